What follows belongs to an exercise in optimizing a design on an open flow for a short achievable clock period and few clock cycles; a production flow would make more cautious choices.
At most, simulation tests tie the RTL to the original design; equivalence was not proved.
Runs are listed by start time; runs that overlapped did not see each other's results, and the first one shown may already differ from the original design.
Not every run is shown, and edits may drop behaviour that the tests do not exercise.
Function not checked in run 2: the RTL went through the layout flow alone.
Power figures rest on the tool's default switching activity, not on a simulated workload.

**flow/config.mk**
```make
export PLATFORM = sky130hd
export DESIGN_NAME = ww_top
export DESIGN_NICKNAME = ww_top
export VERILOG_FILES = /design/flow/design.v
export SDC_FILE = /design/flow/constraint.sdc
export NUM_CORES = 4
export LEC_CHECK = 0
export CAP_MARGIN = 20
export CORE_MARGIN = 2
export CORE_UTILIZATION = 40
export SLEW_MARGIN = 20
```
**flow/constraint.sdc**
```tcl
create_clock -name core_clock -period 7.0 [get_ports {clk}]
set_input_delay 1.4000 -clock core_clock [delete_from_list [all_inputs] [get_ports {clk}]]
set_output_delay 1.4000 -clock core_clock [all_outputs]
set_load 0.01 [all_outputs]
```
**flow/design.v**
```verilog
`timescale 1ns/100ps
package ww_pkg;
	localparam int WORD_W = 16;
	localparam int ADDR_W = 11;
	localparam int OP_W = 5;
	localparam int TP_DIV = 4;		 
	localparam int DIV_W = $clog2(TP_DIV);
	localparam int FF_BASE = 'o3740;
	localparam int FF_WORDS = 5;
	localparam int FF_IDX_W = $clog2(FF_WORDS);
	localparam int TS_BASE = 'o3745;
	localparam int TS_WORDS = 27;
	localparam int TS_IDX_W = $clog2(TS_WORDS);
	localparam int CTRL_ADDR = 0;
	localparam int PANEL_W = 1 + ADDR_W;
	typedef logic [WORD_W-1:0] word_t;	 
	typedef logic [ADDR_W-1:0] addr_t;
	typedef enum logic [OP_W-1:0] {
		OP_TS = 5'o10,
		OP_CP = 5'o16,
		OP_SP = 5'o17,
		OP_CA = 5'o20,
		OP_AD = 5'o22,
		OP_SU = 5'o23
	} opcode_e;
	typedef struct packed {
		opcode_e op;
		addr_t addr;
	} instr_t;
	typedef enum logic [2:0] {TP1, TP2, TP3, TP4, TP5, TP6, TP7, TP8} tp_e;
	typedef struct packed {
		logic pr_load;
		logic pc_inc;
		logic ar_load;
		logic ac_clear;
		logic ac_add;
		logic ac_sub;
		logic st_write;
		logic jump;
		logic addr_sel_pc;	 
	} ctl_t;
	typedef struct packed {
		logic cyc;
		logic stb;
		logic we;
		addr_t adr;
		word_t dat;
	} wb_req_t;
	typedef struct packed {
		logic ack;
		word_t dat;
	} wb_rsp_t;
	typedef struct packed {
		logic run;
		addr_t start_pc;
	} panel_t;
	typedef struct packed {
		logic en;
		addr_t addr;
		word_t dat;
	} host_wr_t;
	typedef struct packed {
		logic running;
		addr_t pc;
		word_t ac;
	} status_t;
	function automatic logic is_ff_addr(addr_t a);
		is_ff_addr = (a >= addr_t'(FF_BASE)) && (a < addr_t'(FF_BASE + FF_WORDS));
	endfunction
	function automatic logic is_ts_addr(addr_t a);
		is_ts_addr = (a >= addr_t'(TS_BASE)) && (int'(a) < TS_BASE + TS_WORDS);
	endfunction
	function automatic logic [FF_IDX_W-1:0] ff_index(addr_t a);
		ff_index = FF_IDX_W'(a - addr_t'(FF_BASE));
	endfunction
	function automatic logic [TS_IDX_W-1:0] ts_index(addr_t a);
		ts_index = TS_IDX_W'(a - addr_t'(TS_BASE));
	endfunction
endpackage
`timescale 1ns/100ps
module ww_switch_regs (
	input logic clk,
	input logic reset,
	input ww_pkg::wb_req_t wb_req,
	output ww_pkg::wb_rsp_t wb_rsp,
	output ww_pkg::panel_t panel,
	output ww_pkg::host_wr_t host_wr,
	input ww_pkg::addr_t ts_addr,
	output ww_pkg::word_t ts_word,
	input ww_pkg::word_t ff_rdata
);
	localparam int PANEL_PAD = ww_pkg::WORD_W - ww_pkg::PANEL_W;
	ww_pkg::word_t ts_mem [ww_pkg::TS_WORDS];	 
	logic ack;
	logic access;
	logic is_ctrl;
	ww_pkg::word_t rd_mux;
	ww_pkg::word_t rd_dat;
	assign access = wb_req.cyc && wb_req.stb && !ack;
	assign is_ctrl = wb_req.adr == ww_pkg::addr_t'(ww_pkg::CTRL_ADDR);
	always_comb begin
		if (is_ctrl) begin
			rd_mux = {{PANEL_PAD{1'b0}}, panel};
		end else if (ww_pkg::is_ts_addr(wb_req.adr)) begin
			rd_mux = ts_mem[ww_pkg::ts_index(wb_req.adr)];
		end else if (ww_pkg::is_ff_addr(wb_req.adr)) begin
			rd_mux = ff_rdata;		 
		end else begin
			rd_mux = '0;
		end
	end
	always_ff @(posedge clk or negedge reset) begin
		if (!reset) begin
			ack <= 1'b0;
			panel <= '0;
			for (int i = 0; i < ww_pkg::TS_WORDS; i++) begin
				ts_mem[i] <= '0;
			end
		end else begin
			ack <= access;
			if (access && wb_req.we) begin
				if (is_ctrl) begin
					panel <= ww_pkg::panel_t'(wb_req.dat[ww_pkg::PANEL_W-1:0]);
				end else if (ww_pkg::is_ts_addr(wb_req.adr)) begin
					ts_mem[ww_pkg::ts_index(wb_req.adr)] <= wb_req.dat;
				end
			end
		end
	end
	always_ff @(posedge clk) begin
		if (access) begin
			rd_dat <= rd_mux;	 
		end
	end
	assign wb_rsp = {ack, rd_dat};
	assign host_wr = {access && wb_req.we && ww_pkg::is_ff_addr(wb_req.adr), wb_req.adr, wb_req.dat};
	assign ts_word = ww_pkg::is_ts_addr(ts_addr) ? ts_mem[ww_pkg::ts_index(ts_addr)] : '0;
endmodule
`timescale 1ns/100ps
module ww_storage (
	input logic clk,
	input logic reset,
	input ww_pkg::ctl_t ctl,
	input ww_pkg::addr_t pc,
	input ww_pkg::instr_t instr,
	input ww_pkg::word_t ac,
	input ww_pkg::host_wr_t host_wr,
	input ww_pkg::addr_t host_addr,
	output ww_pkg::word_t ff_rdata,
	output ww_pkg::addr_t ts_addr,
	input ww_pkg::word_t ts_word,
	output ww_pkg::word_t st_word
);
	ww_pkg::word_t ff_mem [ww_pkg::FF_WORDS];	 
	ww_pkg::addr_t st_addr;
	logic st_is_ff;
	logic [ww_pkg::FF_IDX_W-1:0] st_idx;
	logic host_hit;
	assign st_addr = ctl.addr_sel_pc ? pc : instr.addr;
	assign st_is_ff = ww_pkg::is_ff_addr(st_addr);
	assign st_idx = ww_pkg::ff_index(st_addr);
	assign ts_addr = st_addr;
	assign st_word = st_is_ff ? ff_mem[st_idx] : ts_word;
	assign ff_rdata = ww_pkg::is_ff_addr(host_addr) ? ff_mem[ww_pkg::ff_index(host_addr)] : '0;
	assign host_hit = host_wr.en && (host_wr.addr == st_addr);
	always_ff @(posedge clk or negedge reset) begin
		if (!reset) begin
			for (int i = 0; i < ww_pkg::FF_WORDS; i++) begin
				ff_mem[i] <= '0;
			end
		end else begin
			if (ctl.st_write && st_is_ff) begin
				ff_mem[st_idx] <= ac;		 
			end
			if (host_wr.en) begin
				ff_mem[ww_pkg::ff_index(host_wr.addr)] <= host_wr.dat;	 
			end
		end
	end
endmodule
`timescale 1ns/100ps
module ww_control (
	input logic clk,
	input logic reset,
	input ww_pkg::panel_t panel,
	input ww_pkg::instr_t instr,
	input logic ac_neg,
	input ww_pkg::addr_t pc,
	output ww_pkg::ctl_t ctl,
	output logic running
);
	logic [ww_pkg::DIV_W-1:0] div_cnt;	 
	ww_pkg::tp_e tp;			 
	logic run_q;
	logic start;
	logic strobe;
	logic arith_op;
	logic halt;
	assign start = panel.run && !run_q;
	assign strobe = running && panel.run && (div_cnt == ww_pkg::DIV_W'(ww_pkg::TP_DIV - 1));
	assign halt = ctl.jump && (instr.addr == ww_pkg::addr_t'(pc - 1'b1));
	assign arith_op = (instr.op == ww_pkg::OP_CA) || (instr.op == ww_pkg::OP_AD) || (instr.op == ww_pkg::OP_SU);
	always_ff @(posedge clk or negedge reset) begin
		if (!reset) begin
			run_q <= 1'b0;
			running <= 1'b0;
			div_cnt <= '0;
			tp <= ww_pkg::TP1;
		end else begin
			run_q <= panel.run;
			if (start) begin
				running <= 1'b1;
				div_cnt <= '0;
				tp <= ww_pkg::TP1;
			end else if (!panel.run) begin
				running <= 1'b0;	 
			end else if (running) begin
				if (strobe) begin
					if (halt) begin
						running <= 1'b0;
					end
					div_cnt <= '0;
					tp <= ww_pkg::tp_e'(tp + 3'd1);	 
				end else begin
					div_cnt <= div_cnt + 1'b1;
				end
			end
		end
	end
	always_comb begin
		ctl = '0;
		ctl.addr_sel_pc = (tp == ww_pkg::TP1) || (tp == ww_pkg::TP2) || (tp == ww_pkg::TP3) || (tp == ww_pkg::TP4);
		if (strobe) begin
			case (tp)
				ww_pkg::TP2: ctl.pr_load = 1'b1;
				ww_pkg::TP3: ctl.pc_inc = 1'b1;
				ww_pkg::TP6: begin
					ctl.ar_load = arith_op;
					ctl.ac_clear = instr.op == ww_pkg::OP_CA;
				end
				ww_pkg::TP7: begin
					ctl.ac_add = (instr.op == ww_pkg::OP_CA) || (instr.op == ww_pkg::OP_AD);
					ctl.ac_sub = instr.op == ww_pkg::OP_SU;
					ctl.st_write = instr.op == ww_pkg::OP_TS;
					ctl.jump = (instr.op == ww_pkg::OP_SP) || ((instr.op == ww_pkg::OP_CP) && ac_neg);
				end
				default: ;
			endcase
		end
	end
endmodule
`timescale 1ns/100ps
module ww_program (
	input logic clk,
	input logic reset,
	input ww_pkg::panel_t panel,
	input ww_pkg::ctl_t ctl,
	input ww_pkg::word_t st_word,
	output ww_pkg::instr_t instr,
	output ww_pkg::addr_t pc
);
	logic run_q;
	logic start;
	assign start = panel.run && !run_q;
	always_ff @(posedge clk or negedge reset) begin
		if (!reset) begin
			run_q <= 1'b0;
			pc <= '0;
		end else begin
			run_q <= panel.run;
			if (start) begin
				pc <= panel.start_pc;
			end else if (ctl.jump) begin
				pc <= instr.addr;	 
			end else if (ctl.pc_inc) begin
				pc <= pc + 1'b1;
			end
		end
	end
	always_ff @(posedge clk or negedge reset) begin
		if (!reset) begin
			instr <= '0;
		end else if (ctl.pr_load) begin
			instr <= ww_pkg::instr_t'(st_word);
		end
	end
endmodule
`timescale 1ns/100ps
module ww_arith (
	input logic clk,
	input logic reset,
	input ww_pkg::ctl_t ctl,
	input ww_pkg::word_t st_word,
	output ww_pkg::word_t ac,
	output logic ac_neg
);
	ww_pkg::word_t ar;			 
	ww_pkg::word_t operand;
	logic [ww_pkg::WORD_W:0] raw_sum;
	ww_pkg::word_t oc_sum;
	assign operand = ctl.ac_sub ? ~ar : ar;
	assign raw_sum = {1'b0, ac} + {1'b0, operand};
	assign oc_sum = raw_sum[ww_pkg::WORD_W-1:0] + ww_pkg::word_t'(raw_sum[ww_pkg::WORD_W]);
	assign ac_neg = ac[ww_pkg::WORD_W-1];
	always_ff @(posedge clk or negedge reset) begin
		if (!reset) begin
			ar <= '0;
		end else if (ctl.ar_load) begin
			ar <= st_word;
		end
	end
	always_ff @(posedge clk or negedge reset) begin
		if (!reset) begin
			ac <= '0;
		end else if (ctl.ac_clear) begin
			ac <= '0;
		end else if (ctl.ac_add || ctl.ac_sub) begin
			ac <= oc_sum;
		end
	end
endmodule
`timescale 1ns/100ps
module ww_top (
	input logic clk,
	input logic reset,
	input logic wb_cyc_i,
	input logic wb_stb_i,
	input logic wb_we_i,
	input logic [10:0] wb_adr_i,
	input logic [15:0] wb_dat_i,
	output logic wb_ack_o,
	output logic [15:0] wb_dat_o,
	output logic status_running,
	output logic [10:0] status_pc,
	output logic [15:0] status_ac
);
	ww_pkg::wb_req_t wb_req;
	ww_pkg::wb_rsp_t wb_rsp;
	ww_pkg::status_t status;
	assign wb_req = {wb_cyc_i, wb_stb_i, wb_we_i, wb_adr_i, wb_dat_i};
	assign {wb_ack_o, wb_dat_o} = wb_rsp;
	assign {status_running, status_pc, status_ac} = status;
	ww_pkg::panel_t panel;
	ww_pkg::host_wr_t host_wr;
	ww_pkg::addr_t ts_addr;
	ww_pkg::word_t ts_word;
	ww_pkg::word_t ff_rdata;
	ww_pkg::ctl_t ctl;
	ww_pkg::instr_t instr;
	ww_pkg::addr_t pc;
	ww_pkg::word_t st_word;
	ww_pkg::word_t ac;
	logic ac_neg;
	logic running;
	ww_switch_regs ww_switch_regs_i (
		.clk(clk),
		.reset(reset),
		.wb_req(wb_req),
		.wb_rsp(wb_rsp),
		.panel(panel),
		.host_wr(host_wr),
		.ts_addr(ts_addr),
		.ts_word(ts_word),
		.ff_rdata(ff_rdata)
	);
	ww_storage ww_storage_i (
		.clk(clk),
		.reset(reset),
		.ctl(ctl),
		.pc(pc),
		.instr(instr),
		.ac(ac),
		.host_wr(host_wr),
		.host_addr(wb_req.adr),		 
		.ff_rdata(ff_rdata),
		.ts_addr(ts_addr),
		.ts_word(ts_word),
		.st_word(st_word)
	);
	ww_control ww_control_i (
		.clk(clk),
		.reset(reset),
		.panel(panel),
		.instr(instr),
		.ac_neg(ac_neg),
		.pc(pc),
		.ctl(ctl),
		.running(running)
	);
	ww_program ww_program_i (
		.clk(clk),
		.reset(reset),
		.panel(panel),
		.ctl(ctl),
		.st_word(st_word),
		.instr(instr),
		.pc(pc)
	);
	ww_arith ww_arith_i (
		.clk(clk),
		.reset(reset),
		.ctl(ctl),
		.st_word(st_word),
		.ac(ac),
		.ac_neg(ac_neg)
	);
	assign status = {running, pc, ac};
endmodule
```
**flow/run.sh**
```bash
#!/bin/bash
# synth_recipe.tcl (not shown) runs the flow's synth.tcl, then flattens the netlist and writes it again
# the make line also repeats each setting of config.mk as NAME=value (left out here)
make -C /OpenROAD-flow-scripts/flow DESIGN_CONFIG=/design/flow/config.mk WORK_HOME=/design/flow/orfs CLKGATE_MAP_FILE= SYNTH_SCRIPT=/design/flow/synth_recipe.tcl finish
```
==> impl_results.html, run 1 <==
<table>
<tr><th>Metric</th><th>Value</th></tr>
<tr><th colspan="2">Run status</th></tr>
<tr><td>Run status</td><td>finished clean</td></tr>
<tr><th colspan="2">Place</th></tr>
<tr><td>Placer congestion estimate</td><td>1.01</td></tr>
<tr><td>Pre-CTS WS</td><td>632 ps</td></tr>
<tr><td>Placement Cell Area</td><td>35600 µm²</td></tr>
<tr><td>Port Buf Inserts</td><td>76</td></tr>
<tr><td>Hpwl dp</td><td>107000 µm</td></tr>
<tr><th colspan="2">Setup path</th></tr>
<tr><td>Element type at the critical path end</td><td>register</td></tr>
<tr><td>Critical path fanouts, max</td><td>8</td></tr>
<tr><td>Biggest cell delay along the critical path</td><td>450 ps</td></tr>
<tr><td>Cells on worst reg2reg path</td><td>25</td></tr>
<tr><td>Kind of launch point of the worst setup path</td><td>register</td></tr>
<tr><td>Required arrival time at the worst endpoint</td><td>7530 ps</td></tr>
<tr><td>Cell family with most CP delay</td><td>simple AND/OR/NAND/NOR gates</td></tr>
<tr><td>Total number of cells along the worst setup path</td><td>25</td></tr>
<tr><td>Critical path class</td><td>register to register</td></tr>
<tr><td>CP max-delay cell</td><td>sky130_fd_sc_hd__nor4b_2</td></tr>
<tr><td>R2R Setup Slk</td><td>720 ps</td></tr>
<tr><td>Worst Path Buf+Inv</td><td>1</td></tr>
<tr><td>Arrival time of the worst setup path</td><td>6810 ps</td></tr>
<tr><th colspan="2">Floorplan</th></tr>
<tr><td>Effective utilization at floorplan</td><td>40.5%</td></tr>
<tr><td>Top Ports</td><td>77</td></tr>
<tr><td>Area enclosed by the die boundary</td><td>85400 µm²</td></tr>
<tr><td>Row cnt</td><td>105</td></tr>
<tr><td>Y dimension of the die</td><td>292 µm</td></tr>
<tr><td>Horizontal die dimension</td><td>292 µm</td></tr>
<tr><td>Core area</td><td>82100 µm²</td></tr>
<tr><th colspan="2">Global route</th></tr>
<tr><td>Maximum number of pins on one net before global-route repair</td><td>176</td></tr>
<tr><td>Initial antenna violation count</td><td>14</td></tr>
<tr><td>Global route total overflow</td><td>0</td></tr>
<tr><td>Wire length of the first global-routing pass</td><td>226000 µm</td></tr>
<tr><td>Vias in the first global route</td><td>29300</td></tr>
<tr><td>Global Route Usage Sum</td><td>37.2%</td></tr>
<tr><th colspan="2">CTS</th></tr>
<tr><td>Clock network latency to the later pin of the worst-skew pair</td><td>650 ps</td></tr>
<tr><td>Inserted Clock Buffers</td><td>74</td></tr>
<tr><td>Clk slew on worst S/H paths</td><td>60 ps</td></tr>
<tr><td>Count of H-tree levels built during CTS</td><td>3</td></tr>
<tr><td>Root Buffer</td><td>sky130_fd_sc_hd__clkbuf_16</td></tr>
<tr><td>Maximum root-to-sink buffer count</td><td>3</td></tr>
<tr><td>CTS tree</td><td>built</td></tr>
<tr><td>Clock net sink count</td><td>607</td></tr>
<tr><td>Post-cts hold buffer count</td><td>0</td></tr>
<tr><th colspan="2">Routing</th></tr>
<tr><td>Mean routed wirelength per cell</td><td>38.0 µm</td></tr>
<tr><td>Final routed wirelength across all metal layers</td><td>162000 µm</td></tr>
<tr><td>Vias</td><td>30200</td></tr>
<tr><td>First-pass iteration count of the detailed router</td><td>9</td></tr>
<tr><td>Post-DRT Antenna Nets</td><td>0</td></tr>
<tr><td>Via-to-Cell Ratio</td><td>7.08</td></tr>
<tr><td>DRC marker count from the first detailed-route iteration</td><td>5268</td></tr>
<tr><td>Detailed-route DRC error count</td><td>0</td></tr>
<tr><th colspan="2">Timing</th></tr>
<tr><td>Slack of the critical path</td><td>720 ps</td></tr>
<tr><td>Maximum clock frequency</td><td>159 MHz</td></tr>
<tr><td># setup viols final</td><td>0</td></tr>
<tr><td>Max-slew headroom at the worst pin</td><td>15.9%</td></tr>
<tr><td>RSZ-0062 raised after global routing</td><td>false</td></tr>
<tr><td>Count of final max-slew check failures</td><td>0</td></tr>
<tr><td>Minimum clock period</td><td>6280 ps</td></tr>
<tr><td>Final clock skew</td><td>26.3 ps</td></tr>
<tr><td>Final period util</td><td>89.7%</td></tr>
<tr><td>Count of endpoints failing hold in the final timing report</td><td>0</td></tr>
<tr><td>Total negative setup slack</td><td>0 ps</td></tr>
<tr><td>Transition time at the pin with the least slew margin</td><td>1260 ps</td></tr>
<tr><th colspan="2">Power and ir drop</th></tr>
<tr><td>Post-route total power</td><td>7.94 mW</td></tr>
<tr><td>Worst IR Drop VDD</td><td>0.156 mV</td></tr>
<tr><td>Static Leak</td><td>17.2 nW</td></tr>
<tr><td>Power density relative to cell area</td><td>208 nW/µm²</td></tr>
<tr><th colspan="2">Yosys</th></tr>
<tr><td>Area share of the leading cell type in the synthesized netlist</td><td>44.5%</td></tr>
<tr><td>Most instantiated flip-flop cell in the synthesis netlist</td><td>sky130_fd_sc_hd__dfrtp_1</td></tr>
<tr><td>Distinct cell type count of the synthesized netlist</td><td>92</td></tr>
<tr><td>Fraction of registers with async set or reset after synthesis</td><td>97.4%</td></tr>
<tr><td>Area of the mapped netlist</td><td>33200 µm²</td></tr>
<tr><td>Top post-synthesis cells by area</td><td>sky130_fd_sc_hd__dfrtp_1 (44%), sky130_fd_sc_hd__mux2_2 (16%), sky130_fd_sc_hd__a22oi_1 (5.2%)</td></tr>
<tr><td>Synthesized net count</td><td>3137</td></tr>
<tr><td>Flops &amp; latches, synth</td><td>607</td></tr>
<tr><td>Post-Syn Instances</td><td>3075</td></tr>
<tr><td>Portion of the post-synthesis area used by sequential elements</td><td>45.9%</td></tr>
<tr><td>Total number of yosys warnings</td><td>7</td></tr>
<tr><td>Count of flip-flops with a built-in enable after synthesis</td><td>16</td></tr>
<tr><td>Cell taking the most area after synthesis</td><td>sky130_fd_sc_hd__dfrtp_1</td></tr>
<tr><td>Post-synthesis area per instance</td><td>10.8 µm²</td></tr>
<tr><th colspan="2">Worst hold path</th></tr>
<tr><td>Min-Delay Path Depth</td><td>2</td></tr>
<tr><td>Tightest Hold Check Type</td><td>register to register</td></tr>
<tr><th colspan="2">Cells and area</th></tr>
<tr><td>Fraction of layout cells with a size suffix above 1</td><td>25.7%</td></tr>
<tr><td># fillers</td><td>7509</td></tr>
<tr><td>Leading cell type in the layout, fill and taps excluded</td><td>sky130_fd_sc_hd__dfrtp_1</td></tr>
<tr><td>Final #Nets</td><td>3185</td></tr>
<tr><td>Top library cells by usage in the layout, fill and taps aside</td><td>sky130_fd_sc_hd__dfrtp_1 (591), sky130_fd_sc_hd__mux2_2 (468), sky130_fd_sc_hd__nand2_1 (244)</td></tr>
<tr><td>Register cell area after layout</td><td>15300 µm²</td></tr>
<tr><td>Area overhead of the layout relative to synthesis</td><td>14.7%</td></tr>
<tr><td>Final standard cell area without fillers</td><td>38100 µm²</td></tr>
<tr><td>Area of the multi-input gates</td><td>17000 µm²</td></tr>
<tr><th colspan="2">Run</th></tr>
<tr><td>Max Cap Viol</td><td>0</td></tr>
</table>
## worst register-to-register path: cells and delay by family, from the launching register on
kind,cells,cell delay (ps)
buffers and inverters,1,60
AO/OA/AOI/OAI,6,1120
XOR/XNOR,2,390
AND/OR/NAND/NOR,12,3280
adder cells (fa/ha/maj),4,940
flip-flops,1,380
## routing by layer
layer,routed length [µm],vias up,global-route usage (%)
li1,-,11800,-
met1,60700,15100,47.4
met2,66800,2460,53.8
met3,22000,755,13.7
met4,12300,14,22.7
met5,99,-,0
## registers in the layout, summed over array words and instances (netlist names), 3 cells and up
| name | count |
|---|---|
| ww_switch_regs_i.ts_mem | 432 |
| ww_switch_regs_i.rd_dat | 16 |
| ww_program_i.pc | 11 |
| ww_switch_regs_i.panel | 12 |
| ww_program_i.instr | 16 |
| ww_control_i.tp | 3 |
| ww_arith_i.ac | 16 |
| ww_storage_i.ff_mem | 80 |
| ww_arith_i.ar | 16 |
## kinds of logic after synthesis
group / after synthesis / share of synthesized area, %
fa+ha+maj: 30 / 1.15
compound gates: 809 / 17.5
buf+inv: 275 / 3.69
mux: 599 / 19.9
xor+xnor: 67 / 1.77
flops: 607 / 45.9
simple gates: 688 / 10.0
## cells in the mapped netlist (16+ instances only)
| master | instances |
|---|---|
| sky130_fd_sc_hd__inv_1 | 21 |
| sky130_fd_sc_hd__and3_1 | 27 |
| sky130_fd_sc_hd__o22ai_1 | 24 |
| sky130_fd_sc_hd__dfrtp_1 | 591 |
| sky130_fd_sc_hd__a211oi_1 | 25 |
| sky130_fd_sc_hd__and2_1 | 16 |
| sky130_fd_sc_hd__edfxtp_1 | 16 |
| sky130_fd_sc_hd__nand2_1 | 244 |
| sky130_fd_sc_hd__mux2_2 | 468 |
| sky130_fd_sc_hd__clkbuf_1 | 160 |
| sky130_fd_sc_hd__mux2i_1 | 124 |
| sky130_fd_sc_hd__xor2_1 | 16 |
| sky130_fd_sc_hd__a21oi_1 | 90 |
| sky130_fd_sc_hd__a222oi_1 | 28 |
| sky130_fd_sc_hd__a22oi_1 | 230 |
| sky130_fd_sc_hd__xnor2_1 | 51 |
| sky130_fd_sc_hd__o21ai_0 | 142 |
| sky130_fd_sc_hd__ha_1 | 29 |
| sky130_fd_sc_hd__nor3_1 | 26 |
| sky130_fd_sc_hd__buf_2 | 66 |
| sky130_fd_sc_hd__nor2_1 | 160 |
| sky130_fd_sc_hd__nand4_1 | 49 |
| sky130_fd_sc_hd__a22o_1 | 43 |
| sky130_fd_sc_hd__nand3_1 | 69 |
| sky130_fd_sc_hd__a31oi_1 | 34 |
| sky130_fd_sc_hd__a221oi_1 | 41 |
## worst paths after layout
check	start	end
max in group asynchronous	reset	ww_storage_i.ff_mem[1][14]$_DFF_PN0_
worst min register to register	ww_switch_regs_i.panel[0]$_DFFE_PN0P_	ww_program_i.pc[0]$_DFFE_PN0P_
worst max-delay path	ww_control_i.div_cnt[0]$_DFFE_PN0P_	ww_arith_i.ac[12]$_DFFE_PN0P_
worst max register to register	ww_control_i.div_cnt[0]$_DFFE_PN0P_	ww_arith_i.ac[12]$_DFFE_PN0P_
worst min-delay path	ww_switch_regs_i.panel[0]$_DFFE_PN0P_	ww_program_i.pc[0]$_DFFE_PN0P_
min in group asynchronous	reset	ww_switch_regs_i.ts_mem[26][1]$_DFFE_PN0P_
## cell type report
| type | instances | share of cell area (%) |
|---|---|---|
| multi-input combinational | 2193 | 44.6 |
| sequential | 607 | 40.1 |
| clock buffer | 100 | 5.43 |
| timing repair buffer | 226 | 5.10 |
| tap | 1070 | 3.51 |
| clock inverter | 36 | 1.08 |
| inverter | 21 | 0.207 |
| antenna | 5 | 0.0328 |
## through the flow
step | cells | util [%] | hold WS [ps]
CTS | 4253 | 46.4 | 528
finish | 4258 | 46.4 | 534
global route | 4253 | 46.4 | 546
detailed placement | 4117 | 43.4 | 515
floorplan | 3075 | - | 349
global placement | 4116 | 43.3 | 495
## power breakdown
part	internal, mW	leakage (nW)	switching (mW)
Combinational	0.0820	7.98	0.310
Sequential	3.53	8.01	0.0105
Clock	2.35	1.21	1.65
Total	5.96	17.2	1.97
## timing repair
item                       in CTS  in global routing
gates resized for setup         0                  1
setup endpoints to repair       0                  2
setup buffers                   0                  0
Testbench counts, summed over its fixed seeds: cycles 844,128.
==> run 2, diff against run 1 <==
==> flow/design.v (replaced) <==
`timescale 1ns/100ps
package ww_pkg;
	localparam logic [4:0] OP_TS = 5'o10;
	localparam logic [4:0] OP_CP = 5'o16;
	localparam logic [4:0] OP_SP = 5'o17;
	localparam logic [4:0] OP_CA = 5'o20;
	localparam logic [4:0] OP_AD = 5'o22;
	localparam logic [4:0] OP_SU = 5'o23;
	function automatic logic [15:0] oc_add(logic [15:0] a, logic [15:0] b);
		logic [15:0] g;
		logic [15:0] p;
		logic [15:0] gg;
		logic [15:0] pp;
		logic [15:0] c;
		g = a & b;
		p = a ^ b;
		gg = g;
		pp = p;
		for (int d = 1; d < 16; d = d * 2) begin
			for (int i = 15; i >= d; i--) begin
				gg[i] = gg[i] | (pp[i] & gg[i-d]);
				pp[i] = pp[i] & pp[i-d];
			end
		end
		c[0] = gg[15];
		for (int i = 1; i < 16; i++) begin
			c[i] = gg[i-1] | (pp[i-1] & gg[15]);
		end
		oc_add = p ^ c;
	endfunction
	function automatic logic [31:0] oc_csa(logic [15:0] a, logic [15:0] b, logic [15:0] c);
		logic [15:0] s;
		logic [15:0] m;
		s = a ^ b ^ c;
		m = (a & b) | (a & c) | (b & c);
		oc_csa = {s, m[14:0], m[15]};
	endfunction
	function automatic logic is_op(logic [15:0] w, logic [4:0] op);
		is_op = w[15:11] == op;
	endfunction
	function automatic logic is_st_addr(logic [10:0] a);
		is_st_addr = (&a[10:5]) && (a[4:0] < 5'd5);
	endfunction
endpackage
`timescale 1ns/100ps
`timescale 1ns/100ps
`timescale 1ns/100ps
`timescale 1ns/100ps
`timescale 1ns/100ps
`timescale 1ns/100ps
module ww_top (
	input logic clk,
	input logic reset,
	input logic wb_cyc_i,
	input logic wb_stb_i,
	input logic wb_we_i,
	input logic [10:0] wb_adr_i,
	input logic [15:0] wb_dat_i,
	output logic wb_ack_o,
	output logic [15:0] wb_dat_o,
	output logic status_running,
	output logic [10:0] status_pc,
	output logic [15:0] status_ac
);
	localparam int W = 4;		 
	logic ack;
	logic run;
	logic [10:0] start_pc;
	logic [31:0][15:0] mem;		 
	logic [15:0] rd_dat;
	logic start_q;
	logic access;
	logic bus_wr;
	logic b_ctrl;
	logic b_blk;
	assign access = wb_cyc_i && wb_stb_i && !ack;
	assign bus_wr = access && wb_we_i;
	assign b_ctrl = wb_adr_i == 11'd0;
	assign b_blk = &wb_adr_i[10:5];
	always_ff @(posedge clk) begin
		if (b_ctrl) begin
			rd_dat <= {4'd0, run, start_pc};
		end else if (b_blk) begin
			rd_dat <= mem[wb_adr_i[4:0]];
		end else begin
			rd_dat <= '0;
		end
	end
	always_ff @(posedge clk or negedge reset) begin
		if (!reset) begin
			ack <= 1'b0;
			run <= 1'b0;
			start_pc <= '0;
			start_q <= 1'b0;
		end else begin
			ack <= access;
			start_q <= bus_wr && b_ctrl && wb_dat_i[11] && !run;
			if (bus_wr && b_ctrl) begin
				run <= wb_dat_i[11];
				start_pc <= wb_dat_i[10:0];
			end
		end
	end
	assign wb_ack_o = ack;
	assign wb_dat_o = rd_dat;
	logic running;
	logic rl;			 
	logic [10:0] pc;		 
	logic [15:0] ac;
	logic [W-1:0][15:0] I;
	logic [W-1:0][15:0] O;
	logic [31:0][15:0] dtab;
	logic [4:0] ddirty;		 
	function automatic logic [15:0] rdw(logic [31:0][15:0] m, logic [10:0] x);
		rdw = (&x[10:5]) ? m[x[4:0]] : 16'd0;
	endfunction
	logic adv;
	logic exmode;
	logic loadmode;
	assign adv = running && run;
	assign exmode = adv && !rl && !start_q;
	assign loadmode = start_q || (adv && rl);
	logic [W-1:0][10:0] a;
	logic [W-1:0] ca, ad, su, ar, st, sp, cp, slf;
	always_comb begin
		for (int k = 0; k < W; k++) begin
			a[k] = I[k][10:0];
			ca[k] = ww_pkg::is_op(I[k], ww_pkg::OP_CA);
			ad[k] = ww_pkg::is_op(I[k], ww_pkg::OP_AD);
			su[k] = ww_pkg::is_op(I[k], ww_pkg::OP_SU);
			ar[k] = ca[k] || ad[k] || su[k];
			st[k] = ww_pkg::is_op(I[k], ww_pkg::OP_TS) && ww_pkg::is_st_addr(a[k]);
			sp[k] = ww_pkg::is_op(I[k], ww_pkg::OP_SP);
			cp[k] = ww_pkg::is_op(I[k], ww_pkg::OP_CP);
			slf[k] = a[k] == 11'(pc + 11'(k));
		end
	end
	logic [W-1:0] vld;
	logic [W-1:0] fwd;
	always_comb begin
		logic raw;
		logic early;
		logic bad;
		logic arb;
		vld[0] = 1'b1;
		fwd[0] = 1'b0;
		for (int k = 1; k < W; k++) begin
			raw = 1'b0;
			early = 1'b0;
			bad = 1'b0;
			arb = 1'b0;
			for (int i = 0; i < k; i++) begin
				if (st[i] && a[i] == 11'(pc + 11'(k))) begin
					bad = 1'b1;
				end
				if (st[i] && a[i] == a[k]) begin
					raw = 1'b1;
					early = !arb;
				end
				arb = arb || ar[i];
			end
			if (ar[k] && raw && !early) begin
				bad = 1'b1;
			end
			fwd[k] = raw && early;
			vld[k] = vld[k-1] && !bad;
		end
	end
	logic [W:0][15:0] acs;
	logic [W-1:0][15:0] opx;
	always_comb begin
		logic [15:0] s;
		logic [15:0] c;
		logic [15:0] t;
		logic stop;
		for (int k = 0; k < W; k++) begin
			opx[k] = (fwd[k] ? ac : O[k]) ^ {16{su[k]}};
		end
		acs[0] = ac;
		for (int k = 1; k <= W; k++) begin
			s = '0;
			c = '0;
			stop = 1'b0;
			for (int j = k - 1; j >= 0; j--) begin
				t = (!stop && ar[j]) ? opx[j] : 16'd0;
				{s, c} = ww_pkg::oc_csa(s, c, t);
				stop = stop || ca[j];
			end
			t = stop ? 16'd0 : ac;
			{s, c} = ww_pkg::oc_csa(s, c, t);
			acs[k] = ww_pkg::oc_add(s, c);
		end
	end
	logic [W-1:0] taken;
	logic [W-1:0] ex;		 
	logic [W-1:0] tk;		 
	logic [W-1:0] spl;		 
	logic [W-1:0] stw;		 
	logic nt_all;
	logic halt_x;
	always_comb begin
		for (int k = 0; k < W; k++) begin
			taken[k] = sp[k] || (cp[k] && acs[k][15]);
		end
		ex[0] = exmode;
		spl[0] = 1'b0;
		for (int k = 1; k < W; k++) begin
			ex[k] = ex[k-1] && !taken[k-1] && vld[k];
			spl[k] = ex[k-1] && !taken[k-1] && !vld[k];
		end
		halt_x = 1'b0;
		for (int k = 0; k < W; k++) begin
			tk[k] = ex[k] && taken[k];
			stw[k] = ex[k] && st[k];
			halt_x = halt_x || (tk[k] && slf[k]);
		end
		nt_all = ex[W-1] && !taken[W-1];
	end
	logic [10:0] sbase;
	assign sbase = start_q ? start_pc : (rl ? pc : 11'(pc + 11'(W)));
	logic [W:0][10:0] cb;
	logic [W:0][W-1:0][15:0] ci;
	logic [W:0][W-1:0][15:0] co;
	logic [W:0] hz;
	logic [W:0] h_sp;
	logic [W:0] h_cp;
	always_comb begin
		logic [10:0] x;
		logic [15:0] d;
		logic dirty;
		for (int c = 0; c <= W; c++) begin
			cb[c] = (c < W) ? a[c] : sbase;
			hz[c] = 1'b0;
			for (int m = 0; m < W; m++) begin
				x = 11'(cb[c] + 11'(m));
				ci[c][m] = rdw(mem, x);
				d = rdw(dtab, x);
				for (int k = 0; k < W; k++) begin
					if (k < c && exmode && st[k]) begin
						if (a[k] == ci[c][m][10:0]) begin
							d = acs[k];
						end
						if (a[k] == x) begin
							hz[c] = 1'b1;
						end
					end
				end
				co[c][m] = d;
				dirty = (&x[10:5]) && (x[4:0] < 5'd5) && ddirty[x[2:0]];
				hz[c] = hz[c] || dirty;
			end
			h_sp[c] = ww_pkg::is_op(ci[c][0], ww_pkg::OP_SP) && ci[c][0][10:0] == cb[c];
			h_cp[c] = ww_pkg::is_op(ci[c][0], ww_pkg::OP_CP) && ci[c][0][10:0] == cb[c];
		end
	end
	logic [W:0] sel;		 
	logic spl_any;
	logic [10:0] pc_n;
	logic [15:0] ac_n;
	logic [W-1:0][15:0] i_n;
	logic [W-1:0][15:0] o_n;
	logic rl_n;
	always_comb begin
		for (int c = 0; c < W; c++) begin
			sel[c] = tk[c] && !slf[c];
		end
		sel[W] = nt_all || loadmode;
		spl_any = |spl;
		pc_n = '0;
		ac_n = '0;
		i_n = '0;
		o_n = '0;
		rl_n = 1'b0;
		for (int c = 0; c < W; c++) begin
			if (tk[c]) begin
				pc_n = pc_n | (slf[c] ? 11'(pc + 11'(c)) : cb[c]);
				ac_n = ac_n | acs[c];
			end
			if (spl[c]) begin
				pc_n = pc_n | 11'(pc + 11'(c));
				ac_n = ac_n | acs[c];
			end
		end
		if (nt_all) begin
			pc_n = pc_n | cb[W];
			ac_n = ac_n | acs[W];
		end
		if (loadmode) begin
			pc_n = pc_n | cb[W];
			ac_n = ac_n | ac;
		end
		for (int c = 0; c <= W; c++) begin
			if (sel[c]) begin
				i_n = i_n | ci[c];
				o_n = o_n | co[c];
				rl_n = rl_n | hz[c];
			end
		end
		rl_n = rl_n || spl_any;
	end
	logic h0;
	always_comb begin
		h0 = 1'b0;
		for (int c = 0; c <= W; c++) begin
			if (sel[c] && !hz[c]) begin
				h0 = h0 || h_sp[c] || (h_cp[c] && ac_n[15]);
			end
		end
	end
	always_ff @(posedge clk or negedge reset) begin
		if (!reset) begin
			running <= 1'b0;
			rl <= 1'b0;
			pc <= '0;
			ac <= '0;
			I <= '0;
			O <= '0;
		end else if (start_q || adv) begin
			running <= run && !halt_x && !h0;
			rl <= rl_n;
			pc <= pc_n;
			ac <= ac_n;
			I <= i_n;
			O <= o_n;
		end else begin
			running <= 1'b0;
		end
	end
	logic [4:0] st_hit;
	logic [4:0][15:0] st_val;
	always_comb begin
		st_hit = '0;
		st_val = '0;
		for (int k = 0; k < W; k++) begin
			for (int j = 0; j < 5; j++) begin
				if (stw[k] && a[k][4:0] == 5'(j)) begin
					st_hit[j] = 1'b1;
					st_val[j] = acs[k];
				end
			end
		end
	end
	always_ff @(posedge clk or negedge reset) begin
		if (!reset) begin
			mem <= '0;
		end else begin
			for (int j = 0; j < 5; j++) begin
				if (st_hit[j]) begin
					mem[j] <= st_val[j];
				end
			end
			if (bus_wr && b_blk) begin
				mem[wb_adr_i[4:0]] <= wb_dat_i;
			end
		end
	end
	logic [31:0][15:0] dtab_n;
	always_comb begin
		logic [15:0] d;
		for (int j = 0; j < 32; j++) begin
			d = rdw(mem, mem[j][10:0]);
			for (int k = 0; k < W; k++) begin
				if (stw[k] && a[k] == mem[j][10:0]) begin
					d = acs[k];
				end
			end
			dtab_n[j] = d;
		end
	end
	always_ff @(posedge clk or negedge reset) begin
		if (!reset) begin
			dtab <= '0;
			ddirty <= '0;
		end else begin
			dtab <= dtab_n;
			ddirty <= st_hit;
		end
	end
	assign status_running = running;
	assign status_pc = pc;
	assign status_ac = ac;
endmodule
--- a/flow/config.mk
+++ b/flow/config.mk
@@ -5,7 +5,11 @@
 export SDC_FILE = /design/flow/constraint.sdc
 export NUM_CORES = 4
 export LEC_CHECK = 0
+export ABC_CLOCK_PERIOD_IN_PS = 3000
 export CAP_MARGIN = 20
 export CORE_MARGIN = 2
 export CORE_UTILIZATION = 40
+export GPL_TIMING_DRIVEN = 1
+export SETUP_SLACK_MARGIN = 3.5
 export SLEW_MARGIN = 20
+export TNS_END_PERCENT = 20
==> run 2 against run 1 <==
  * Area after synthesis rose to 13 times the previous value
  * Synthesized cell count rose to 13 times the previous value
  * The flow now stops in global routing
==> impl_results.html, run 2 <==
<table>
<tr><th>Metric</th><th>Value</th></tr>
<tr><th colspan="2">Yosys</th></tr>
<tr><td>Top post-synthesis cells by area</td><td>sky130_fd_sc_hd__mux4_2 (52%), sky130_fd_sc_hd__dfrtp_1 (7.0%), sky130_fd_sc_hd__clkbuf_1 (5.8%)</td></tr>
<tr><td>Total number of yosys warnings</td><td>1</td></tr>
<tr><td>Area share of the leading cell type in the synthesized netlist</td><td>51.9%</td></tr>
<tr><td>Distinct cell type count of the synthesized netlist</td><td>138</td></tr>
<tr><td>Count leader, synth</td><td>sky130_fd_sc_hd__mux4_2</td></tr>
<tr><td>Post-synthesis area per instance</td><td>10.3 µm²</td></tr>
<tr><td>Top post-synthesis cells by count</td><td>sky130_fd_sc_hd__mux4_2 (9886), sky130_fd_sc_hd__clkbuf_1 (6643), sky130_fd_sc_hd__nand2_1 (4189)</td></tr>
<tr><td>Count of flip-flops with a built-in enable after synthesis</td><td>0</td></tr>
<tr><td>Flops &amp; latches, synth</td><td>1216</td></tr>
<tr><td>Synthesized net count</td><td>41800</td></tr>
<tr><td>Most instantiated flip-flop cell in the synthesis netlist</td><td>sky130_fd_sc_hd__dfrtp_1</td></tr>
<tr><td>Post-Syn Instances</td><td>41500</td></tr>
<tr><td>Area of the mapped netlist</td><td>429000 µm²</td></tr>
<tr><td>Cell taking the most area after synthesis</td><td>sky130_fd_sc_hd__mux4_2</td></tr>
<tr><td>Portion of the post-synthesis area used by sequential elements</td><td>7.07%</td></tr>
<tr><td>Fraction of registers with async set or reset after synthesis</td><td>98.7%</td></tr>
<tr><th colspan="2">Floorplan</th></tr>
<tr><td>Row cnt</td><td>380</td></tr>
<tr><td>Y dimension of the die</td><td>1040 µm</td></tr>
<tr><td>Effective utilization at floorplan</td><td>40.1%</td></tr>
<tr><td>Horizontal die dimension</td><td>1040 µm</td></tr>
<tr><td>Top Ports</td><td>77</td></tr>
<tr><th colspan="2">Place</th></tr>
<tr><td>Hpwl dp</td><td>3180000 µm</td></tr>
<tr><td>Placer congestion estimate</td><td>1.31</td></tr>
<tr><td>Cell Count Post-Placement</td><td>54600</td></tr>
<tr><td>Placement Cell Area</td><td>490000 µm²</td></tr>
<tr><td>Port Buf Inserts</td><td>76</td></tr>
<tr><th colspan="2">Global route</th></tr>
<tr><td>Maximum number of pins on one net before global-route repair</td><td>137</td></tr>
<tr><td>Vias in the first global route</td><td>559000</td></tr>
<tr><td>Global route total overflow</td><td>4142</td></tr>
<tr><td>Wire length of the first global-routing pass</td><td>6040000 µm</td></tr>
<tr><td>Global Route Usage Sum</td><td>84.1%</td></tr>
<tr><th colspan="2">CTS</th></tr>
<tr><td>Count of H-tree levels built during CTS</td><td>4</td></tr>
<tr><td>Maximum root-to-sink buffer count</td><td>5</td></tr>
<tr><td>Clock net sink count</td><td>1216</td></tr>
<tr><td>Root Buffer</td><td>sky130_fd_sc_hd__clkbuf_16</td></tr>
<tr><td>Inserted Clock Buffers</td><td>198</td></tr>
<tr><td>Post-cts hold buffer count</td><td>0</td></tr>
<tr><th colspan="2">Run status</th></tr>
<tr><td>Run status</td><td>did not finish</td></tr>
<tr><td>Halt point of the flow</td><td>global routing</td></tr>
<tr><td>Run Error</td><td>[ERROR GRT-0116] Global routing finished with congestion. Check the congestion regions in the DRC Viewer.</td></tr>
</table>
==> run 2: changes by cell type after synthesis, sizes merged, moves of 1555 or more <==
cell	previous run	this run
mux4	1	9886
clkbuf	160	6643
nand2	251	4193
buf	94	2027
xnor2	51	1829
nor2	162	1717
==> run 2: timing repair <==
item | in CTS
endpoints found under the setup margin | 1197
resized for setup | 433
cloned | 4
setup buffers | 86
endpoints found under the hold margin | 0
pin swaps | 146
==> run 2: worst max-delay path by stage <==
stage	from	end	slack, ps	cells after the start
3_3_place_gp	I[42]$_DFFE_PN0P_	I[27]$_DFFE_PN0P_	-4030	38
4_1_cts	I[9]$_DFFE_PN0P_	I[31]$_DFFE_PN0P_	-1630	36
2_1_floorplan	I[32]$_DFFE_PN0P_	running$_DFF_PN0_	-1100	39
3_5_place_dp	I[42]$_DFFE_PN0P_	I[29]$_DFFE_PN0P_	-2610	37
==> run 2: per-stage QoR <==
| stage | worst slack, ps | utilization (%) |
|---|---|---|
| floorplan | -1100 | - |
| global placement | -4030 | 45.8 |
| detailed placement | -2610 | 45.8 |
| CTS | -1630 | 46.8 |
==> run 2: kinds of logic after synthesis <==
family / count (synthesis) / share of synthesized area, %
AND/OR/NAND/NOR: 9810 / 10.5
buffers and inverters: 9028 / 8.38
flip-flops: 1216 / 7.07
adder cells (fa/ha/maj): 271 / 0.965
XOR/XNOR: 2282 / 4.68
AO/OA/AOI/OAI: 6343 / 9.98
multiplexers: 12600 / 58.4
==> run 2: power by group through the flow <==
stage | sequential (mW) | clock [mW] | combinational, mW
4_1_cts | 7.13 | 11.9 | 2.05
3_5_place_dp | 7.26 | 0 | 2.04
3_3_place_gp | 7.27 | 0 | 2.02
2_1_floorplan | 7.18 | 0 | 0.865
==> run 2: routing by layer <==
layer / overflow / GRT usage (%)
met1: 530 / 83.9
met2: 1561 / 92.9
met3: 722 / 77.2
met4: 1242 / 81.2
met5: 87 / 65.4
==> run 3, diff against run 2 <==
==> flow/design.v (replaced) <==
`timescale 1ns/100ps
package ww_pkg;
	localparam logic [4:0] OP_TS = 5'o10;
	localparam logic [4:0] OP_CP = 5'o16;
	localparam logic [4:0] OP_SP = 5'o17;
	localparam logic [4:0] OP_CA = 5'o20;
	localparam logic [4:0] OP_AD = 5'o22;
	localparam logic [4:0] OP_SU = 5'o23;
	function automatic logic [15:0] oc_add(logic [15:0] a, logic [15:0] b);
		logic [15:0] g;
		logic [15:0] p;
		logic [15:0] gg;
		logic [15:0] pp;
		logic [15:0] c;
		g = a & b;
		p = a ^ b;
		gg = g;
		pp = p;
		for (int d = 1; d < 16; d = d * 2) begin
			for (int i = 15; i >= d; i--) begin
				gg[i] = gg[i] | (pp[i] & gg[i-d]);
				pp[i] = pp[i] & pp[i-d];
			end
		end
		c[0] = gg[15];
		for (int i = 1; i < 16; i++) begin
			c[i] = gg[i-1] | (pp[i-1] & gg[15]);
		end
		oc_add = p ^ c;
	endfunction
	function automatic logic [31:0] oc_csa(logic [15:0] a, logic [15:0] b, logic [15:0] c);
		logic [15:0] s;
		logic [15:0] m;
		s = a ^ b ^ c;
		m = (a & b) | (a & c) | (b & c);
		oc_csa = {s, m[14:0], m[15]};
	endfunction
	function automatic logic is_op(logic [15:0] w, logic [4:0] op);
		is_op = w[15:11] == op;
	endfunction
	function automatic logic is_st_addr(logic [10:0] a);
		is_st_addr = (&a[10:5]) && (a[4:0] < 5'd5);
	endfunction
	function automatic logic [15:0] rdm(logic [31:0][15:0] mem, logic [10:0] b, int m);
		logic [31:0][15:0] rot;
		logic ok;
		for (int j = 0; j < 32; j++) begin
			rot[j] = mem[(j + m) % 32];
		end
		if (m == 0) begin
			ok = &b[10:5];
		end else begin
			ok = ((&b[10:5]) && (b[4:0] <= 5'(31 - m))) ||
				((b[10:5] == 6'b111110) && (b[4:0] >= 5'(32 - m)));
		end
		rdm = ok ? rot[b[4:0]] : 16'd0;
	endfunction
endpackage
`timescale 1ns/100ps
`timescale 1ns/100ps
`timescale 1ns/100ps
`timescale 1ns/100ps
`timescale 1ns/100ps
`timescale 1ns/100ps
module ww_top (
	input logic clk,
	input logic reset,
	input logic wb_cyc_i,
	input logic wb_stb_i,
	input logic wb_we_i,
	input logic [10:0] wb_adr_i,
	input logic [15:0] wb_dat_i,
	output logic wb_ack_o,
	output logic [15:0] wb_dat_o,
	output logic status_running,
	output logic [10:0] status_pc,
	output logic [15:0] status_ac
);
	localparam int W = 2;		 
	logic ack;
	logic run;
	logic [10:0] start_pc;
	logic [31:0][15:0] mem;		 
	logic [15:0] rd_dat;
	logic start_q;
	logic access;
	logic bus_wr;
	logic b_ctrl;
	logic b_blk;
	assign access = wb_cyc_i && wb_stb_i && !ack;
	assign bus_wr = access && wb_we_i;
	assign b_ctrl = wb_adr_i == 11'd0;
	assign b_blk = &wb_adr_i[10:5];
	always_ff @(posedge clk) begin
		if (b_ctrl) begin
			rd_dat <= {4'd0, run, start_pc};
		end else if (b_blk) begin
			rd_dat <= mem[wb_adr_i[4:0]];
		end else begin
			rd_dat <= '0;
		end
	end
	always_ff @(posedge clk or negedge reset) begin
		if (!reset) begin
			ack <= 1'b0;
			run <= 1'b0;
			start_pc <= '0;
			start_q <= 1'b0;
		end else begin
			ack <= access;
			start_q <= bus_wr && b_ctrl && wb_dat_i[11] && !run;
			if (bus_wr && b_ctrl) begin
				run <= wb_dat_i[11];
				start_pc <= wb_dat_i[10:0];
			end
		end
	end
	assign wb_ack_o = ack;
	assign wb_dat_o = rd_dat;
	localparam int D_CA = 6;
	localparam int D_AD = 5;
	localparam int D_SU = 4;
	localparam int D_ST = 3;
	localparam int D_SP = 2;
	localparam int D_CP = 1;
	localparam int D_SF = 0;
	function automatic logic [6:0] dec(logic [15:0] w, logic [10:0] at);
		dec = {ww_pkg::is_op(w, ww_pkg::OP_CA),
			ww_pkg::is_op(w, ww_pkg::OP_AD),
			ww_pkg::is_op(w, ww_pkg::OP_SU),
			ww_pkg::is_op(w, ww_pkg::OP_TS) && ww_pkg::is_st_addr(w[10:0]),
			ww_pkg::is_op(w, ww_pkg::OP_SP),
			ww_pkg::is_op(w, ww_pkg::OP_CP),
			w[10:0] == at};
	endfunction
	localparam int NI = W * (W + 1) / 2;	 
	localparam int GW = 2 * W + NI + W;
	function automatic int ib(int k, int j);
		ib = (k - 1) * k / 2 + j;
	endfunction
	function automatic logic [GW-1:0] grpchk(logic [W-1:0][15:0] g, logic [10:0] b);
		logic [W-1:0] vld;
		logic [W-1:0] fwd;
		logic raw;
		logic early;
		logic bad;
		logic arb;
		logic [6:0] di;
		logic [6:0] dk;
		logic [NI-1:0] incl;
		logic [W-1:0] binc;
		logic stop;
		for (int k = 1; k <= W; k++) begin
			stop = 1'b0;
			for (int j = k - 1; j >= 0; j--) begin
				di = dec(g[j], 11'd0);
				incl[ib(k, j)] = !stop && (di[D_CA] || di[D_AD] || di[D_SU]);
				stop = stop || di[D_CA];
			end
			binc[k-1] = !stop;
		end
		vld[0] = 1'b1;
		fwd[0] = 1'b0;
		for (int k = 1; k < W; k++) begin
			raw = 1'b0;
			early = 1'b0;
			bad = 1'b0;
			arb = 1'b0;
			dk = dec(g[k], 11'd0);
			for (int i = 0; i < k; i++) begin
				di = dec(g[i], 11'd0);
				if (di[D_ST] && g[i][10:0] == 11'(b + 11'(k))) begin
					bad = 1'b1;
				end
				if (di[D_ST] && g[i][10:0] == g[k][10:0]) begin
					raw = 1'b1;
					early = !arb;
				end
				arb = arb || di[D_CA] || di[D_AD] || di[D_SU];
			end
			if ((dk[D_CA] || dk[D_AD] || dk[D_SU]) && raw && !early) begin
				bad = 1'b1;
			end
			fwd[k] = raw && early;
			vld[k] = vld[k-1] && !bad;
		end
		grpchk = {binc, incl, vld, fwd};
	endfunction
	logic running;
	logic [1:0] rl;			 
	logic [10:0] pc;		 
	logic [15:0] ac;
	logic [W-1:0][15:0] I;
	logic [W-1:0][15:0] O;
	logic [W-1:0][W-2:0][15:0] T;
	logic [W-1:0][15:0] F;
	logic [W-1:0][6:0] d;		 
	logic [W-1:0] vld;
	logic [W-1:0] fwd;
	logic [NI-1:0] incl;
	logic [W-1:0] binc;
	logic adv;
	logic exmode;
	logic stepb;
	assign adv = running && run;
	assign exmode = adv && (rl == 2'd0);
	assign stepb = start_q || (adv && rl == 2'd1);
	logic [W-1:0][10:0] a;
	logic [W-1:0] ca, ar, st, sp, cp, sf;
	always_comb begin
		for (int k = 0; k < W; k++) begin
			a[k] = I[k][10:0];
			ca[k] = d[k][D_CA];
			ar[k] = d[k][D_CA] || d[k][D_AD] || d[k][D_SU];
			st[k] = d[k][D_ST];
			sp[k] = d[k][D_SP];
			cp[k] = d[k][D_CP];
			sf[k] = d[k][D_SF];
		end
	end
	logic [W:0][15:0] acs;
	logic [W-1:0][15:0] opx;
	always_comb begin
		logic [15:0] s;
		logic [15:0] c;
		logic [15:0] t;
		for (int k = 0; k < W; k++) begin
			opx[k] = (fwd[k] ? ac : O[k]) ^ {16{d[k][D_SU]}};
		end
		acs[0] = ac;
		for (int k = 1; k <= W; k++) begin
			s = ac & {16{binc[k-1]}};
			c = opx[k-1] & {16{incl[ib(k, k-1)]}};
			for (int j = k - 2; j >= 0; j--) begin
				t = opx[j] & {16{incl[ib(k, j)]}};
				{s, c} = ww_pkg::oc_csa(s, c, t);
			end
			acs[k] = ww_pkg::oc_add(s, c);
		end
	end
	logic [W-1:0] taken;
	logic [W-1:0] ex;		 
	logic [W-1:0] tk;		 
	logic [W-1:0] spl;		 
	logic [W-1:0] stw;		 
	logic nt_all;
	logic halt_x;
	always_comb begin
		for (int k = 0; k < W; k++) begin
			taken[k] = sp[k] || (cp[k] && acs[k][15]);
		end
		ex[0] = exmode;
		spl[0] = 1'b0;
		for (int k = 1; k < W; k++) begin
			ex[k] = ex[k-1] && !taken[k-1] && vld[k];
			spl[k] = ex[k-1] && !taken[k-1] && !vld[k];
		end
		halt_x = 1'b0;
		for (int k = 0; k < W; k++) begin
			tk[k] = ex[k] && taken[k];
			stw[k] = ex[k] && st[k];
			halt_x = halt_x || (tk[k] && sf[k]);
		end
		nt_all = ex[W-1] && !taken[W-1];
	end
	logic [W:0][10:0] cb;
	logic [W:0][W-1:0][15:0] cw;
	logic [W:0][W-1:0][15:0] co;
	logic [W:0][W-1:0][W-2:0][15:0] ct;
	logic [W:0][W-1:0][15:0] cf;
	logic [W:0][W-1:0][6:0] cd;
	logic [W:0][GW-1:0] cg;
	logic [W:0] hz;
	logic [W:0] h_sp;
	logic [W:0] h_cp;
	always_comb begin
		logic [10:0] x;
		logic [15:0] v;
		for (int c = 0; c <= W; c++) begin
			cb[c] = (c < W) ? a[c] : 11'(pc + 11'(W));
			for (int m = 0; m < W; m++) begin
				if (c < W) begin
					cw[c][m] = (m == 0) ? O[c] : T[c][(m == 0) ? 0 : m - 1];
				end else begin
					cw[c][m] = F[m];
				end
			end
			hz[c] = 1'b0;
			for (int k = 0; k < W; k++) begin
				if (k < c && st[k]) begin
					for (int m = 0; m < W; m++) begin
						if (a[k] == 11'(cb[c] + 11'(m))) begin
							hz[c] = 1'b1;
						end
					end
				end
			end
			for (int m = 0; m < W; m++) begin
				x = cw[c][m][10:0];
				v = ww_pkg::rdm(mem, x, 0);
				for (int k = 0; k < W; k++) begin
					if (k < c && st[k] && a[k] == x) begin
						v = acs[k];
					end
				end
				co[c][m] = v;
				for (int j = 1; j < W; j++) begin
					x = 11'(cw[c][m][10:0] + 11'(j));
					v = ww_pkg::rdm(mem, cw[c][m][10:0], j);
					for (int k = 0; k < W; k++) begin
						if (k < c && st[k] && a[k] == x) begin
							v = acs[k];
						end
					end
					ct[c][m][j-1] = v;
				end
				x = 11'(cb[c] + 11'(W + m));
				v = ww_pkg::rdm(mem, cb[c], W + m);
				for (int k = 0; k < W; k++) begin
					if (k < c && st[k] && a[k] == x) begin
						v = acs[k];
					end
				end
				cf[c][m] = v;
				cd[c][m] = dec(cw[c][m], 11'(cb[c] + 11'(m)));
			end
			cg[c] = grpchk(cw[c], cb[c]);
			h_sp[c] = !hz[c] && cd[c][0][D_SF] && cd[c][0][D_SP];
			h_cp[c] = !hz[c] && cd[c][0][D_SF] && cd[c][0][D_CP];
		end
	end
	logic [10:0] rb_pc;
	assign rb_pc = start_q ? start_pc : pc;
	logic [W-1:0][6:0] rb_d;
	logic [GW-1:0] rb_g;
	always_comb begin
		for (int m = 0; m < W; m++) begin
			rb_d[m] = dec(I[m], 11'(rb_pc + 11'(m)));
		end
		rb_g = grpchk(I, rb_pc);
	end
	logic [W:0] sel;		 
	logic [10:0] pc_n;
	logic [15:0] ac_n;
	logic rl_n;
	logic h0;			 
	always_comb begin
		for (int c = 0; c < W; c++) begin
			sel[c] = tk[c] && !sf[c];
		end
		sel[W] = nt_all;
		pc_n = '0;
		ac_n = '0;
		rl_n = |spl;
		for (int c = 0; c < W; c++) begin
			if (tk[c]) begin
				pc_n = pc_n | (sf[c] ? 11'(pc + 11'(c)) : cb[c]);
				ac_n = ac_n | acs[c];
			end
			if (spl[c]) begin
				pc_n = pc_n | 11'(pc + 11'(c));
				ac_n = ac_n | acs[c];
			end
		end
		if (nt_all) begin
			pc_n = pc_n | cb[W];
			ac_n = ac_n | acs[W];
		end
		h0 = 1'b0;
		for (int c = 0; c <= W; c++) begin
			if (sel[c]) begin
				rl_n = rl_n | hz[c];
				h0 = h0 | h_sp[c] | (h_cp[c] && acs[c][15]);
			end
		end
	end
	logic [W-1:0][15:0] i_n;
	logic [W-1:0][15:0] o_n;
	logic [W-1:0][W-2:0][15:0] t_n;
	logic [W-1:0][15:0] f_n;
	logic [W-1:0][6:0] d_n;
	logic [GW-1:0] g_n;
	always_comb begin
		i_n = '0;
		o_n = '0;
		t_n = '0;
		f_n = '0;
		d_n = '0;
		g_n = '0;
		for (int c = 0; c <= W; c++) begin
			if (sel[c]) begin
				i_n = i_n | cw[c];
				o_n = o_n | co[c];
				t_n = t_n | ct[c];
				f_n = f_n | cf[c];
				d_n = d_n | cd[c];
				g_n = g_n | cg[c];
			end
		end
	end
	logic h0_rb;
	assign h0_rb = rb_d[0][D_SF] && (rb_d[0][D_SP] || (rb_d[0][D_CP] && ac[15]));
	always_ff @(posedge clk or negedge reset) begin
		if (!reset) begin
			running <= 1'b0;
			rl <= 2'd0;
			pc <= '0;
			ac <= '0;
			I <= '0;
			O <= '0;
			T <= '0;
			F <= '0;
			d <= '0;
			vld <= '0;
			fwd <= '0;
			incl <= '0;
			binc <= '0;
		end else if (stepb) begin
			running <= run && !h0_rb;
			rl <= 2'd0;
			pc <= rb_pc;
			for (int m = 0; m < W; m++) begin
				O[m] <= ww_pkg::rdm(mem, a[m], 0);
				for (int j = 1; j < W; j++) begin
					T[m][j-1] <= ww_pkg::rdm(mem, a[m], j);
				end
			end
			d <= rb_d;
			{binc, incl, vld, fwd} <= rb_g;
		end else if (adv && rl == 2'd2) begin
			rl <= 2'd1;
			for (int m = 0; m < W; m++) begin
				I[m] <= ww_pkg::rdm(mem, pc, m);
				F[m] <= ww_pkg::rdm(mem, pc, W + m);
			end
		end else if (exmode) begin
			running <= !h0 && !halt_x;
			pc <= pc_n;
			ac <= ac_n;
			rl <= rl_n ? 2'd2 : 2'd0;
			I <= i_n;
			O <= o_n;
			T <= t_n;
			F <= f_n;
			d <= d_n;
			{binc, incl, vld, fwd} <= g_n;
		end else begin
			if (!adv) begin
				running <= 1'b0;
			end
			if (!running) begin
				for (int m = 0; m < W; m++) begin
					I[m] <= ww_pkg::rdm(mem, wb_dat_i[10:0], m);
					F[m] <= ww_pkg::rdm(mem, wb_dat_i[10:0], W + m);
				end
			end
		end
	end
	logic [4:0] st_hit;
	logic [4:0][15:0] st_val;
	always_comb begin
		st_hit = '0;
		st_val = '0;
		for (int k = 0; k < W; k++) begin
			for (int j = 0; j < 5; j++) begin
				if (stw[k] && a[k][4:0] == 5'(j)) begin
					st_hit[j] = 1'b1;
					st_val[j] = acs[k];
				end
			end
		end
	end
	always_ff @(posedge clk or negedge reset) begin
		if (!reset) begin
			mem <= '0;
		end else begin
			for (int j = 0; j < 5; j++) begin
				if (st_hit[j]) begin
					mem[j] <= st_val[j];
				end
			end
			if (bus_wr && b_blk) begin
				mem[wb_adr_i[4:0]] <= wb_dat_i;
			end
		end
	end
	assign status_running = running;
	assign status_pc = pc;
	assign status_ac = ac;
endmodule
--- a/flow/config.mk
+++ b/flow/config.mk
@@ -7,9 +7,12 @@
 export LEC_CHECK = 0
 export ABC_CLOCK_PERIOD_IN_PS = 3000
 export CAP_MARGIN = 20
+export CELL_PAD_IN_SITES_DETAIL_PLACEMENT = 2
+export CELL_PAD_IN_SITES_GLOBAL_PLACEMENT = 2
 export CORE_MARGIN = 2
-export CORE_UTILIZATION = 40
+export CORE_UTILIZATION = 25
 export GPL_TIMING_DRIVEN = 1
-export SETUP_SLACK_MARGIN = 3.5
+export PLACE_DENSITY = 0.35
+export SETUP_SLACK_MARGIN = 3.2
 export SLEW_MARGIN = 20
-export TNS_END_PERCENT = 20
+export TNS_END_PERCENT = 5
==> run 3 against run 2 <==
  * The run now finishes clean
  * Synthesized cell count fell by 65%
  * Area after synthesis fell by 61%
==> impl_results.html, run 3 <==
<table>
<tr><th>Metric</th><th>Value</th></tr>
<tr><th colspan="2">Timing</th></tr>
<tr><td>Count of final max-slew check failures</td><td>0</td></tr>
<tr><td>Smallest hold slack</td><td>409 ps</td></tr>
<tr><td>Final clock skew</td><td>72.2 ps</td></tr>
<tr><td>Final period util</td><td>63.6%</td></tr>
<tr><td>Total negative setup slack</td><td>0 ps</td></tr>
<tr><td>Count of endpoints failing hold in the final timing report</td><td>0</td></tr>
<tr><td># setup viols final</td><td>0</td></tr>
<tr><td>Transition time at the pin with the least slew margin</td><td>1340 ps</td></tr>
<tr><td>Minimum clock period</td><td>4450 ps</td></tr>
<tr><td>Maximum clock frequency</td><td>225 MHz</td></tr>
<tr><td>RSZ-0062 raised after global routing</td><td>true</td></tr>
<tr><td>Max-slew headroom at the worst pin</td><td>10.4%</td></tr>
<tr><td>Slack of the critical path</td><td>2550 ps</td></tr>
<tr><th colspan="2">CTS</th></tr>
<tr><td>Inserted Clock Buffers</td><td>124</td></tr>
<tr><td>Count of H-tree levels built during CTS</td><td>3</td></tr>
<tr><td>Root Buffer</td><td>sky130_fd_sc_hd__clkbuf_16</td></tr>
<tr><td>Clk slew on worst S/H paths</td><td>70 ps</td></tr>
<tr><td>CTS tree</td><td>built</td></tr>
<tr><td>Post-cts hold buffer count</td><td>0</td></tr>
<tr><td>Clock net sink count</td><td>717</td></tr>
<tr><td>Clock network latency to the later pin of the worst-skew pair</td><td>1040 ps</td></tr>
<tr><td>Maximum root-to-sink buffer count</td><td>4</td></tr>
<tr><th colspan="2">Place</th></tr>
<tr><td>Hpwl dp</td><td>912000 µm</td></tr>
<tr><td>Pre-CTS WS</td><td>1360 ps</td></tr>
<tr><td>Cell Count Post-Placement</td><td>22000</td></tr>
<tr><td>Port Buf Inserts</td><td>76</td></tr>
<tr><td>Placer congestion estimate</td><td>0.949</td></tr>
<tr><td>Placement Cell Area</td><td>179000 µm²</td></tr>
<tr><th colspan="2">Floorplan</th></tr>
<tr><td>Effective utilization at floorplan</td><td>25.1%</td></tr>
<tr><td>Y dimension of the die</td><td>820 µm</td></tr>
<tr><td>Horizontal die dimension</td><td>820 µm</td></tr>
<tr><td>Core area</td><td>663000 µm²</td></tr>
<tr><td>Row cnt</td><td>299</td></tr>
<tr><td>Area enclosed by the die boundary</td><td>673000 µm²</td></tr>
<tr><td>Top Ports</td><td>77</td></tr>
<tr><th colspan="2">Yosys</th></tr>
<tr><td>Most instantiated flip-flop cell in the synthesis netlist</td><td>sky130_fd_sc_hd__dfrtp_1</td></tr>
<tr><td>Synthesized net count</td><td>14800</td></tr>
<tr><td>Flops &amp; latches, synth</td><td>717</td></tr>
<tr><td>Portion of the post-synthesis area used by sequential elements</td><td>10.7%</td></tr>
<tr><td>Distinct cell type count of the synthesized netlist</td><td>107</td></tr>
<tr><td>Count of flip-flops with a built-in enable after synthesis</td><td>0</td></tr>
<tr><td>Total number of yosys warnings</td><td>1</td></tr>
<tr><td>Area of the mapped netlist</td><td>167000 µm²</td></tr>
<tr><td>Simple logic cell fraction of the synthesized area</td><td>6.60%</td></tr>
<tr><td>Post-synthesis area per instance</td><td>11.4 µm²</td></tr>
<tr><td>Adder-cell area share of the yosys netlist</td><td>0.735%</td></tr>
<tr><td>Area share of the leading cell type in the synthesized netlist</td><td>48.5%</td></tr>
<tr><td>Area share of xor/xnor cells in the synthesized design</td><td>2.52%</td></tr>
<tr><td>Cell taking the most area after synthesis</td><td>sky130_fd_sc_hd__mux4_2</td></tr>
<tr><td>Share of the synthesized area in compound gates (AO/OA/AOI/OAI)</td><td>7.79%</td></tr>
<tr><td>Mux share of post-synthesis cell area</td><td>64.9%</td></tr>
<tr><td>Top post-synthesis cells by count</td><td>sky130_fd_sc_hd__mux4_2 (3586), sky130_fd_sc_hd__mux2i_1 (1973), sky130_fd_sc_hd__clkbuf_1 (1861)</td></tr>
<tr><td>Count leader, synth</td><td>sky130_fd_sc_hd__mux4_2</td></tr>
<tr><td>Top post-synthesis cells by area</td><td>sky130_fd_sc_hd__mux4_2 (48%), sky130_fd_sc_hd__mux2i_1 (12%), sky130_fd_sc_hd__dfrtp_1 (11%)</td></tr>
<tr><td>Fraction of registers with async set or reset after synthesis</td><td>97.8%</td></tr>
<tr><td>Post-Syn Instances</td><td>14600</td></tr>
<tr><td>Main combinational cell family by area after synthesis</td><td>multiplexers</td></tr>
<tr><th colspan="2">Routing</th></tr>
<tr><td>DRC marker count from the first detailed-route iteration</td><td>23000</td></tr>
<tr><td>Mean routed wirelength per cell</td><td>61.4 µm</td></tr>
<tr><td>Final routed wirelength across all metal layers</td><td>1400000 µm</td></tr>
<tr><td>Post-DRT Antenna Nets</td><td>0</td></tr>
<tr><td>Detailed-route DRC error count</td><td>0</td></tr>
<tr><td>Via-to-Cell Ratio</td><td>7.19</td></tr>
<tr><td>Vias</td><td>164000</td></tr>
<tr><td>First-pass iteration count of the detailed router</td><td>6</td></tr>
<tr><th colspan="2">Run</th></tr>
<tr><td>Max Cap Viol</td><td>0</td></tr>
<tr><th colspan="2">Setup path</th></tr>
<tr><td>CP max-delay cell</td><td>sky130_fd_sc_hd__nand4_1</td></tr>
<tr><td>Reg-to-Reg Start</td><td>I[6]$_DFFE_PN0P_</td></tr>
<tr><td>Required arrival time at the worst endpoint</td><td>7880 ps</td></tr>
<tr><td>Worst setup path end</td><td>O[7]$_DFFE_PN0P_</td></tr>
<tr><td>Critical path class</td><td>register to register</td></tr>
<tr><td>R2R Setup Slk</td><td>2550 ps</td></tr>
<tr><td>Kind of launch point of the worst setup path</td><td>register</td></tr>
<tr><td>Worst setup path startpoint</td><td>I[6]$_DFFE_PN0P_</td></tr>
<tr><td>Critical path fanouts, max</td><td>18</td></tr>
<tr><td>Total number of cells along the worst setup path</td><td>9</td></tr>
<tr><td>FF-to-FF End</td><td>O[7]$_DFFE_PN0P_</td></tr>
<tr><td>Element type at the critical path end</td><td>register</td></tr>
<tr><td>Biggest cell delay along the critical path</td><td>890 ps</td></tr>
<tr><td>Cells on worst reg2reg path</td><td>9</td></tr>
<tr><td>CP cell instances</td><td>buf_4 &gt; and2_1 &gt; nand4_1 &gt; nor2_1 &gt; nand2_4 &gt; buf_4 &gt; a31oi_1 &gt; nand4_1 &gt; o21ai_1</td></tr>
<tr><td>Cell family with most CP delay</td><td>simple AND/OR/NAND/NOR gates</td></tr>
<tr><td>Worst Path Buf+Inv</td><td>2</td></tr>
<tr><td>Arrival time of the worst setup path</td><td>5340 ps</td></tr>
<tr><th colspan="2">Global route</th></tr>
<tr><td>Vias in the first global route</td><td>163000</td></tr>
<tr><td>Initial antenna violation count</td><td>230</td></tr>
<tr><td>Maximum number of pins on one net before global-route repair</td><td>112</td></tr>
<tr><td>Global route total overflow</td><td>0</td></tr>
<tr><td>Wire length of the first global-routing pass</td><td>1790000 µm</td></tr>
<tr><td>Global Route Usage Sum</td><td>40.1%</td></tr>
<tr><th colspan="2">Power and ir drop</th></tr>
<tr><td>Worst IR Drop VDD</td><td>0.276 mV</td></tr>
<tr><td>Post-route total power</td><td>12.9 mW</td></tr>
<tr><td>Static Leak</td><td>59.8 nW</td></tr>
<tr><td>Power density relative to cell area</td><td>67.4 nW/µm²</td></tr>
<tr><th colspan="2">Cells and area</th></tr>
<tr><td>Flip-flop count of the largest register, all copies and words added</td><td>512</td></tr>
<tr><td>Utilization after layout</td><td>29.0%</td></tr>
<tr><td># fillers</td><td>69900</td></tr>
<tr><td>Register bank with the most flops</td><td>mem</td></tr>
<tr><td>Area of the multi-input gates</td><td>141000 µm²</td></tr>
<tr><td>Final standard cell area without fillers</td><td>192000 µm²</td></tr>
<tr><td>Area overhead of the layout relative to synthesis</td><td>15.3%</td></tr>
<tr><td>Top library cells by usage in the layout, fill and taps aside</td><td>sky130_fd_sc_hd__mux4_2 (3586), sky130_fd_sc_hd__mux2i_1 (1918), sky130_fd_sc_hd__buf_4 (1200)</td></tr>
<tr><td>Register cell area after layout</td><td>18100 µm²</td></tr>
<tr><td>Leading cell type in the layout, fill and taps excluded</td><td>sky130_fd_sc_hd__mux4_2</td></tr>
<tr><td>Fraction of layout cells with a size suffix above 1</td><td>48.7%</td></tr>
<tr><td>Count of non-filler cells in the finished layout</td><td>22800</td></tr>
<tr><td>Final #Nets</td><td>13800</td></tr>
<tr><th colspan="2">Worst hold path</th></tr>
<tr><td>Tightest Hold Check Type</td><td>input pin to async pin</td></tr>
<tr><th colspan="2">Run status</th></tr>
<tr><td>Run status</td><td>finished clean</td></tr>
</table>
[run 3: cell count changes after synthesis, moves of 515 or more]
cell | previous run | this run
sky130_fd_sc_hd__clkbuf_1 | 6643 | 1861
sky130_fd_sc_hd__buf_1 | 1030 | 515
sky130_fd_sc_hd__xnor2_1 | 1825 | 297
sky130_fd_sc_hd__nor2_1 | 1711 | 460
sky130_fd_sc_hd__a21oi_1 | 1580 | 377
sky130_fd_sc_hd__mux4_2 | 9886 | 3586
sky130_fd_sc_hd__nand3_1 | 1453 | 258
sky130_fd_sc_hd__nand2_1 | 4189 | 879
sky130_fd_sc_hd__a211oi_1 | 1219 | 109
[run 3: cell type report]
class                           count  area share (%)
Clock buffer                      177            1.82
Timing Repair inverter              1         0.00456
Timing Repair Buffer             1642            8.69
Multi-Input combinational cell  11100            73.4
Clock inverter                     51           0.423
Antenna cell                      138           0.180
Tap cell                         8879            5.78
Inverter                           99           0.270
Sequential cell                   717            9.43
[run 3: worst min-delay path by stage]
stage | start | slack (ps) | endpoint
2_1_floorplan | start_pc[8]$_DFFE_PN0P_ | 460 | rd_dat[8]$_DFF_P_
3_3_place_gp | mem[113]$_DFFE_PN0P_ | 470 | mem[113]$_DFFE_PN0P_
3_5_place_dp | mem[97]$_DFFE_PN0P_ | 480 | mem[97]$_DFFE_PN0P_
4_1_cts | reset | 390 | mem[238]$_DFFE_PN0P_
5_1_grt | reset | 420 | mem[222]$_DFFE_PN0P_
6_report | reset | 410 | mem[222]$_DFFE_PN0P_
[run 3: repair_timing]
| action | in CTS | in global routing |
|---|---|---|
| setup buffers | 246 | 71 |
| setup endpoints to repair | 535 | 607 |
| pin swaps | 91 | 66 |
| resized for setup | 590 | 195 |
| cloned | 28 | 10 |
[run 3: cell families (layout without fill, tap and decap cells)]
| logic type | after synthesis | after routing |
|---|---|---|
| buffers and inverters | 2868 | 1970 |
| AND/OR/NAND/NOR | 2339 | 2340 |
| AO/OA/AOI/OAI | 1961 | 1961 |
| other | 0 | 138 |
| multiplexers | 6226 | 6226 |
| adder cells (fa/ha/maj) | 87 | 87 |
| XOR/XNOR | 450 | 450 |
| flip-flops | 717 | 717 |
[run 3: layer usage]
layer / track usage (%) / vias to the layer above / wire (µm)
met5: 0 / - / 968
met4: 22.8 / 106 / 92400
met3: 10.9 / 2214 / 140000
met2: 58.0 / 11200 / 590000
met1: 54.0 / 92700 / 573000
li1: - / 57500 / -
[run 3: power breakdown]
part | internal, mW | switching, mW
clock | 4.15 | 3.11
sequential | 4.15 | 0.0211
combinational | 0.475 | 1.02
Testbench counts for the RTL of run 3, summed over its fixed seeds: cycles 14,460.

-- afterwards: timing with drivers on the ports --
How much do the figures lean on ideal ports? The routed layouts below were timed once more, with nothing changed but the port constraints. Step 1 (the two cells are an assumption about what drives the block):
set clk [get_ports {clk}]
set_driving_cell -lib_cell sky130_fd_sc_hd__clkbuf_16 $clk
set_driving_cell -lib_cell sky130_fd_sc_hd__buf_2 [delete_from_list [all_inputs] $clk]
Step 2 also shifts input and output timing later by t, the mid clock arrival at the registers, as if the neighbouring blocks saw the same clock. a / b / c = ideal / step 1 / step 2; a / b = the first two.
| run | t (ns) | setup slack, ns | clock arrival spread, ns | slew at the worst register clock pin (ns) | pins driven straight from the clock port |
|---|---|---|---|---|---|
| run 1 | 0.712 | 0.720 / 0.720 / 0.720 | 0.027 / 0.027 | 0.07 / 0.07 | 1 |
| run 3 | 1.142 | 2.548 / 2.548 / 1.505 | 0.079 / 0.080 | 0.08 / 0.08 | 1 |
After both steps every run listed still meets setup and hold. The setup slack of run 3, which loses most, moves by 0.000 ns with the drivers and by -1.043 ns with both steps.
